Context: an optimization exercise on an open-source flow, tuned for small area and a short achievable clock period. The choices shown serve that exercise and are no tape-out recipe. Only simulation tests tie the RTL to the original design; equivalence was not proved. Runs are listed by start time; runs that overlapped did not see each other's results, and the first one shown may already differ from the original design. Not every run is shown, and edits may drop behaviour that the tests do not exercise.

===== flow/run.sh =====
#!/bin/bash
# synth_recipe.tcl (not shown) runs the flow's synth.tcl, then flattens the netlist and writes it again
# the make line also repeats each setting of config.mk as NAME=value (left out here)
make -C /OpenROAD-flow-scripts/flow DESIGN_CONFIG=/design/flow/config.mk WORK_HOME=/design/flow/orfs CLKGATE_MAP_FILE= SYNTH_SCRIPT=/design/flow/synth_recipe.tcl finish

===== flow/config.mk =====
export PLATFORM = sky130hd
export DESIGN_NAME = spi_ram
export DESIGN_NICKNAME = spi_ram
export VERILOG_FILES = /design/flow/design.v
export SDC_FILE = /design/flow/constraint.sdc
export NUM_CORES = 4
export LEC_CHECK = 0
export CAP_MARGIN = 20
export CORE_MARGIN = 2
export CORE_UTILIZATION = 40
export SLEW_MARGIN = 20

===== flow/constraint.sdc =====
create_clock -name core_clock -period 4.5 [get_ports {clk}]
set_input_delay 0.9000 -clock core_clock [delete_from_list [all_inputs] [get_ports {clk}]]
set_output_delay 0.9000 -clock core_clock [all_outputs]
set_load 0.01 [all_outputs]

===== flow/design.v =====
module spi_ram #(
  parameter int MEM_DEPTH = 256,
  parameter int ADDR_SIZE = 8,
  parameter int TX_CYCLES = 8
) (
  input  logic       clk,
  input  logic       rst_n,
  input  logic [9:0] din,
  input  logic       rx_valid,
  output logic [7:0] dout,
  output logic       tx_valid,
  output logic       err
);
  localparam int DATA_W = 8;
  localparam int CNT_W  = (TX_CYCLES > 1) ? $clog2(TX_CYCLES) : 1;
  localparam logic [CNT_W-1:0] CNT_LOAD = CNT_W'(TX_CYCLES - 1);
  typedef enum logic {IDLE, SEND} tx_state_t;
  logic [DATA_W-1:0]    mem [MEM_DEPTH];
  logic                 rx_valid_d;
  logic [ADDR_SIZE-1:0] wr_addr, rd_addr;
  logic                 wr_addr_vld, rd_addr_vld;
  tx_state_t            state, state_next;
  logic [CNT_W-1:0]     cnt, cnt_next;
  logic                 tx_next, err_next;
  logic                 accept, wr_ok, rd_ok;
  logic [1:0]           cmd;
  assign accept = rx_valid & ~rx_valid_d;
  assign cmd    = din[9:8];
  assign wr_ok  = accept && (cmd == 2'b01) && wr_addr_vld;
  assign rd_ok  = accept && (cmd == 2'b11) && rd_addr_vld && (state == IDLE);
  always_comb begin
    state_next = state;
    cnt_next   = cnt;
    tx_next    = tx_valid;
    err_next   = 1'b0;
    case (state)
      IDLE: begin
        if (rd_ok) begin
          state_next = SEND;
          cnt_next   = CNT_LOAD;
          tx_next    = 1'b1;
        end
      end
      SEND: begin
        if (cnt == '0) begin
          state_next = IDLE;
          tx_next    = 1'b0;
        end else begin
          cnt_next = cnt - CNT_W'(1);
        end
      end
      default: state_next = IDLE;
    endcase
    if (accept) begin
      if (cmd == 2'b01 && !wr_addr_vld)
        err_next = 1'b1;
      if (cmd == 2'b11 && (!rd_addr_vld || state == SEND))
        err_next = 1'b1;
    end
  end
  always_ff @(posedge clk or negedge rst_n) begin
    if (!rst_n) begin
      rx_valid_d   <= 1'b0;
      state        <= IDLE;
      cnt          <= '0;
      tx_valid     <= 1'b0;
      err          <= 1'b0;
      dout         <= '0;
      wr_addr      <= '0;
      rd_addr      <= '0;
      wr_addr_vld  <= 1'b0;
      rd_addr_vld  <= 1'b0;
    end else begin
      rx_valid_d   <= rx_valid;
      state        <= state_next;
      cnt          <= cnt_next;
      tx_valid     <= tx_next;
      err          <= err_next;
      if (accept && cmd == 2'b00) begin
        wr_addr     <= din[ADDR_SIZE-1:0];
        wr_addr_vld <= 1'b1;
      end
      if (accept && cmd == 2'b10) begin
        rd_addr     <= din[ADDR_SIZE-1:0];
        rd_addr_vld <= 1'b1;
      end
      if (rd_ok)
        dout <= mem[rd_addr];
    end
  end
  always_ff @(posedge clk) begin
    if (wr_ok)
      mem[wr_addr] <= din[DATA_W-1:0];
  end
endmodule

==> run summary, run 1 <==
Outcome:
- The run finished with no timing, DRC or antenna violations.

STA:
- Across all setup checks in the final design, the least slack found is 0.542 ns.
- Setup repair after global routing left no endpoint under its margin.
- The final critical-path required period is 3.96 ns.
- The final-report max-slew violation count is 0.
- The headroom to the max-slew limit is 0.238.
- Setup violations remaining at the end of the flow were counted as 0.
- Summed over all failing endpoints, the final setup total negative slack is 0 ns.
- Timing would allow up to 253 MHz.
- The clock skew is 0.0409 ns.
- The final count of hold timing violations is 0.
- The actual slew at the worst max-slew pin is 1.14 ns.
- The final clock period utilization by the worst path is 0.880.

Floorplan:
- The area enclosed by the die boundary is 0.207 mm2.
- The die width is 455 um.
- The row count is 165.
- From bottom edge to top edge, the die measures 455 um.
- 23 I/O pins were placed.
- For this configuration, the core starts out at a cell density of 0.402.
- The core region is 0.202 mm2.

Cells and area:
- The filler cell count is 16778.
- The multi-input combinational cells in the finished layout cover a total of 0.0172 mm2.
- The number of antenna diodes in the final layout is 0.
- The area of all sequential standard cells is 0.0623 mm2.
- Of the cells placed in the final design, the portion with a size suffix greater than 1 is 0.256.
- From synthesis to final layout, the design area changed by 15.5%.
- At the end of the flow, the number of nets in the layout was 4467.

Route:
- The number of DRC violations after detailed-routing iteration 0 is 4930.
- The detail-routed net length per standard cell is 29.4 um.
- The count of vias placed by the detailed router is 41771.
- After detailed routing, the total wire length is 215 mm.
- The count of nets left with antenna violations after detail routing is 0.
- After detailed routing, the number of remaining DRC violations is 0.
- The first detailed-routing pass took 5 iterations.
- In the routed layout, each cell is associated on average with a via count of 5.72.

Critical path:
- For the worst flop-to-flop path, the logic depth is 9.
- The setup path with the least slack is of type reg -> reg.
- The cell with the largest stage delay on the worst path is dfrtp_4.
- The family of cells with the greatest summed delay on the critical path is compound AO/OA/AOI/OAI gates.
- The sort of element at the start of the critical path is a flop.
- Traced cell by cell, the critical path runs through buf_12, nand3_1, buf_4, buf_4, o221ai_1, a221oi_1, a2111oi_0, nand4_1, o211ai_1.
- The instance count on the critical path is 9.
- Along the worst path, the maximum fanout reaches 38.
- The worst setup path is captured at a flop.
- The total buffers and inverters traversed by the critical path is 3.
- The required time at the worst-slack endpoint is 5.25 ns.
- The most common cell type on the critical path is buf_4.
- The delay of the slowest cell on the worst path is 0.99 ns.
- For the worst setup path, the data arrival time is 4.71 ns.

Logic synthesis:
- Ranked by total cell area, the synthesized netlist is headed by edfxtp_1, mux4_2, mux2i_1.
- The share of the Yosys chip area taken by registers is 0.768.
- The synthesized design contains 2048 enable-type register cells.
- The cell area that synthesis handed to floorplanning was 0.0812 mm2.
- The post-synthesis async set-or-reset flop share is 0.0159.
- The top-area cell type share of the netlist area is 0.757.
- In this run the mean area of a mapped cell was 20.3 um2.
- When the netlist entered floorplanning its net count stood at 4013.
- Counting flops and latches in the post-synthesis netlist gives 2081.
- The cell count after synthesis is 3998.
- For this run, the number of Yosys warnings is 1.
- The flip-flop cell with the highest count after synthesis is edfxtp_1.
- The cell type with the largest total area after synthesis is edfxtp_1.
- In this run, distinct cell masters in the synthesized netlist total 66.

Place:
- Routability-driven placement finished with a final weighted congestion of 0.866.
- In this run the tool buffered the top-level ports with 22 buffer cells.
- The post-detailed-placement half-perimeter wirelength is 135 mm.
- Timing analysis after detailed placement gives a worst setup slack of 0.641 ns.

Clock network:
- The clock latency on the worst-skew pair is 0.85 ns.
- The tree is rooted in a clkbuf_16.
- The number of clock buffers added by TritonCTS is 206.
- The clock-pin slew on the worst setup and hold paths is 0.07 ns.
- TritonCTS built the clock tree.
- The total number of H-tree levels is 4.
- The CTS sink count is 2081.
- In this run the post-CTS setup repair buffer count came out at 0.
- In this run the deepest clock path goes through 3 buffers.
- For this design, the CTS-stage hold fixing added 0 buffers.
- In this run, post-CTS repair resized a total of 0 instances.

Global routing:
- The first global-routing pass estimated 307 mm of wire.
- In the global route stage, met3 resource usage came out at 0.0355.
- The number of antenna violations at the first check in global routing was 5.
- The total overflow left after global routing is 0.
- The global routing usage on met2 is 0.333.
- The total routing usage reported by global routing is 0.207.
- For this run, global-route usage on met1 was measured as 0.289.
- The pin count of the biggest net entering global routing is 122.
- The highest-utilization routing layer at the global route stage is met2.
- The via count of the first global-routing pass is 41696.

Run:
- The max-capacitance violation count is 0.

Hold path:
- The min-delay analysis places its worst path in the category in -> async.
cell usage after synthesis, types with 4 or more instances:
cell type and number:
buf_12 4, a21boi_0 4, a211oi_1 39, mux4_2 354
mux2i_1 300, buf_1 8, a2111oi_0 21, o221ai_1 53
nor4_1 5, a21oi_1 59, buf_4 26, or2_2 6
a22oi_1 60, nand2_1 125, inv_1 5, nor2b_1 13
o2111ai_1 5, o31ai_1 5, clkbuf_1 83, o22ai_1 85
buf_2 52, dfrtp_1 33, buf_6 40, and3_1 5
mux4_1 17, a221oi_1 21, o211ai_1 9, nor3_1 13
nand3_1 24, a211o_1 8, edfxtp_1 2048, nor2_1 288
nand3b_1 7, nand4_1 13, a31oi_1 8, and2_1 9
o21ai_0 42, buf_8 23, mux2_2 21, a22o_1 13
layout make-up:
class                   count  share of cell area
clock inverters           131              0.0134
well taps                2672              0.0357
repair buffers            483              0.0441
multi-input cells        1674               0.184
clock buffers             253              0.0581
inverters                   6            0.000267
flip-flops and latches   2081               0.665
cells in the final DEF (no fill, tap or decap), types with 9 or more instances in the layout:
master	n
edfxtp_1	2048
buf_4	427
mux4_2	354
mux2i_1	300
nor2_1	287
clkbuf_16	206
nand2_1	125
o22ai_1	85
a22oi_1	60
a21oi_1	59
o221ai_1	53
o21ai_0	42
clkinv_2	42
clkinv_1	41
a211oi_1	39
clkbuf_1	35
buf_12	34
dfrtp_1	29
nand3_1	23
mux2_2	21
a2111oi_0	21
a221oi_1	21
clkbuf_8	19
mux4_1	17
bufinv_16	16
nor3_1	13
nand4_1	13
a22o_1	13
clkdlybuf4s50_1	13
nor2b_1	10
clkinvlp_4	10
o211ai_1	9
worst paths after layout:
kind                             start     endpoint  slack [ns]
max in group asynchronous        rst_n   rd_addr[4]        3.54
setup reg to reg            rd_addr[0]      dout[4]        0.54
hold / removal                   rst_n   rx_valid_d        0.19
min in group core_clock    wr_addr_vld  wr_addr_vld        0.47
setup / recovery            rd_addr[0]      dout[4]        0.54
hold reg to reg            wr_addr_vld  wr_addr_vld        0.47
metal layers:
metal | vias up | share of wire | wire (um)
met3 | 317 | 0.073 | 15800
met1 | 22189 | 0.42 | 89300
met2 | 1739 | 0.48 | 103000
met5 | - | 0.000061 | 13
met4 | 2 | 0.031 | 6740
li1 | 17524 | - | -
cell families after synthesis:
| family | share of synthesized area |
|---|---|
| mux | 0.144 |
| flops | 0.768 |
| buf+inv | 0.0209 |
| compound gates | 0.0396 |
| fa+ha+maj | 0.000308 |
| simple gates | 0.0280 |
stage by stage:
step                area [um2]  cells  hold slack, ns   util
finish                   93800   7300           0.193  0.464
global route             93800   7300           0.217  0.464
CTS                      93800   7300           0.161  0.464
detailed placement       87100   6916           0.455  0.431
global placement         87100   6916           0.450  0.431
floorplan                81200   3998           0.440      -
flip-flops by register name, indices dropped and copies added, names as in the netlist:
name	cells
mem	2048
dout	8
rd_addr	8
wr_addr	8
cnt	3
err	1
rd_addr_vld	1
rx_valid_d	1
state	1
tx_valid	1
wr_addr_vld	1
Power of run 1 is not shown: the default activity estimate is doubtful for this run.
==> inputs of run 2 (changes only) <==
==> flow/design.v (replaced) <==
module spi_ram #(
  parameter int MEM_DEPTH = 256,
  parameter int ADDR_SIZE = 8,
  parameter int TX_CYCLES = 8
) (
  input  logic       clk,
  input  logic       rst_n,
  input  logic [9:0] din,
  input  logic       rx_valid,
  output logic [7:0] dout,
  output logic       tx_valid,
  output logic       err
);
  localparam int DATA_W = 8;
  localparam int CNT_W  = (TX_CYCLES > 1) ? $clog2(TX_CYCLES) : 1;
  localparam logic [CNT_W-1:0] CNT_LOAD = CNT_W'(TX_CYCLES - 1);
  localparam int LO_W   = 4;                        
  localparam int GRP    = 1 << LO_W;                
  localparam int NGRP   = MEM_DEPTH / GRP;          
  logic [DATA_W-1:0]    mem [MEM_DEPTH];
  logic [DATA_W-1:0]    rd_stage [NGRP];
  logic                 rx_valid_d;
  logic [ADDR_SIZE-1:0] wr_addr, rd_addr;
  logic                 wr_addr_vld, rd_addr_vld;
  logic [CNT_W-1:0]     cnt;
  logic                 accept, wr_ok, rd_ok, rd_bad, wr_bad;
  logic [1:0]           cmd;
  assign accept = rx_valid & ~rx_valid_d;
  assign cmd    = din[9:8];
  assign wr_ok  = accept && (cmd == 2'b01) && wr_addr_vld;
  assign wr_bad = accept && (cmd == 2'b01) && !wr_addr_vld;
  assign rd_ok  = accept && (cmd == 2'b11) && rd_addr_vld && !tx_valid;
  assign rd_bad = accept && (cmd == 2'b11) && (!rd_addr_vld || tx_valid);
  always_ff @(posedge clk or negedge rst_n) begin
    if (!rst_n) begin
      rx_valid_d   <= 1'b0;
      tx_valid     <= 1'b0;
      err          <= 1'b0;
      dout         <= '0;
      wr_addr_vld  <= 1'b0;
      rd_addr_vld  <= 1'b0;
    end else begin
      rx_valid_d   <= rx_valid;
      err          <= wr_bad | rd_bad;
      if (rd_ok)
        tx_valid <= 1'b1;
      else if (cnt == '0)
        tx_valid <= 1'b0;
      if (accept && cmd == 2'b00)
        wr_addr_vld <= 1'b1;
      if (accept && cmd == 2'b10)
        rd_addr_vld <= 1'b1;
      if (rd_ok)
        dout <= rd_stage[rd_addr[ADDR_SIZE-1:LO_W]];
    end
  end
  always_ff @(posedge clk) begin
    if (accept && cmd == 2'b00)
      wr_addr <= din[ADDR_SIZE-1:0];
    if (accept && cmd == 2'b10)
      rd_addr <= din[ADDR_SIZE-1:0];
    if (rd_ok)
      cnt <= CNT_LOAD;
    else if (cnt != '0)
      cnt <= cnt - CNT_W'(1);
  end
  always_ff @(posedge clk) begin
    for (int g = 0; g < NGRP; g++)
      rd_stage[g] <= mem[{g[ADDR_SIZE-LO_W-1:0], rd_addr[LO_W-1:0]}];
  end
  always_ff @(posedge clk) begin
    if (wr_ok)
      mem[wr_addr] <= din[DATA_W-1:0];
  end
endmodule
==> run 2 against run 1 <==
  * Still clean
  * Area after synthesis is 2.4% higher
  * Clock skew increased by 0.0084 ns
  * Routed wire length fell by 5.9%
  * Via count fell by 6.8%
  * Count of clock-buffer cells in the layout rose by 14
  * Worst hold slack gained 0.28 ns
  * Synthesized cell count is 7.7% lower
  * Fmax rose by 13%
  * Global-route usage decreased by 1.5 points
  * Critical path depth fell by 3
  * Critical path type is now in -> reg
  * Largest cell class unchanged
==> run summary, run 2 <==
Cells and area:
- Relative to the synthesized area, the layout overhead comes to 15.2%.
- The largest registers in the layout are mem (2048), rd_stage (128).
- More flip-flops sit in one register than any other, and that register is mem.
- The net count of the finished layout is 4039.
- Leaving out fill and tap cells, the most frequent cells in the layout are edfxtp_1, mux4_2, nor2_1.
- After filler insertion, the fill cell instance count of the layout stands at 16939.
- The area of all sequential standard cells is 0.0649 mm2.
- The commonest non-fill, non-tap cell in the layout is edfxtp_1.
- Of the cells placed in the final design, the portion with a size suffix greater than 1 is 0.298.
- The multi-input combinational cells in the finished layout cover a total of 0.0172 mm2.
- The register with the most flip-flops in the layout has 2048 of them.

Critical path:
- Traced cell by cell, the critical path runs through clkdlybuf4s50_1, nor2b_1, nand4_1, nor2_1, nand2_2, nor2_1.
- STA classifies the critical path endpoint as a flop.
- The highest fanout seen on the critical path is 14.
- The family of cells with the greatest summed delay on the critical path is simple AND/OR/NAND/NOR gates.
- The category of the critical setup timing path is in -> reg.
- The number of cells traversed by the worst register-to-register path is 6.
- The delay of the slowest cell on the worst path is 0.84 ns.
- The capture point of the critical path is mem[35][6].
- Setup slack on the worst reg-to-reg path comes out at 1.37 ns.
- The instance count on the critical path is 6.
- The total buffers and inverters traversed by the critical path is 1.
- Data on the critical path arrives at its endpoint at 3.93 ns.
- The critical path startpoint is rx_valid.
- Data on the critical path is required at its endpoint by 4.94 ns.
- The cell with the largest stage delay on the worst path is nor2_1.
- STA classifies the critical path startpoint as an input port.
- In this design, the critical path's most frequently occurring cell is nor2_1.
- The worst flop-to-flop path startpoint is rd_addr[0].
- The worst register-to-register path ends at rd_stage[7][4].

Logic synthesis:
- Sorting the synthesized cells by area gives the leading types as edfxtp_1, mux4_2, dfxtp_1.
- Synthesis produced a netlist with a net count of 3707.
- Yosys printed 2 warnings.
- The post-synthesis async set-or-reset flop share is 0.00589.
- For this run, the leading register cell type out of synthesis is edfxtp_1.
- The total standard cell area after synthesis is 0.0831 mm2.
- The synthesized design contains 2208 register bits.
- The portion of the post-synthesis area used by sequential elements is 0.781.
- A synthesized cell averages 22.5 um2.
- The synthesized design contains 2064 enable-type register cells.
- The cell count after synthesis is 3692.
- Synthesis instantiated 50 different standard cells from the library.
- In the post-synthesis netlist, the cell with the most instances is edfxtp_1.
- edfxtp_1 takes more of the synthesized area than any other cell.
- Of the post-synthesis cell area, the dominant cell type holds 0.746.
- Ranked by instance count, the synthesized netlist is headed by edfxtp_1, mux4_2, nor2_1.

STA:
- Setup repair after global routing left no endpoint under its margin.
- The clock skew is 0.0493 ns.
- Across all setup checks in the final design, the least slack found is 1.01 ns.
- Measured against its own limit, the worst slew margin works out to 0.197.
- The routed design could run at a clock period as short as 3.49 ns.
- The final setup violation count is 0.
- The achievable frequency is 286 MHz.
- The final count of hold timing violations is 0.
- The final-report max-slew violation count is 0.
- The post-route setup TNS is 0 ns.
- The final clock period utilization by the worst path is 0.776.
- For the pin with the worst max-slew slack, the measured transition is 1.21 ns.

Run:
- Across the run, the number of max-cap violations was 0.

Global routing:
- The first global-routing pass estimated 292 mm of wire.
- The pin count of the biggest net entering global routing is 127.
- The number of antenna violations at the first check in global routing is 7.
- The via count of the first global-routing pass came to 39717.
- The total global routing overflow is 0.
- The total routing usage reported by global routing is 0.192.

Route:
- The first-pass iteration count of the detailed router is 6.
- The detail-routed net length per standard cell is 29.2 um.
- The count of vias placed by the detailed router is 38938.
- The count of nets left with antenna violations after detail routing is 0.
- The number of DRC violations after detailed-routing iteration 0 is 4248.
- The total routed wirelength is 202 mm.
- After detailed routing, the number of vias per cell comes to 5.63.
- After detailed routing, the number of remaining DRC violations is 0.

Clock network:
- In this run, post-CTS hold repair placed 0 buffers.
- The number of instances resized during post-cts repair is 0.
- The number of buffers on the longest clock path is 3.
- The clock tree from TritonCTS is done.
- The H-tree generated during clock tree synthesis spans 4 levels.
- The CTS sink count is 2208.
- Clock latency on the worst-skew pair, taken at its later pin, is 0.85 ns.
- The number of buffers created by CTS is 215.
- The clock-pin slew on the worst setup and hold paths is 0.06 ns.
- The number of post-CTS setup repair buffers is 0.
- The root buffer cell is clkbuf_16.

Floorplan:
- For this configuration, the core starts out at a cell density of 0.402.
- The floorplan step defined a core boundary enclosing 0.207 mm2.
- Row generation in the floorplan step produced 167 rows.
- The area enclosed by the die boundary is 0.211 mm2.
- 23 I/O pins were placed.
- The die is 460 um tall.
- The die width is 460 um.

Place:
- The routability-driven placement congestion ratio is 0.862.
- The post-detailed-placement half-perimeter wirelength is 123 mm.
- OpenSTA, run right after detailed placement, puts the worst setup slack at 0.194 ns.
- Buffers placed on the I/O ports in this run total 22.

Hold path:
- The worst hold path belongs to the class reg -> reg.
- The worst hold path begins at wr_addr_vld.

Outcome:
- The flow ran to the end and the layout has no timing, DRC or antenna violations.
[run 2: cell count changes in the layout (fill, tap and decap cells not counted), sizes merged, moves of 55 or more]
cell    change
o22ai      -85
mux2i     -250
mux4      +225
dfxtp     +131
buf       -152
nand2      -92
a22oi      -55
o221ai     -55
[run 2: layer usage]
metal	global-route usage	up-vias	wire, um
met4	0.0586	2	5770
met2	0.307	1500	98300
met5	0	-	13
met3	0.0285	274	13200
li1	-	16139	-
met1	0.274	21023	84800
[run 2: worst min path at each step]
stage	to	slack [ns]	cells past startpoint
3_3_place_gp	wr_addr_vld	0.45	1
5_1_grt	mem[13][7]	0.49	1
6_report	wr_addr_vld	0.48	1
4_1_cts	mem[133][7]	0.46	1
3_5_place_dp	rd_addr_vld	0.45	1
2_1_floorplan	wr_addr_vld	0.43	1
[run 2: cell families after synthesis]
kind of cell | Yosys count | share of synthesized area
compound gates | 179 | 0.0146
simple gates | 432 | 0.0231
fa+ha+maj | 2 | 0.000301
xor+xnor | 1 | 0.000105
flops | 2208 | 0.781
buf+inv | 216 | 0.0122
mux | 654 | 0.169
[run 2: layout make-up]
class                           instances  area share
Sequential cell                      2208       0.678
Multi-Input combinational cell       1268       0.180
Clock buffer                          267      0.0592
Tap cell                             2704      0.0353
Timing Repair Buffer                  325      0.0320
Clock inverter                        135      0.0148
Inverter                                6    0.000235
Antenna cell                            5    0.000131
[run 2: stage by stage]
| stage | utilization | area [um2] | hold slack, ns | std cells |
|---|---|---|---|---|
| after floorplan | - | 83100 | 0.431 | 3692 |
| after global placement | 0.428 | 88600 | 0.454 | 6511 |
| after detailed placement | 0.428 | 88600 | 0.449 | 6511 |
| after CTS | 0.463 | 95700 | 0.461 | 6913 |
| after global routing | 0.463 | 95700 | 0.489 | 6915 |
| final | 0.463 | 95700 | 0.475 | 6918 |
Power of run 2 is not shown: the default activity estimate is doubtful for this run.
==> inputs of run 3 (changes only) <==
--- a/flow/design.v
+++ b/flow/design.v
@@ -15,9 +15,17 @@
   localparam int CNT_W  = (TX_CYCLES > 1) ? $clog2(TX_CYCLES) : 1;
   localparam logic [CNT_W-1:0] CNT_LOAD = CNT_W'(TX_CYCLES - 1);
+  localparam int NPAIR  = MEM_DEPTH / 2;
   localparam int LO_W   = 4;                        
   localparam int GRP    = 1 << LO_W;                
   localparam int NGRP   = MEM_DEPTH / GRP;          
-  logic [DATA_W-1:0]    mem [MEM_DEPTH];
+  logic [DATA_W-1:0]    slot_a [NPAIR];
+  logic [DATA_W-1:0]    slot_b [NPAIR];
+  logic                 ph;
+  logic                 wp;                         
+  logic [ADDR_SIZE-1:0] wp_addr;
+  logic [DATA_W-1:0]    wp_data;
+  logic                 wp_land;                    
   logic [DATA_W-1:0]    rd_stage [NGRP];
+  logic                 rd_byp;
   logic                 rx_valid_d;
   logic [ADDR_SIZE-1:0] wr_addr, rd_addr;
@@ -52,5 +60,5 @@
         rd_addr_vld <= 1'b1;
       if (rd_ok)
-        dout <= rd_stage[rd_addr[ADDR_SIZE-1:LO_W]];
+        dout <= rd_byp ? wp_data : rd_stage[rd_addr[ADDR_SIZE-1:LO_W]];
     end
   end
@@ -65,11 +73,28 @@
       cnt <= cnt - CNT_W'(1);
   end
+  assign wp_land = wp && (wp_addr[0] != ph);
   always_ff @(posedge clk) begin
+    ph <= ~ph;
+    wp <= wr_ok | (wp & ~wp_land);
+    if (wr_ok) begin
+      wp_addr <= wr_addr;
+      wp_data <= din[DATA_W-1:0];
+    end
+    for (int p = 0; p < NPAIR; p++) begin
+      slot_b[p] <= slot_a[p];
+      slot_a[p] <= (wp_land && wp_addr[ADDR_SIZE-1:1] == (ADDR_SIZE-1)'(p)) ? wp_data : slot_b[p];
+    end
+  end
+  logic [ADDR_SIZE-1:0] rd_pos;
+  assign rd_pos = {rd_addr[ADDR_SIZE-1:1], rd_addr[0] ^ ph};
+  always_ff @(posedge clk) begin
+    rd_byp <= wp && (wp_addr == rd_addr);
     for (int g = 0; g < NGRP; g++)
-      rd_stage[g] <= mem[{g[ADDR_SIZE-LO_W-1:0], rd_addr[LO_W-1:0]}];
-  end
-  always_ff @(posedge clk) begin
-    if (wr_ok)
-      mem[wr_addr] <= din[DATA_W-1:0];
+      for (int b = 0; b < DATA_W; b++) begin
+        logic [GRP-1:0] col;
+        for (int j = 0; j < GRP; j++)
+          col[j] = j[0] ? slot_b[g*GRP/2 + j/2][b] : slot_a[g*GRP/2 + j/2][b];
+        rd_stage[g][b] <= col[rd_pos[LO_W-1:0]];
+      end
   end
 endmodule
--- a/flow/config.mk
+++ b/flow/config.mk
@@ -9,3 +9,4 @@
 export CORE_MARGIN = 2
 export CORE_UTILIZATION = 40
+export SETUP_SLACK_MARGIN = 1.5
 export SLEW_MARGIN = 20
==> run 3 against run 2 <==
  * Final area is 9.4% lower
  * Worst hold slack worse by 0.16 ns
  * Sequential cell count is 19 higher
  * Sequential share of layout area is 16 points lower
  * Highest routed layer unchanged
  * Critical endpoint is now slot_a[69][6]
  * Via count is 34% higher
  * Clock skew is 0.0064 ns lower
  * Die area is 8.4% lower
  * Critical path type is now reg -> reg
  * Final cell count is 39% higher
  * First-iteration DRC count is 1.1% higher
==> run summary, run 3 <==
Route:
- In this run, the number of DRC markers left after iteration 0 of detailed routing was 4296.
- Across all layers, the routed design uses 52114 vias.
- The total routed wirelength is 215 mm.
- Dividing the detail-routed via count by the number of cells gives 5.41.
- In this run the remaining antenna-violating nets after routing total 0.
- The detail-routed net length per standard cell is 22.4 um.
- Before antenna repair, the detailed router went through 6 iterations.
- The remaining routing DRC violations is 0.

STA:
- Setup repair after global routing could not meet its margin everywhere.
- In the final timing run, aggregate negative setup slack is 0 ns.
- The final critical-path required period is 3.08 ns.
- The actual slew at the worst max-slew pin is 1.14 ns.
- The final count of hold timing violations is 0.
- Setup violations remaining at the end of the flow were counted as 0.
- The final-report max-slew violation count is 0.
- Dividing the final minimum period by the clock period gives 0.685.
- Hold timing on the final database bottoms out at a slack of 0.317 ns.
- Derived from the worst setup path, the maximum achievable clock frequency is 324 MHz.
- Clock skew on the completed layout was measured at 0.0429 ns.
- The headroom to the max-slew limit is 0.241.

Place:
- The post-detailed-placement half-perimeter wirelength is 130 mm.
- In this run the tool buffered the top-level ports with 22 buffer cells.
- The congestion estimate from routability-driven global placement came to 0.916.

Floorplan:
- The top-level port count is 23.
- The floorplan step defined a die boundary enclosing 0.194 mm2.
- Measured along the x axis, the die boundary spans 440 um.
- The initial utilization of the core area, before any placement, comes to 0.401.
- The floorplan has 160 rows.
- The core region is 0.190 mm2.
- The vertical die dimension is 440 um.

Logic synthesis:
- The mapped netlist covers 0.0761 mm2.
- The commonest cells after synthesis are dfxtp_1, nand2_1, mux2_2.
- Each instance of the synthesized netlist takes up on average 10.8 um2.
- By instance count, the leading cell after synthesis is dfxtp_1.
- The most used flip-flop cell after synthesis is dfxtp_1.
- The share of synthesized area in the top cell type comes to 0.574.
- The number of warning messages in the yosys log is 4.
- After synthesis, the cell types taking the most area are dfxtp_1, mux2_2, nand2_1.
- The flop and latch count out of synthesis is 2227.
- Yosys mapped the design onto 64 distinct sky130hd cell types.
- For this run, asynchronously set or reset flops after synthesis account for 0.00584.
- The synthesized design spends more area on one cell type than any other, namely dfxtp_1.
- The post-synth net total is 7057.
- The portion of the post-synthesis area used by sequential elements is 0.591.
- Counting flops with a built-in enable in the synthesized netlist gives 32.
- Counting every instance in the synthesized netlist gives 7042.

Critical path:
- On the critical path the largest part of the delay comes from simple AND/OR/NAND/NOR gates.
- The category of the critical setup timing path is reg -> reg.
- The largest individual stage delay along the critical path comes from the cell nand2_2.
- The highest fanout seen on the critical path is 16.
- The number of buffers and inverters on the critical path is 0.
- The endpoint kind of the worst setup timing path is a flop.
- The signal on the critical path passes through xnor2_1, nor2_1, nand2_2, nor2_2, mux2_2.
- The arrival time of the worst setup path is 3.79 ns.
- For the worst setup path, the data required time is 5.21 ns.
- For this run, the slowest stage of the critical path takes 0.61 ns.
- STA classifies the critical path startpoint as a flop.
- The register-to-register path setup slack is 1.42 ns.

Global routing:
- Across every metal layer, demand over resource in global routing totals 0.217.
- The number of antenna violations at the first check in global routing is 5.
- The total global routing overflow is 0.
- The via count of the first global-routing pass is 51447.
- Entering global routing, the biggest net connects 137 pins.
- The global-route wire length before repair is 324 mm.

Run:
- The tool flagged a number of max-cap violations equal to 0.

Clock network:
- Counting the buffers created by CTS gives 218.
- The clock latency on the worst-skew pair is 0.87 ns.
- After clock tree synthesis, the clock-pin slew on the worst setup and hold paths is 0.06 ns.
- The total number of H-tree levels is 4.
- In this run, post-CTS hold repair placed 0 buffers.
- The number of buffers on the longest clock path is 3.
- Clock tree synthesis found a total of 2227 sinks.
- TritonCTS built the clock tree.
- The tree is rooted in a clkbuf_16.

Cells and area:
- The top cell types in the final layout, fill and taps aside, are dfxtp_1, nand2_1, mux2_2.
- The combined area of the multi-input logic cells is 0.0295 mm2.
- The filler cells instantiated in the layout total 17116.
- Registers take 0.0450 mm2.
- The library cell used most frequently in the layout, excluding fill and tap cells, is dfxtp_1.
- The net count of the finished layout is 6963.
- The area added between synthesis and finish is 14.0%.
- In the final layout, the registers with the most flip-flops are slot_a (1024), slot_b (1024), rd_stage (128).
- In the final layout, the share of cells above drive strength 1 is 0.233.

Outcome:
- The flow ran to the end and the layout has no timing, DRC or antenna violations.

Hold path:
- The path class of the lowest-slack min-delay path is reg -> reg.
==> run 3: cell type report <==
type                            instances  share of cell area
Tap cell                             2511              0.0362
Clock inverter                         70              0.0112
Antenna cell                            1           0.0000289
Clock buffer                          324              0.0740
Inverter                                8            0.000346
Multi-Input combinational cell       4331               0.341
Sequential cell                      2227               0.519
Timing Repair Buffer                  162              0.0190
==> run 3: what timing repair did <==
action                                  in CTS  in global routing
setup buffers                                9                  0
endpoints found under the setup margin     208                378
gates cloned                                 1                  0
pin swaps                                    1                  0
resized for setup                            7                 38
==> run 3: logic make-up after synthesis <==
group                      Yosys count  share of synthesized area
AOI/OAI and AO/OA                  555                     0.0447
xor gates and xnor gates            12                    0.00138
adders and majority gates            2                   0.000329
buffers and inverters              485                     0.0249
DFF                               2227                      0.591
muxes                             1264                      0.194
and+or+nand+nor                   2497                      0.144
==> run 3: worst paths after layout <==
check / end / cells past startpoint / startpoint
min: slot_b[24][6] / 0 / slot_a[24][6]
min in group asynchronous: err / 1 / rst_n
max in group asynchronous: dout[6] / 1 / rst_n
min reg2reg: slot_b[24][6] / 0 / slot_a[24][6]
max: slot_a[69][6] / 5 / ph
max reg2reg: slot_a[69][6] / 5 / ph
==> run 3: layer usage <==
layer,vias up,track usage,share of wire
met5,-,0,0.00012
met4,4,0.0861,0.038
met3,378,0.0350,0.057
met1,26010,0.293,0.45
li1,24237,-,-
met2,1485,0.347,0.46
==> run 3: stage by stage <==
step / area [um2] / setup slack, ns / cells / utilization
finish: 86700 / 1.42 / 9634 / 0.457
global route: 86700 / 1.31 / 9633 / 0.457
CTS: 86500 / 1.33 / 9633 / 0.456
detailed placement: 79000 / 1.24 / 9229 / 0.417
global placement: 79000 / 1.29 / 9228 / 0.417
floorplan: 76100 / 2.18 / 7042 / -
Power of run 3 is not shown: the default activity estimate is doubtful for this run.
==> inputs of run 4 (changes only) <==
--- a/flow/config.mk
+++ b/flow/config.mk
@@ -9,4 +9,4 @@
 export CORE_MARGIN = 2
 export CORE_UTILIZATION = 40
-export SETUP_SLACK_MARGIN = 1.5
+export SETUP_SLACK_MARGIN = 2.2
 export SLEW_MARGIN = 20
==> run 4 against run 3 <==
  * Worst hold slack worse by 0.0043 ns
  * Non-clock buffer count is 249 higher
  * Sequential cell count stayed put
  * Sequential share of layout area is 3.1 points lower
  * Critical endpoint is now dout[5]
  * Highest routed layer unchanged
==> run summary, run 4 <==
Outcome:
- The run finished with no timing, DRC or antenna violations.

Floorplan:
- The area enclosed by the die boundary is 0.194 mm2.
- The die width is 440 um.
- In this run the count of I/O pins placed on the die edge is 23.
- The vertical die dimension is 440 um.
- The row count is 160.
- In this run the standard cell core region covers 0.190 mm2.
- The starting utilization of the core area is 0.401.

Global routing:
- The number of antenna violations at the first check in global routing is 8.
- The global-route wire length before repair is 339 mm.
- For this run, the total global-route usage over all layers was measured as 0.230.
- The via count of the first global-routing pass is 52444.
- The total global routing overflow is 0.
- Entering global routing, the biggest net connects 149 pins.

Logic synthesis:
- The average instance in the mapped netlist occupies 10.8 um2.
- By instance count, the leading cell after synthesis is dfxtp_1.
- Counting instances in the post-synthesis netlist gives the leading cell types as dfxtp_1, nand2_1, mux2_2.
- Counting flops with a built-in enable in the synthesized netlist gives 32.
- The synthesized netlist contains 64 unique library cells.
- The post-synthesis async set-or-reset flop share is 0.00584.
- The portion of the post-synthesis area used by sequential elements is 0.591.
- After synthesis the netlist holds a flip-flop and latch count of 2227.
- By area the synthesized netlist is led by dfxtp_1, mux2_2, nand2_1.
- During synthesis, Yosys emitted a total of 4 warnings.
- The total standard cell area after synthesis is 0.0761 mm2.
- The post-synth net total is 7057.
- The cell count after synthesis is 7042.
- The share of synthesized area in the top cell type comes to 0.574.
- The flip-flop cell with the highest count after synthesis is dfxtp_1.
- The synthesized design spends more area on one cell type than any other, namely dfxtp_1.

Clock network:
- The clock latency on the worst-skew pair is 0.87 ns.
- The clock tree synthesis step divided the H-tree into 4 levels.
- The number of buffers on the longest clock path is 3.
- The number of buffers created by CTS is 217.
- The clock-pin slew on the worst setup and hold paths is 0.06 ns.
- The clock drives 2227 sinks.
- The count of hold buffers inserted by post-cts repair is 0.
- The tree is rooted in a clkbuf_16.
- TritonCTS built the clock tree.

Place:
- The placement-stage cell area is 0.0788 mm2.
- The routability-driven placement congestion ratio is 0.924.
- Counting tap cells, the placed design contains a total of 9200 instances.
- The count of input and output buffers is 22.
- The HPWL after detailed placement is 129 mm.

Cells and area:
- The filler cell count is 16503.
- The net count of the finished layout is 7213.
- In the final layout, the share of cells above drive strength 1 is 0.289.
- The library cells used most frequently in the layout, excluding fill and tap cells, are dfxtp_1, nand2_1, mux2_2.
- Leaving out fill and tap cells, the most frequent cell in the layout is dfxtp_1.
- The area added between synthesis and finish is 21.3%.
- At the end of the flow the core is filled with cells to 0.487.
- With fillers left out, the area of the finished cells amounts to 0.0923 mm2.
- The post-layout instance count excluding filler cells is 9885.
- The largest registers in the layout are slot_a (1024), slot_b (1024), rd_stage (128).

STA:
- Measured against its own limit, the worst slew margin works out to 0.214.
- The final setup violation count is 0.
- The post-route setup TNS is 0 ns.
- The final clock period utilization by the worst path is 0.538.
- The clock skew is 0.0508 ns.
- Static timing analysis puts the maximum clock frequency at 413 MHz.
- Setup repair after global routing could not meet its margin everywhere.
- After layout, the minimum clock period comes to 2.42 ns.
- The actual slew at the worst max-slew pin is 1.18 ns.
- The final-report max-slew violation count is 0.
- The final count of hold timing violations came to 0.

Route:
- For this run, design rule violations remaining after detail routing come to 0.
- The routed layout has 54558 vias.
- The via density per instance is 5.52.
- The first routing iteration left 5181 violations.
- The count of nets left with antenna violations once routing finished came out at 0.
- Wires add up to 241 mm.
- Dividing the detail-routed wire length by the instance count gives 24.4 um.
- The first-pass iteration count of the detailed router is 8.

Critical path:
- For the worst setup path, the data required time is 5.22 ns.
- The arrival time of the worst setup path is 3.14 ns.
- The endpoint kind of the worst setup timing path is a flop.
- Along the worst path, the maximum fanout reaches 18.
- The sort of element at the start of the critical path is a flop.
- By startpoint and endpoint, the worst setup path is classified as reg -> reg.

Hold path:
- The path class of the lowest-slack min-delay path is reg -> reg.

Run:
- The max-capacitance violation count is 0.
## run 4: cell counts after synthesis
Identical to the previous run, type by type.
## run 4: layout make-up
class	count	area [um2]	area share
clock buffers	317	6290	0.0682
inverters	8	33.8	0.000366
well taps	2511	3140	0.0341
multi-input cells	4333	30800	0.334
flip-flops and latches	2227	45000	0.487
diodes	4	10.0	0.000108
clock inverters	74	920	0.00997
repair buffers	411	6060	0.0656
## run 4: cell families after synthesis
family / Yosys count / share of synthesized area
buf+inv: 485 / 0.0249
compound gates: 555 / 0.0447
fa+ha+maj: 2 / 0.000329
xor+xnor: 12 / 0.00138
mux: 1264 / 0.194
simple gates: 2497 / 0.144
flops: 2227 / 0.591
## run 4: worst max-delay path, cell delays in order (launching register included)
cell and delay, ns:
edfxtp_1 0.41, buf_4 0.30, mux2_2 0.40, a221oi_1 0.31, nor3_1 0.10, nor4_2 0.56
o22ai_1 0.18
## run 4: per-layer routing
metal	wire, um	up-vias	global-route usage	share of wire
met5	14	-	0	0.000058
met1	102000	27259	0.306	0.42
met4	11300	2	0.0996	0.047
met2	112000	2046	0.370	0.46
met3	16800	476	0.0376	0.070
li1	-	24775	-	-
## run 4: final timing paths
path	end	start	slack, ns	cells after the start
min in group asynchronous	rx_valid_d	rst_n	0.49	1
max in group asynchronous	dout[1]	rst_n	3.44	1
max	dout[5]	rd_addr[4]	2.08	6
min	slot_b[94][5]	slot_a[94][5]	0.31	0
min reg2reg	slot_b[94][5]	slot_a[94][5]	0.31	0
max reg2reg	dout[5]	rd_addr[4]	2.08	6
## run 4: repair_timing
action	CTS	global route
pin swaps	26	96
endpoints found under the hold margin	0	0
endpoints found under the setup margin	1137	833
cloned	34	50
resized for setup	311	209
setup buffers	87	118
## run 4: per-stage QoR
stage	hold slack [ns]	worst slack, ns
2_1_floorplan	0.326	2.25
3_3_place_gp	0.329	1.34
3_5_place_dp	0.334	1.30
4_1_cts	0.303	2.02
5_1_grt	0.311	2.08
6_report	0.313	2.08
Power of run 4 is not shown: the default activity estimate is doubtful for this run.
==> inputs of run 5 (changes only) <==
--- a/flow/design.v
+++ b/flow/design.v
@@ -88,12 +88,17 @@
   logic [ADDR_SIZE-1:0] rd_pos;
   assign rd_pos = {rd_addr[ADDR_SIZE-1:1], rd_addr[0] ^ ph};
+  logic [GRP-1:0] lo_sel;
+  always_comb
+    for (int j = 0; j < GRP; j++)
+      lo_sel[j] = (rd_pos[LO_W-1:0] == LO_W'(j));
   always_ff @(posedge clk) begin
     rd_byp <= wp && (wp_addr == rd_addr);
     for (int g = 0; g < NGRP; g++)
       for (int b = 0; b < DATA_W; b++) begin
-        logic [GRP-1:0] col;
+        logic acc;
+        acc = 1'b1;
         for (int j = 0; j < GRP; j++)
-          col[j] = j[0] ? slot_b[g*GRP/2 + j/2][b] : slot_a[g*GRP/2 + j/2][b];
-        rd_stage[g][b] <= col[rd_pos[LO_W-1:0]];
+          acc &= (j[0] ? slot_b[g*GRP/2 + j/2][b] : slot_a[g*GRP/2 + j/2][b]) | ~lo_sel[j];
+        rd_stage[g][b] <= acc;
       end
   end
==> run 5 against run 4 <==
  * Register-to-register slack got worse by 0.19 ns
  * Setup slack worse by 0.19 ns
  * Area after synthesis decreased by 2.5%
  * Still clean on timing, DRC and antenna
==> run summary, run 5 <==
Critical path:
- The cell with the largest stage delay on the worst path is mux2i_2.
- The worst setup path is captured at a flop.
- The critical path goes through buf_12, buf_4, mux2i_2, o22ai_1, a221o_1, o221ai_1, o211ai_1.
- The worst setup path is launched from a flop.
- In this run the worst path has a maximum fanout of 32.
- The category of the critical setup timing path is reg -> reg.
- On the worst path, the slowest cell contributes a delay of 0.69 ns.
- The required time at the worst-slack endpoint is 5.25 ns.
- The arrival time of the worst setup path is 3.36 ns.

Cells and area:
- In the final layout, the share of cells above drive strength 1 is 0.353.
- The area of all sequential standard cells is 0.0450 mm2.
- The combined area of the multi-input logic cells is 0.0290 mm2.
- Relative to the synthesized area, the layout overhead comes to 25.0%.
- Leaving out fill and tap cells, the most frequent cell in the layout is dfxtp_1.
- In the final layout, the registers with the most flip-flops are slot_a (1024), slot_b (1024), rd_stage (128).
- The filler cell count is 15622.
- The net count of the finished layout is 6491.
- The library cells used most frequently in the layout, excluding fill and tap cells, are dfxtp_1, mux2_2, o22ai_1.

Logic synthesis:
- The total standard cell area after synthesis is 0.0742 mm2.
- Yosys instantiated no cell more often than dfxtp_1.
- Of the synthesized area, sequential elements account for 0.606.
- Counting distinct cell types in the post-synthesis netlist gives 70.
- The post-synthesis area per instance is 12.2 um2.
- During synthesis, Yosys emitted a total of 4 warnings.
- The post-synth net total is 6106.
- The top-area cell type share of the netlist area is 0.589.
- In the post-synthesis netlist, the biggest area contributors are dfxtp_1, mux2_2, o22ai_1.
- In the synthesized netlist, the cells that appear most often are dfxtp_1, mux2_2, o22ai_1.
- Counting flops with an async set or reset pin after synthesis yields a share of 0.00584.
- Counting flops and latches in the post-synthesis netlist gives 2227.
- The number of enable-type register cells in the synthesized netlist is 32.
- Among all flip-flop cells after synthesis, the most frequent one is dfxtp_1.
- The cell type with the largest total area after synthesis is dfxtp_1.
- Synthesis handed over a netlist of 6091 instances.

Global routing:
- For this run the aggregate overflow at the end of global routing stands at 0.
- In the global route stage, overall resource usage came out at 0.299.
- The via count of the first global-routing pass is 53103.
- The first global-routing pass estimated 402 mm of wire.
- The number of antenna violations at the first check in global routing is 17.
- Entering global routing, the biggest net connects 130 pins.

Hold path:
- The path class of the tightest hold or removal check is reg -> reg.

Route:
- The highest metal layer with signal wires is met5.
- The final layout contains routed wiring with a total length of 302 mm.
- The count of nets left with antenna violations after detail routing is 0.
- In this run, the number of DRC markers left after iteration 0 of detailed routing was 7752.
- Detailed routing placed a total of 128 mm of wire on met2.
- The total met3 wirelength after detailed routing is 35.1 mm.
- The first-pass iteration count of the detailed router is 8.
- After detailed routing, the number of remaining DRC violations is 0.
- Dividing the detail-routed wire length by the instance count gives 33.0 um.
- The via density per instance is 6.13.
- The detailed-route wire length on metal 1 is 119 mm.
- Summing over every cut layer, the via total after detailed routing is 56066.

Floorplan:
- The die is 435 um wide.
- For this configuration, the core starts out at a cell density of 0.401.
- The area enclosed by the die boundary is 0.189 mm2.
- Pin placement for this block handled 23 I/O pins.
- The row count is 158.
- In this run the standard cell core region covers 0.185 mm2.
- The vertical die dimension is 435 um.

Clock network:
- The tree is rooted in a clkbuf_16.
- The H-tree generated during clock tree synthesis spans 4 levels.
- Hold repair after CTS inserted 0 buffers.
- The longest clock path from root to sink contains 3 buffers.
- The clock net in this run drives a total of 2227 sinks.
- The clock tree from TritonCTS is done.
- The number of buffers created by CTS is 211.
- The clock-pin slew on the worst setup and hold paths is 0.06 ns.
- For the worst-skew pair, the clock arrives at the later sink with an insertion delay of 0.90 ns.

STA:
- In the final timing run, aggregate negative setup slack is 0 ns.
- Setup violations remaining at the end of the flow were counted as 0.
- The clock skew is 0.0496 ns.
- Dividing the final minimum period by the clock period gives 0.580.
- Setup repair after global routing could not meet its margin everywhere.
- The actual slew at the worst max-slew pin is 1.12 ns.
- The final-layout worst hold slack is 0.322 ns.
- The final count of hold timing violations is 0.
- Headroom to the max-slew limit came out at 0.253.
- Based on the critical path, the design can be clocked at up to 383 MHz.
- The final-report max-slew violation count is 0.
- The worst path in the final design needs a cycle of 2.61 ns, including I/O delays and setup.
- The post-route worst setup slack is 1.89 ns.

Run:
- Across the run, the number of max-cap violations was 0.

Place:
- At the end of routability-driven placement, the weighted congestion stood at 0.922.
- OpenSTA, run right after detailed placement, puts the worst setup slack at 1.21 ns.
- The wire-length estimate of the detail-placed layout is 157 mm.
- Port buffering added 22 buffers.

Outcome:
- The run finished with no timing, DRC or antenna violations.
run 5: per-layer routing:
layer / GRT usage / up-vias
li1: - / 23201
met3: 0.0821 / 976
met4: 0.177 / 18
met1: 0.391 / 28182
met5: 0 / -
met2: 0.440 / 3689
run 5: worst max-delay path, delay by kind of cell (launching register included):
| family | cells | cell delay, ns |
|---|---|---|
| flops | 1 | 0.38 |
| mux | 1 | 0.69 |
| buf+inv | 2 | 0.52 |
| compound gates | 4 | 0.85 |
run 5: what timing repair did:
item,4_1_cts,5_1_grt
endpoints found under the setup margin,1167,804
pin swaps,60,87
gates resized for setup,359,255
gates cloned,45,26
setup buffers,214,138
hold endpoints to repair,0,0
run 5: cell families (layout without fill, tap and decap cells):
logic type	after synthesis	in the layout	share of synthesized area
xor+xnor	12	12	0.00142
fa+ha+maj	2	2	0.000337
mux	1313	1313	0.200
buf+inv	456	1009	0.0260
compound gates	1149	1149	0.104
other cells	0	13	0
flops	2227	2227	0.606
simple gates	932	948	0.0617
run 5: layout make-up:
class	instances	area share
Multi-Input combinational cell	3424	0.313
Timing Repair Buffer	590	0.0874
Inverter	22	0.00111
Clock buffer	323	0.0687
Tap cell	2480	0.0335
Clock inverter	74	0.0103
Sequential cell	2227	0.485
Antenna cell	13	0.000351
run 5: final timing paths:
check	start	to	slack [ns]	cells after the start
worst max-delay path	rd_addr[4]	dout[0]	1.89	7
worst min-delay path	slot_a[15][6]	slot_b[15][6]	0.32	0
worst max register to register	rd_addr[4]	dout[0]	1.89	7
worst min register to register	slot_a[15][6]	slot_b[15][6]	0.32	0
max in group asynchronous	rst_n	dout[0]	3.26	1
min in group asynchronous	rst_n	rd_addr_vld	0.54	1
run 5: metrics by stage:
step / utilization / cell area [um2] / cells
6_report: 0.501 / 92700 / 9153
4_1_cts: 0.485 / 89600 / 8976
3_5_place_dp: 0.419 / 77400 / 8320
3_3_place_gp: 0.419 / 77400 / 8320
2_1_floorplan: - / 74200 / 6091
5_1_grt: 0.501 / 92700 / 9144
Power of run 5 is not shown: the default activity estimate is doubtful for this run.
==> inputs of run 6 (changes only) <==
--- a/flow/config.mk
+++ b/flow/config.mk
@@ -8,5 +8,6 @@
 export CAP_MARGIN = 20
 export CORE_MARGIN = 2
-export CORE_UTILIZATION = 40
+export CORE_UTILIZATION = 55
+export CTS_BUF_LIST = sky130_fd_sc_hd__clkbuf_8
 export SETUP_SLACK_MARGIN = 2.2
 export SLEW_MARGIN = 20
==> run 6 against run 5 <==
  * Core utilization is 17 points higher
  * Sequential cell count stayed put
  * Fmax is 3.8% higher
  * Non-clock buffer count is 76 lower
  * Synthesized cell count stayed put
  * Clock skew is 0.025 ns higher
  * Largest cell class unchanged
  * Highest routed layer unchanged
==> run summary, run 6 <==
Outcome:
- The flow ran to the end and the layout has no timing, DRC or antenna violations.

Route:
- The count of vias placed by the detailed router is 56304.
- The total routed wirelength is 296 mm.
- The first detailed-routing pass ran for 8 iterations.
- The via density per instance is 6.55.
- After detailed routing, the average wire length per cell comes to 34.4 um.
- The detail route stage leaves a number of antenna-violating nets equal to 0.
- For this block, the initial DRC count from the detailed router was 7243.
- For this run, design rule violations remaining after detail routing come to 0.

Clock network:
- The number of buffers created by CTS is 366.
- The number of buffers on the longest clock path is 4.
- The clock latency on the worst-skew pair is 1.06 ns.
- The number of hold buffers added after CTS was 0.
- After clock tree synthesis, the clock-pin slew on the worst setup and hold paths is 0.07 ns.
- TritonCTS built the clock tree.
- The tree is rooted in a clkbuf_8.
- The total number of H-tree levels is 5.
- The CTS sink count is 2227.

STA:
- In the finished design, the share of the clock period the worst path needs comes to 0.559.
- The final count of hold timing violations was 0.
- The final-report max-slew violation count is 0.
- After routing, the total negative slack on setup checks comes to 0 ns.
- Hold is met by 0.318 ns.
- Subtracting the final worst setup slack from the clock period gives 2.52 ns.
- At the pin with the least slew margin, the transition time is 1.02 ns.
- Setup violations remaining at the end of the flow were counted as 0.
- Derived from the worst setup path, the maximum achievable clock frequency is 398 MHz.
- The headroom to the max-slew limit is 0.317.
- Across the routed clock network, the largest skew measured is 0.0742 ns.
- Setup repair after global routing could not meet its margin everywhere.

Logic synthesis:
- The portion of the post-synthesis area used by sequential elements is 0.606.
- The top-area cell type share of the netlist area is 0.589.
- The post-synthesis area per instance is 12.2 um2.
- The number of different library cells used by synthesis comes to 70.
- Counting instances in the post-synthesis netlist gives the leading cell types as dfxtp_1, mux2_2, o22ai_1.
- The cell with the most instances after synthesis is dfxtp_1.
- Yosys attributes the largest share of cell area to dfxtp_1, mux2_2, o22ai_1.
- Counting every net in the synthesized netlist gives 6106.
- In the synthesized netlist the dominant register cell turns out to be dfxtp_1.
- The cell type with the largest total area after synthesis is dfxtp_1.
- The number of warning messages in the yosys log is 4.
- The cell area that synthesis handed to floorplanning was 0.0742 mm2.
- For this run, asynchronously set or reset flops after synthesis account for 0.00584.
- The synthesized design contains 32 enable-type register cells.
- In this run, synthesis produced a sequential element count of 2227.
- The cell count after synthesis is 6091.

Cells and area:
- The area of all sequential standard cells is 0.0450 mm2.
- The largest registers in the layout are slot_a (1024), slot_b (1024), rd_stage (128).
- The cell area after layout is 0.0903 mm2.
- The commonest non-fill, non-tap cell in the layout is dfxtp_1.
- After filler insertion, the fill cell instance count of the layout stands at 9964.
- In the layout the commonest cells are dfxtp_1, mux2_2, o22ai_1.
- For this run, the post-layout net count is 6569.
- Summing all multi-input logic gate instances after layout gives 0.0289 mm2.
- In the final layout, the share of cells above drive strength 1 is 0.349.
- Excluding fillers, the count of instances in the completed layout stands at 8595.
- From synthesis to final layout, the design area changed by 21.7%.

Critical path:
- The family of cells with the greatest summed delay on the critical path is flip-flops.
- STA classifies the critical path startpoint as a flop.
- The endpoint kind of the worst setup timing path is an output pin.
- The cell with the largest stage delay on the worst path is dfrtp_2.
- The number of buffers and inverters on the critical path is 1.
- The largest single stage delay on the critical path is 0.47 ns.
- Of all nets on the critical path, the largest fanout is 1.
- The required time at the worst-slack endpoint is 3.60 ns.
- The arrival time of the worst setup path is 1.62 ns.
- The category of the critical setup timing path is reg -> out.
- Walking the worst path, the cells encountered are buf_6.

Floorplan:
- The row count is 134.
- The starting utilization of the core area is 0.555.
- The die width is 371 um.
- The total area inside the core boundary comes to 0.134 mm2.
- 23 I/O pins were placed.
- The floorplan step defined a die boundary enclosing 0.138 mm2.
- The vertical die dimension is 371 um.

Hold path:
- In this run the worst hold path is classified as in -> async.

Global routing:
- The pin count of the biggest net entering global routing is 130.
- The global-route wire length before repair is 399 mm.
- The total routing usage reported by global routing is 0.407.
- The total global routing overflow is 0.
- The via count of the first global-routing pass is 53477.
- The number of antenna violations at the first check in global routing came to 23.

Place:
- The count of input and output buffers is 22.
- The post-detailed-placement half-perimeter wirelength is 159 mm.
- Once placement completed, the tool counted placed cells totaling 7611.
- In this run the cell area measured after placement is 0.0766 mm2.
- The routability-driven placement congestion ratio is 0.926.

Run:
- The max-capacitance violation count is 0.
-- run 6: layout make-up --
| type | instances | area share |
|---|---|---|
| Clock buffer | 459 | 0.0700 |
| Inverter | 22 | 0.00108 |
| Multi-Input combinational cell | 3423 | 0.320 |
| Timing Repair Buffer | 514 | 0.0772 |
| Antenna cell | 13 | 0.000360 |
| Clock inverter | 169 | 0.00882 |
| Tap cell | 1768 | 0.0245 |
| Sequential cell | 2227 | 0.498 |
-- run 6: repair_timing --
action / 4_1_cts / 5_1_grt
resized for setup: 299 / 219
pin swaps: 56 / 74
cloned: 31 / 15
setup buffers: 183 / 114
endpoints found under the setup margin: 1168 / 713
-- run 6: layer usage --
metal	wire length, um	track usage	share of wire
met1	118000	0.541	0.40
met2	126000	0.600	0.42
met3	32800	0.102	0.11
met4	19300	0.236	0.065
met5	76	0	0.00026
-- run 6: through the flow --
step                       util  setup slack (ns)
after global routing      0.675              1.95
after floorplan               -              2.27
after global placement    0.573              1.44
after detailed placement  0.573              1.32
after CTS                 0.655              1.92
final                     0.675              1.98
-- run 6: path summary, 6_finish.rpt --
kind / cells after the start / slack, ns / start / endpoint
setup / recovery: 1 / 1.98 / err / err
hold / removal: 1 / 0.32 / rst_n / dout[6]
setup reg to reg: 6 / 2.06 / wp_addr[1] / slot_a[18][6]
hold reg to reg: 0 / 0.32 / slot_a[127][6] / slot_b[127][6]
max in group asynchronous: 1 / 3.67 / rst_n / err
min in group core_clock: 0 / 0.32 / slot_a[127][6] / slot_b[127][6]
-- run 6: cell families (layout without fill, tap and decap cells) --
logic type      count (synthesis)  after routing  share of synthesized area
compound gates               1149           1149                      0.104
simple gates                  932            947                     0.0617
other cells                     0             13                          0
fa+ha+maj                       2              2                   0.000337
buf+inv                       456           1164                     0.0260
mux                          1313           1313                      0.200
xor+xnor                       12             12                    0.00142
flops                        2227           2227                      0.606
-- run 6: worst register-to-register path, stage by stage (launching register included) --
cell	delay, ns
edfxtp_1	0.40
buf_4	0.20
buf_4	0.16
nand2b_1	0.39
nor3_4	0.45
nand2_2	0.33
mux2_2	0.37
Power of run 6 is not shown: the default activity estimate is doubtful for this run.
==> inputs of run 7 (changes only) <==
--- a/flow/design.v
+++ b/flow/design.v
@@ -16,16 +16,19 @@
   localparam logic [CNT_W-1:0] CNT_LOAD = CNT_W'(TX_CYCLES - 1);
   localparam int NPAIR  = MEM_DEPTH / 2;
-  localparam int LO_W   = 4;                        
+  localparam int LO_W   = 5;                        
   localparam int GRP    = 1 << LO_W;                
   localparam int NGRP   = MEM_DEPTH / GRP;          
   logic [DATA_W-1:0]    slot_a [NPAIR];
   logic [DATA_W-1:0]    slot_b [NPAIR];
+  logic [1:0]           ring_cnt;
   logic                 ph;
-  logic                 wp;                         
+  logic                 wp, wp_dup;                 
   logic [ADDR_SIZE-1:0] wp_addr;
   logic [DATA_W-1:0]    wp_data;
-  logic                 wp_land;                    
+  logic                 wp_land, wp_land_dup;       
+  logic [DATA_W-1:0]    wp_ins;                     
+  logic [NPAIR-1:0]     land_sel, land_seln;
   logic [DATA_W-1:0]    rd_stage [NGRP];
-  logic                 rd_byp;
+  logic                 rd_byp, rd_pol;
   logic                 rx_valid_d;
   logic [ADDR_SIZE-1:0] wr_addr, rd_addr;
@@ -60,5 +63,5 @@
         rd_addr_vld <= 1'b1;
       if (rd_ok)
-        dout <= rd_byp ? wp_data : rd_stage[rd_addr[ADDR_SIZE-1:LO_W]];
+        dout <= rd_byp ? wp_data : (rd_stage[rd_addr[ADDR_SIZE-1:LO_W]] ^ {DATA_W{rd_pol}});
     end
   end
@@ -73,8 +76,17 @@
       cnt <= cnt - CNT_W'(1);
   end
-  assign wp_land = wp && (wp_addr[0] != ph);
+  assign ph          = ring_cnt[0];
+  assign wp_land     = wp && (wp_addr[0] != ph);
+  assign wp_land_dup = wp_dup && (wp_addr[0] != ph);
+  assign wp_ins      = ~wp_data ^ {DATA_W{ring_cnt[1] ^ ring_cnt[0] ^ wp_addr[0]}};
+  always_comb
+    for (int p = 0; p < NPAIR; p++) begin
+      land_sel[p]  =   wp_land     && wp_addr[ADDR_SIZE-1:1] == (ADDR_SIZE-1)'(p);
+      land_seln[p] = !(wp_land_dup && wp_addr[ADDR_SIZE-1:1] == (ADDR_SIZE-1)'(p));
+    end
   always_ff @(posedge clk) begin
-    ph <= ~ph;
-    wp <= wr_ok | (wp & ~wp_land);
+    ring_cnt <= ring_cnt + 2'd1;
+    wp       <= wr_ok | (wp & ~wp_land);
+    wp_dup   <= wr_ok | (wp_dup & ~wp_land_dup);
     if (wr_ok) begin
       wp_addr <= wr_addr;
@@ -83,5 +95,6 @@
     for (int p = 0; p < NPAIR; p++) begin
       slot_b[p] <= slot_a[p];
-      slot_a[p] <= (wp_land && wp_addr[ADDR_SIZE-1:1] == (ADDR_SIZE-1)'(p)) ? wp_data : slot_b[p];
+      for (int b = 0; b < DATA_W; b++)
+        slot_a[p][b] <= ~((slot_b[p][b] | land_sel[p]) & (land_seln[p] | wp_ins[b]));
     end
   end
@@ -94,4 +107,5 @@
   always_ff @(posedge clk) begin
     rd_byp <= wp && (wp_addr == rd_addr);
+    rd_pol <= ring_cnt[1] ^ (rd_addr[0] & ring_cnt[0]);
     for (int g = 0; g < NGRP; g++)
       for (int b = 0; b < DATA_W; b++) begin
--- a/flow/config.mk
+++ b/flow/config.mk
@@ -8,6 +8,6 @@
 export CAP_MARGIN = 20
 export CORE_MARGIN = 2
-export CORE_UTILIZATION = 55
-export CTS_BUF_LIST = sky130_fd_sc_hd__clkbuf_8
+export CORE_UTILIZATION = 40
 export SETUP_SLACK_MARGIN = 2.2
 export SLEW_MARGIN = 20
+export TNS_END_PERCENT = 0
==> run 7 against run 6 <==
  * Via count up 4.2%
  * Critical path type is now reg -> reg
  * Final area shrank 12%
  * Count of clock-buffer cells in the layout is 148 lower
  * Global-route usage down 5.0 points
  * Fmax shrank 13%
  * Routed wire length grew 6.5%
  * Still clean on timing, DRC and antenna
  * Synthesized cell count decreased by 7.7%
==> run summary, run 7 <==
Outcome:
- The run finished with no timing, DRC or antenna violations.

Logic synthesis:
- The commonest cells after synthesis are dfxtp_1, o22ai_1, nor2_1.
- In this run the cell area of the synthesized design comes to 0.0637 mm2.
- Each instance of the synthesized netlist takes up on average 11.3 um2.
- The post-synthesis async set-or-reset flop share is 0.00600.
- The post-synth net total is 5636.
- The cell with the most instances after synthesis is dfxtp_1.
- The largest total area in the synthesized netlist belongs to dfxtp_1.
- The top-area cell type share of the netlist area is 0.666.
- The cell count after synthesis is 5620.
- The flip-flop cell with the highest count after synthesis is dfxtp_1.
- After synthesis, the netlist uses 62 different library cells.
- The share of the Yosys chip area taken by registers is 0.687.
- Sorting the synthesized cells by area gives the leading types as dfxtp_1, o22ai_1, nor2_1.
- In this run, synthesis produced a sequential element count of 2166.
- The number of enable-type register cells in the synthesized netlist is 32.
- The number of warning messages in the yosys log is 4.

Critical path:
- For the worst setup path, the data required time is 5.24 ns.
- The endpoint kind of the worst setup timing path is a flop.
- The largest individual stage delay along the critical path comes from the cell edfxtp_1.
- The highest fanout seen on the critical path is 6.
- Walking the worst path, the cells encountered are nor2b_1, a22oi_2, clkbuf_4, nor2_1, nor3_1, mux2i_1, o211ai_1.
- At the worst endpoint, the arrival time is 3.63 ns.
- The register-to-register path setup slack is 1.61 ns.
- In this run the critical register-to-register path is captured at dout[1].
- In this run the critical register-to-register path is launched from rd_addr[6].
- The number of buffers and inverters on the critical path is 1.
- The worst register-to-register path has a depth of 7.
- The category of the critical setup timing path is reg -> reg.
- The family of cells with the greatest summed delay on the critical path is flip-flops.
- The delay of the slowest cell on the worst path is 0.86 ns.
- STA classifies the critical path startpoint as a flop.

Clock network:
- The number of buffers created by CTS is 201.
- The root buffer cell is clkbuf_16.
- The clock tree from TritonCTS is done.
- After clock tree synthesis, the clock-pin slew on the worst setup and hold paths is 0.06 ns.
- CTS built an H-tree with a depth of 4.
- Counting along the longest clock path gives a buffer depth of 3.
- Clock tree synthesis found a total of 2166 sinks.
- The clock latency on the worst-skew pair is 0.90 ns.

Route:
- The final route contains 58661 vias.
- The number of DRC violations after detailed-routing iteration 0 is 10884.
- The first detailed-routing pass ran for 14 iterations.
- Summed over all layers, the routed wires come to 315 mm.
- The via density per instance is 7.13.
- In this run the remaining antenna-violating nets after routing total 0.
- In the routed design, unresolved DRC markers number 0.
- Dividing the detail-routed wire length by the instance count gives 38.3 um.

STA:
- The final-report max-slew violation count was 0.
- Of the available clock period, the critical path in the final layout requires 0.642.
- In this run the tightest slew margin relative to its limit is 0.214.
- Setup violations remaining at the end of the flow were counted as 0.
- The clock skew is 0.0495 ns.
- For this run, the top clock speed supported by timing is 346 MHz.
- The final count of hold timing violations is 0.
- The actual slew at the worst max-slew pin is 1.18 ns.
- Setup repair after global routing could not meet its margin everywhere.
- The clock period could shrink to 2.89 ns.
- Summed over all failing endpoints, the final setup total negative slack is 0 ns.

Hold path:
- The number of cells on the worst hold path is 0.
- The path with the worst hold slack has its endpoint at slot_b[73][3].
- The startpoint of the tightest hold check path is slot_a[73][3].
- The path class of the lowest-slack min-delay path is reg -> reg.

Global routing:
- The via count of the first global-routing pass is 54719.
- For this run, the total global-route usage over all layers was measured as 0.357.
- Entering global routing, the biggest net connects 81 pins.
- The total global routing overflow is 0.
- The global-route wire length before repair is 415 mm.
- The number of antenna violations at the first check in global routing is 20.

Cells and area:
- The largest registers in the layout are slot_a (1024), slot_b (1024), rd_stage (64).
- In the final layout, the multi-input gates occupy 0.0203 mm2.
- In the final layout, the share of cells above drive strength 1 is 0.175.
- The top cell types in the final layout, fill and taps aside, are dfxtp_1, o22ai_1, buf_4.
- The count of cells in the finished layout, fillers not included, comes to 8231.
- The cell area after layout is 0.0791 mm2.
- The area growth from synthesis to layout is 24.1%.
- The commonest non-fill, non-tap cell in the layout is dfxtp_1.
- Across the whole layout, storage elements account for 0.0437 mm2.
- The filler cell count is 13636.
- In the final design database the tool counted 5998 nets.

Place:
- The post-detailed-placement half-perimeter wirelength is 170 mm.
- The count of placed standard cells including taps is 7585.
- The routability-driven placement congestion ratio is 0.973.
- Summing all placed instances gives a cell area of 0.0675 mm2.
- The count of input and output buffers is 22.

Floorplan:
- For this design the top-level I/O count stands at 23.
- The core region is 0.158 mm2.
- From left edge to right edge, the die measures 403 um.
- The row count is 146.
- The die covers 0.163 mm2.
- The die is 403 um tall.
- The starting utilization of the core area is 0.402.

Run:
- The max-capacitance violation count is 0.
==> run 7: changes by cell type in the layout (fill, tap and decap cells not counted), moves of 91 or more <==
cell	before	now
clkbuf_8	459	53
inv_1	149	9
nor4_1	38	149
clkbuf_16	14	219
mux2i_1	135	15
a21oi_1	131	11
o221ai_1	117	16
o22ai_1	517	1998
mux2_2	1076	9
o21ai_0	97	6
==> run 7: layout make-up <==
type                    instances  share of cell area
repair buffers                498              0.0729
flip-flops and latches       2166               0.553
diodes                         21            0.000665
multi-input cells            3105               0.256
inverters                      10            0.000475
clock buffers                 311              0.0756
well taps                    2072              0.0328
clock inverters                48             0.00817
==> run 7: cells by family (layout without fill, tap and decap cells) <==
kind of cell,count (synthesis),after routing,synth area share
DFF,2166,2166,0.687
and+or+nand+nor,953,967,0.0729
adders and majority gates,3,3,0.000589
muxes,27,27,0.00481
other,0,21,0
AOI/OAI and AO/OA,2083,2083,0.206
buffers and inverters,365,867,0.0252
xor gates and xnor gates,23,25,0.00357
==> run 7: how the worst max path moves through the flow <==
stage                    start              to  cells after the start
detailed placement      din[8]         dout[6]                      6
floorplan               din[9]      wr_addr[0]                      1
CTS                 rd_addr[0]  rd_stage[5][2]                      9
global route        rd_addr[6]         dout[6]                      8
global placement        din[8]         dout[6]                      6
finish              rd_addr[6]         dout[1]                      7
==> run 7: metal layers <==
| metal | up-vias | routed length [um] | GRT usage |
|---|---|---|---|
| li1 | 22527 | - | - |
| met1 | 28172 | 109000 | 0.438 |
| met2 | 6096 | 124000 | 0.499 |
| met3 | 1856 | 50900 | 0.149 |
| met4 | 10 | 30600 | 0.262 |
| met5 | - | 161 | 0 |
==> run 7: timing repair <==
item,CTS,global route
setup endpoints to repair,1106,1106
setup buffers,125,97
cloned,20,23
endpoints found under the hold margin,0,0
hold buffers,0,0
pin swaps,28,37
resized for setup,259,159
==> run 7: metrics by stage <==
step,worst slack [ns],utilization,hold slack [ns]
after floorplan,2.18,-,0.326
after global placement,1.15,0.426,0.333
after detailed placement,1.10,0.426,0.335
after CTS,1.90,0.485,0.343
after global routing,1.68,0.499,0.320
final,1.61,0.499,0.305
Power of run 7 is not shown: the default activity estimate is doubtful for this run.
==> inputs of run 8 (changes only) <==
--- a/flow/config.mk
+++ b/flow/config.mk
@@ -9,4 +9,6 @@
 export CORE_MARGIN = 2
 export CORE_UTILIZATION = 40
+export CTS_CLUSTER_DIAMETER = 80
+export CTS_CLUSTER_SIZE = 30
 export SETUP_SLACK_MARGIN = 2.2
 export SLEW_MARGIN = 20
==> run 8 against run 7 <==
  * Critical path depth decreased by 2
  * Area after synthesis unchanged
  * Via count decreased by 2.5%
  * Core utilization decreased by 2.8 points
  * Global-route usage increased by 0.54 points
  * Highest routed layer unchanged
  * Final area decreased by 5.6%
  * First-iteration DRC count decreased by 2.5%
  * Final cell count decreased by 2.9%
  * Register-to-register slack improved by 0.16 ns
  * Synthesized cell count unchanged
==> run summary, run 8 <==
Logic synthesis:
- By count the netlist is led by dfxtp_1, o22ai_1, nor2_1.
- The synthesized netlist occupies a cell area of 0.0637 mm2.
- In the post-synthesis netlist, the biggest area contributors are dfxtp_1, o22ai_1, nor2_1.
- The portion of the post-synthesis area used by sequential elements is 0.687.
- The number of warning messages in the yosys log is 4.
- The number of nets in the synthesized netlist is 5636.
- The post-synthesis area per instance is 11.3 um2.
- Synthesis handed over a netlist of 5620 instances.
- Counting distinct cell types in the post-synthesis netlist gives 62.
- The cell type with the largest total area after synthesis is dfxtp_1.
- Among all flip-flop cells after synthesis, the most frequent one is dfxtp_1.
- Yosys mapped a number of flops with a built-in enable equal to 32.
- The post-synthesis async set-or-reset flop share is 0.00600.
- The flop and latch count out of synthesis is 2166.
- The top-area cell type share of the netlist area is 0.666.
- The cell with the most instances after synthesis is dfxtp_1.

Route:
- Wire segments on met3 add up to 48.9 mm in the final route.
- After detailed routing, the met2 layer carries 122 mm of wire.
- The detailed router placed 57199 vias in this run.
- The detailed-route wire length on metal 1 is 107 mm.
- The first-pass iteration count of the detailed router is 9.
- The remaining routing DRC violations is 0.
- In this run the remaining antenna-violating nets after routing total 0.
- The highest metal layer with signal wires is met5.
- The total routed wirelength is 307 mm.
- The via density per instance is 7.16.
- The detail-routed net length per standard cell is 38.5 um.
- The first routing iteration left 10608 violations.

Critical path:
- Traced cell by cell, the critical path runs through nand2b_1, nor2_2, buf_4, nand2_2, o22ai_1.
- The sort of element at the start of the critical path is a flop.
- At the worst endpoint, the arrival time is 3.38 ns.
- The number of cells traversed by the worst register-to-register path is 5.
- The family of cells with the greatest summed delay on the critical path is simple AND/OR/NAND/NOR gates.
- In this run the worst path has a maximum fanout of 11.
- The required time at the worst-slack endpoint is 5.15 ns.
- The category of the critical setup timing path is reg -> reg.
- The total buffers and inverters traversed by the critical path is 1.
- The endpoint kind of the worst setup timing path is a flop.
- Counting buffers and inverters, the worst setup path is 5 cells deep.
- The register-to-register path setup slack is 1.77 ns.
- The delay of the slowest cell on the worst path is 0.63 ns.
- The cell with the largest stage delay on the worst path is nor2_2.

Floorplan:
- The die width is 403 um.
- The floorplan step set the die height to 403 um.
- The die covers 0.163 mm2.
- The initial utilization of the core area, before any placement, comes to 0.402.
- The row count is 146.
- The core box area is 0.158 mm2.
- The top-level port count is 23.

STA:
- The smallest clock period supported by the final layout is computed as 2.73 ns.
- The achievable frequency is 366 MHz.
- The clock skew is 0.0706 ns.
- The final clock period utilization by the worst path is 0.607.
- Measured against its own limit, the worst slew margin works out to 0.419.
- The actual slew at the worst max-slew pin is 0.869 ns.
- The final setup violation count is 0.
- The final-report max-slew violation count came to 0.
- The post-route setup TNS is 0 ns.
- The final count of hold timing violations was 0.
- The post-route worst setup slack is 1.77 ns.
- Setup repair after global routing could not meet its margin everywhere.

Global routing:
- The via count of the first global-routing pass was 53990.
- The total global routing overflow is 0.
- Entering global routing, the biggest net connects 81 pins.
- The number of antenna violations at the first check in global routing came to 14.
- Across every metal layer, demand over resource in global routing totals 0.362.
- The first global-routing pass estimated 419 mm of wire.

Place:
- The pre-CTS worst setup slack is 1.10 ns.
- The congestion estimate from routability-driven global placement came to 0.973.
- Once placement completed, the tool counted placed cells totaling 7585.
- The post-detailed-placement half-perimeter wirelength is 170 mm.
- Port buffering added 22 buffers.

Clock network:
- At the later pin of the worst-skew pair, clock insertion delay measures 0.80 ns.
- The clock tree from TritonCTS is done.
- The total number of H-tree levels is 3.
- The CTS sink count is 2166.
- The root buffer cell is clkbuf_16.
- The number of buffers on the longest clock path is 3.
- The number of buffers created by CTS is 88.
- The clock-pin slew on the worst setup and hold paths is 0.12 ns.
- The count of hold buffers inserted by post-cts repair is 0.

Cells and area:
- The top cell types in the final layout, fill and taps aside, are dfxtp_1, o22ai_1, buf_4.
- The post-layout instance count excluding filler cells is 7989.
- The area of all sequential standard cells is 0.0438 mm2.
- The share of final-layout standard cells stronger than drive strength 1 is 0.148.
- The filler cell count is 14084.
- Summing all multi-input logic gate instances after layout gives 0.0201 mm2.
- The largest registers in the layout are slot_a (1024), slot_b (1024), rd_stage (64).
- The commonest non-fill, non-tap cell in the layout is dfxtp_1.
- Compared with the post-synthesis result, the final layout area differs by 17.2%.
- The final layout contains 5882 nets.

Outcome:
- The flow ran to the end and the layout has no timing, DRC or antenna violations.

Hold path:
- The min-delay analysis places its worst path in the category reg -> reg.
- The worst hold path was traced through 0 stages.

Run:
- Max-cap violations in this run came to 0.
==> run 8: cell counts after synthesis <==
Identical to the previous run, type by type.
==> run 8: layer usage <==
layer / GRT usage / up-vias
met5: 0.00862 / -
met4: 0.271 / 16
met3: 0.154 / 1680
met2: 0.504 / 5747
met1: 0.442 / 27602
li1: - / 22154
==> run 8: path summary, 6_finish.rpt <==
path / from / endpoint
worst max register to register: wp_addr[2] / slot_a[109][4]
max in group asynchronous: rst_n / dout[2]
worst max-delay path: wp_addr[2] / slot_a[109][4]
worst min-delay path: slot_a[32][3] / slot_b[32][3]
min in group asynchronous: rst_n / dout[4]
worst min register to register: slot_a[32][3] / slot_b[32][3]
==> run 8: area by class of cell <==
type / instances / area share
Tap cell: 2072 / 0.0347
Inverter: 10 / 0.000503
Timing Repair Buffer: 496 / 0.0738
Sequential cell: 2166 / 0.586
Clock inverter: 26 / 0.00434
Antenna cell: 15 / 0.000503
Multi-Input combinational cell: 3104 / 0.269
Clock buffer: 100 / 0.0308
==> run 8: cells by family after synthesis <==
kind of cell,after synthesis,synth area share
multiplexers,27,0.00481
buffers and inverters,365,0.0252
XOR/XNOR,23,0.00357
AO/OA/AOI/OAI,2083,0.206
flip-flops,2166,0.687
AND/OR/NAND/NOR,953,0.0729
adder cells (fa/ha/maj),3,0.000589
==> run 8: through the flow <==
step / utilization / hold WS (ns) / cell area [um2]
after global placement: 0.426 / 0.333 / 67500
after global routing: 0.471 / 0.311 / 74600
after CTS: 0.468 / 0.316 / 74100
after floorplan: - / 0.326 / 63700
after detailed placement: 0.426 / 0.335 / 67500
final: 0.471 / 0.315 / 74700
==> run 8: what timing repair did <==
item,in CTS,in global routing
pin swaps,50,9
setup endpoints to repair,1106,1103
gates cloned,31,1
gates resized for setup,336,48
setup buffers,199,31
Power of run 8 is not shown: the default activity estimate is doubtful for this run.
==> inputs of run 9 (changes only) <==
--- a/flow/design.v
+++ b/flow/design.v
@@ -19,13 +19,18 @@
   localparam int GRP    = 1 << LO_W;                
   localparam int NGRP   = MEM_DEPTH / GRP;          
+  localparam int PLO_W  = 3;                        
+  localparam int NPLO   = 1 << PLO_W;
+  localparam int NPHI   = NPAIR / NPLO;
   logic [DATA_W-1:0]    slot_a [NPAIR];
   logic [DATA_W-1:0]    slot_b [NPAIR];
-  logic [1:0]           ring_cnt;
+  logic [1:0]           ring_cnt, ring_cnt_n;
   logic                 ph;
-  logic                 wp, wp_dup;                 
-  logic [ADDR_SIZE-1:0] wp_addr;
-  logic [DATA_W-1:0]    wp_data;
+  logic                 wp, wp_dup, wp_n, wp_dup_n;  
+  logic [ADDR_SIZE-1:0] wp_addr, wp_addr_n;
+  logic [DATA_W-1:0]    wp_data, wp_data_n;
   logic                 wp_land, wp_land_dup;       
   logic [DATA_W-1:0]    wp_ins;                     
+  logic [NPLO-1:0]      land_lo, land_lo_n;         
+  logic [NPHI-1:0]      land_hi, land_hi_n;         
   logic [NPAIR-1:0]     land_sel, land_seln;
   logic [DATA_W-1:0]    rd_stage [NGRP];
@@ -79,18 +84,31 @@
   assign wp_land     = wp && (wp_addr[0] != ph);
   assign wp_land_dup = wp_dup && (wp_addr[0] != ph);
-  assign wp_ins      = ~wp_data ^ {DATA_W{ring_cnt[1] ^ ring_cnt[0] ^ wp_addr[0]}};
+  assign ring_cnt_n  = ring_cnt + 2'd1;
+  assign wp_n        = wr_ok | (wp & ~wp_land);
+  assign wp_dup_n    = wr_ok | (wp_dup & ~wp_land_dup);
+  assign wp_addr_n   = wr_ok ? wr_addr : wp_addr;
+  assign wp_data_n   = wr_ok ? din[DATA_W-1:0] : wp_data;
   always_comb
     for (int p = 0; p < NPAIR; p++) begin
-      land_sel[p]  =   wp_land     && wp_addr[ADDR_SIZE-1:1] == (ADDR_SIZE-1)'(p);
-      land_seln[p] = !(wp_land_dup && wp_addr[ADDR_SIZE-1:1] == (ADDR_SIZE-1)'(p));
+      land_sel[p]  =   land_lo[p % NPLO]     && land_hi[p / NPLO];
+      land_seln[p] =   land_lo_n[p % NPLO]   || land_hi_n[p / NPLO];
     end
   always_ff @(posedge clk) begin
-    ring_cnt <= ring_cnt + 2'd1;
-    wp       <= wr_ok | (wp & ~wp_land);
-    wp_dup   <= wr_ok | (wp_dup & ~wp_land_dup);
-    if (wr_ok) begin
-      wp_addr <= wr_addr;
-      wp_data <= din[DATA_W-1:0];
+    ring_cnt <= ring_cnt_n;
+    wp       <= wp_n;
+    wp_dup   <= wp_dup_n;
+    wp_addr  <= wp_addr_n;
+    wp_data  <= wp_data_n;
+    for (int j = 0; j < NPLO; j++) begin
+      land_lo[j]     <= wp_n     && (wp_addr_n[0] != ring_cnt_n[0]) &&
+                        wp_addr_n[PLO_W:1] == PLO_W'(j);
+      land_lo_n[j]   <= !(wp_dup_n && (wp_addr_n[0] != ring_cnt_n[0]) &&
+                          wp_addr_n[PLO_W:1] == PLO_W'(j));
     end
+    for (int i = 0; i < NPHI; i++) begin
+      land_hi[i]   <= wp_addr_n[ADDR_SIZE-1:PLO_W+1] == (ADDR_SIZE-PLO_W-1)'(i);
+      land_hi_n[i] <= wp_addr_n[ADDR_SIZE-1:PLO_W+1] != (ADDR_SIZE-PLO_W-1)'(i);
+    end
+    wp_ins <= ~wp_data_n ^ {DATA_W{ring_cnt_n[1] ^ ring_cnt_n[0] ^ wp_addr_n[0]}};
     for (int p = 0; p < NPAIR; p++) begin
       slot_b[p] <= slot_a[p];
--- a/flow/config.mk
+++ b/flow/config.mk
@@ -9,6 +9,6 @@
 export CORE_MARGIN = 2
 export CORE_UTILIZATION = 40
-export CTS_CLUSTER_DIAMETER = 80
-export CTS_CLUSTER_SIZE = 30
+export CTS_CLUSTER_DIAMETER = 60
+export CTS_CLUSTER_SIZE = 24
 export SETUP_SLACK_MARGIN = 2.2
 export SLEW_MARGIN = 20
==> run 9 against run 8 <==
  * Via count is 7.6% higher
  * Fmax grew 1.4%
  * Critical path depth rose by 5
  * Register-to-register slack better by 0.04 ns
  * Count of clock-buffer cells in the layout rose by 62
  * Final cell count is 5.8% higher
  * Critical endpoint is now rd_stage[3][7]
  * Largest cell class unchanged
==> run summary, run 9 <==
Clock network:
- The number of buffers on the longest clock path is 3.
- The clock reaches the later pin of the worst-skew pair after 0.84 ns.
- The CTS sink count is 2222.
- The clock tree from TritonCTS is done.
- The number of buffers created by CTS is 137.
- After clock tree synthesis, the clock-pin slew on the worst setup and hold paths is 0.09 ns.
- The tree is rooted in a clkbuf_16.
- The number of hold buffers added after CTS was 0.
- The H-tree was split into 4 levels.

Logic synthesis:
- The number of unique standard cell types used by synthesis is 59.
- In the post-synthesis netlist, the biggest area contributors are dfxtp_1, o22ai_1, nor3_1.
- The post-synth net total is 6233.
- The number of warning messages in the yosys log is 4.
- The number of enable-type register cells in the synthesized netlist is 16.
- Synthesis inferred 2222 register bits.
- The mapped netlist covers 0.0679 mm2.
- The post-synthesis area per instance is 10.9 um2.
- The cell count after synthesis is 6217.
- Of the post-synthesis cell area, the dominant cell type holds 0.647.
- The flip-flop cell with the highest count after synthesis is dfxtp_1.
- After synthesis, the share of flip-flops with an asynchronous set or reset is 0.00585.
- For this run, the register share of the synthesized area comes to 0.659.
- Ranked by instance count, the synthesized netlist is headed by dfxtp_1, o22ai_1, nor3_1.
- Yosys instantiated no cell more often than dfxtp_1.
- The largest total area in the synthesized netlist belongs to dfxtp_1.

Run:
- The max-capacitance violation count is 0.

STA:
- The final setup violation count is 0.
- The clock skew is 0.0363 ns.
- The final count of hold timing violations was 0.
- At the pin with the least slew margin, the transition time is 1.17 ns.
- Setup repair after global routing could not meet its margin everywhere.
- The headroom to the max-slew limit is 0.219.
- Dividing the final minimum period by the clock period gives 0.598.
- The post-route setup TNS is 0 ns.
- The achievable frequency is 371 MHz.
- Once routing completed, OpenROAD measured the worst setup slack at 1.81 ns.
- The final-report max-slew violation count is 0.
- For the finished layout, the period the worst path requires is 2.69 ns.

Critical path:
- STA puts the critical path data required time at 5.26 ns.
- The cell with the largest stage delay on the worst path is edfxtp_1.
- In this design, the largest share of critical-path delay is due to simple AND/OR/NAND/NOR gates.
- The highest fanout seen on the critical path is 13.
- The arrival time of the worst setup path is 3.45 ns.
- The number of cells traversed by the worst register-to-register path is 10.
- The instance count on the critical path is 10.
- The worst register-to-register path has a setup slack of 1.81 ns.
- By instance count, the cell type seen most on the critical path is buf_12.
- Walking the worst path, the cells encountered are buf_4, buf_12, buf_4, nand2b_4, buf_12, or2_4, buf_12, o22ai_1, nor4_2, and4_1.
- The delay of the slowest cell on the worst path is 0.40 ns.
- The worst setup path is launched from a flop.
- The total buffers and inverters traversed by the critical path is 5.
- The endpoint kind of the worst setup timing path is a flop.
- The category of the critical setup timing path is reg -> reg.

Cells and area:
- The largest registers in the layout are slot_a (1024), slot_b (1024), rd_stage (64).
- Of the cells placed in the final design, the portion with a size suffix greater than 1 is 0.143.
- After the last flow step, the layout net total stands at 6117.
- The area added between synthesis and finish is 15.8%.
- The filler cell count is 15339.
- The top cell types in the final layout, fill and taps aside, are dfxtp_1, o22ai_1, nor3_1.
- The library cell used most frequently in the layout, excluding fill and tap cells, is dfxtp_1.

Global routing:
- For this run the aggregate overflow at the end of global routing stands at 0.
- The via count of the first global-routing pass is 56412.
- The global-route wire length before repair is 439 mm.
- The number of antenna violations at the first check in global routing is 28.
- The pin count of the biggest net entering global routing is 81.
- For this run, the total global-route usage over all layers was measured as 0.357.

Floorplan:
- The die covers 0.173 mm2.
- The vertical die dimension is 416 um.
- The die width is 416 um.
- In this run the core area contains 151 standard-cell rows.
- The region available for standard cell placement spans 0.169 mm2.
- The top-level port count is 23.
- The starting utilization of the core area is 0.402.

Route:
- In this run the remaining antenna-violating nets after routing total 0.
- The routed layout has 61519 vias.
- The via density per instance is 7.28.
- Dividing the detail-routed wire length by the instance count gives 39.5 um.
- Before antenna repair, the detailed router went through 12 iterations.
- After detailed routing, the number of remaining DRC violations is 0.
- The detailed router finished its first iteration with 12461 violations.
- After detailed routing, the total wire length is 334 mm.

Place:
- The count of buffers added on input and output ports is 22.
- The pre-CTS worst setup slack is 0.831 ns.
- The post-detailed-placement half-perimeter wirelength is 176 mm.
- At the end of routability-driven placement, the weighted congestion stood at 0.964.

Outcome:
- The run finished with no timing, DRC or antenna violations.

Hold path:
- The tightest min-delay check is of the reg -> reg type.
- Along the worst hold path, the cell count comes to 0.
[run 9: changes by cell type in the layout (fill, tap and decap cells not counted), moves of 64 or more]
cell | previous run | this run
or4_1 | 13 | 113
clkbuf_16 | 88 | 163
and2_1 | 1 | 128
dfxtp_1 | 2120 | 2184
o22ai_1 | 1999 | 1805
nor2_4 | 77 | 1
nor3_1 | 19 | 574
or2_2 | 4 | 131
buf_4 | 338 | 214
nor2_1 | 264 | 34
nand2_1 | 161 | 52
[run 9: worst register-to-register path, stage by stage (launching register included)]
cell      delay, ns
edfxtp_1       0.40
buf_4          0.21
buf_12         0.17
buf_4          0.18
nand2b_4       0.13
buf_12         0.19
or2_4          0.30
buf_12         0.25
o22ai_1        0.15
nor4_2         0.35
and4_1         0.30
[run 9: kinds of logic after synthesis]
| kind of cell | after synthesis | share of synthesized area |
|---|---|---|
| muxes | 22 | 0.00381 |
| buffers and inverters | 695 | 0.0433 |
| xor gates and xnor gates | 22 | 0.00284 |
| adders and majority gates | 3 | 0.000553 |
| and+or+nand+nor | 1360 | 0.116 |
| AOI/OAI and AO/OA | 1893 | 0.175 |
| DFF | 2222 | 0.659 |
[run 9: metal layers]
metal,part of all wire,vias to the layer above,GRT usage
met4,0.091,29,0.246
met1,0.35,29539,0.450
met5,0.0015,-,0
li1,-,23347,-
met3,0.17,1967,0.160
met2,0.38,6637,0.484
[run 9: layout make-up]
class	count	area [um2]	share of cell area
Clock inverter	77	968	0.0123
Sequential cell	2222	44700	0.569
Tap cell	2218	2780	0.0353
Clock buffer	162	3810	0.0485
Multi-Input combinational cell	3324	21100	0.268
Timing Repair Buffer	403	5070	0.0645
Inverter	13	48.8	0.000621
Antenna cell	36	90.1	0.00115
[run 9: path summary, 6_finish.rpt]
check / end / from
max: rd_stage[3][7] / rd_addr[1]
min: slot_b[23][6] / slot_a[23][6]
max reg2reg: rd_stage[3][7] / rd_addr[1]
min reg2reg: slot_b[23][6] / slot_a[23][6]
max in group asynchronous: wr_addr_vld / rst_n
min in group asynchronous: dout[6] / rst_n
[run 9: timing repair]
item / 4_1_cts / 5_1_grt
setup endpoints to repair: 105 / 115
endpoints found under the hold margin: 0 / 0
pin swaps: 27 / 20
setup buffers: 167 / 37
cloned: 29 / 20
gates resized for setup: 125 / 92
[run 9: through the flow]
stage | std cells | hold slack (ns) | util | area, um2
2_1_floorplan | 6217 | 0.326 | - | 67900
3_3_place_gp | 7927 | 0.332 | 0.413 | 69700
3_5_place_dp | 7927 | 0.335 | 0.413 | 69800
4_1_cts | 8362 | 0.330 | 0.456 | 77100
5_1_grt | 8420 | 0.344 | 0.465 | 78500
6_report | 8455 | 0.340 | 0.465 | 78600
Power of run 9 is not shown: the default activity estimate is doubtful for this run.
==> inputs of run 10 (changes only) <==
==> flow/design.v: back to that of run 7 <==
==> run 10 against run 9 <==
  * Still clean
  * Final cell count fell by 4.9%
  * Fmax down 1.8%
  * Global-route usage decreased by 0.28 points
  * Non-clock buffer count up 69
  * Worst hold slack better by 0.0039 ns
  * Clock skew grew 0.015 ns
  * Area after synthesis is 6.1% lower
  * Critical path type unchanged
==> run summary, run 10 <==
Floorplan:
- The area enclosed by the die boundary is 0.163 mm2.
- After floorplanning, the core was sized to cover 0.158 mm2.
- The row count is 146.
- The floorplan step set the die width to 403 um.
- The initial utilization of the core area, before any placement, comes to 0.402.
- For this design the top-level I/O count stands at 23.
- The vertical die dimension is 403 um.

Critical path:
- The worst setup path is captured at a flop.
- The highest fanout seen on the critical path is 12.
- The required time at the worst-slack endpoint is 5.21 ns.
- The number of cells traversed by the worst register-to-register path is 5.
- The worst flop-to-flop path startpoint is wp_addr[2].
- The register-to-register path setup slack is 1.76 ns.
- In this run the critical register-to-register path is captured at slot_a[127][7].
- The sort of element at the start of the critical path is a flop.
- The category of the critical setup timing path is reg -> reg.
- STA puts the critical path data arrival time at 3.45 ns.

Route:
- Dividing the detail-routed wire length by the instance count gives 38.0 um.
- The remaining routing DRC violations is 0.
- Using the TritonRoute via totals, the vias-per-cell ratio works out to 7.13.
- The pre-antenna-repair detailed-routing pass consisted of 8 iterations.
- Summing over every cut layer, the via total after detailed routing is 57339.
- The total routed wirelength is 306 mm.
- In this run, the number of DRC markers left after iteration 0 of detailed routing was 11126.
- Once detail routing completed, the nets flagged for antenna violations numbered 0.

Logic synthesis:
- Counting instances in the post-synthesis netlist gives the leading cell types as dfxtp_1, o22ai_1, nor2_1.
- The synthesized netlist occupies a cell area of 0.0637 mm2.
- For this run, the register share of the synthesized area comes to 0.687.
- The post-synthesis area per instance is 11.3 um2.
- The post-synthesis async set-or-reset flop share is 0.00600.
- Of the total synthesized cell area, the portion taken by full adders, half adders and majority gates is 0.000589.
- The compound-cell area share of the yosys netlist is 0.206.
- The flop and latch count out of synthesis is 2166.
- The synthesized design contains 32 enable-type register cells.
- The number of nets handed over by synthesis was 5636.
- Of the total synthesized cell area, the portion taken by XOR and XNOR cells is 0.00357.
- The number of unique standard cell types used by synthesis is 62.
- After technology mapping, the gate count stands at 5620.
- The combinational family with the most area after synthesis is compound AO/OA/AOI/OAI gates.
- The portion of synthesized area spent on multiplexers is 0.00481.
- The Yosys step of the flow raised 4 warnings.
- The cell with the most instances after synthesis is dfxtp_1.
- Sorting the synthesized cells by area gives the leading types as dfxtp_1, o22ai_1, nor2_1.
- The flip-flop cell with the highest count after synthesis is dfxtp_1.
- Of the total synthesized cell area, the portion taken by AND, OR, NAND and NOR gates is 0.0729.
- Of all cell types, the one taking the most synthesized area is dfxtp_1.
- Of the post-synthesis cell area, the dominant cell type holds 0.666.

Cells and area:
- The area added between synthesis and finish is 19.1%.
- In the layout the commonest cells are dfxtp_1, o22ai_1, buf_4.
- The net count of the finished layout is 5888.
- The commonest non-fill, non-tap cell in the layout is dfxtp_1.
- The filler cell count is 13988.
- In the final layout, the registers with the most flip-flops are slot_a (1024), slot_b (1024), rd_stage (64).
- The share of final-layout standard cells stronger than drive strength 1 is 0.157.
- After routing the design area is 0.0759 mm2.
- The count of cells in the finished layout, fillers not included, comes to 8039.

Global routing:
- The number of antenna violations at the first check in global routing is 12.
- The global-route wire length before repair is 412 mm.
- The total overflow left after global routing is 0.
- The total routing usage reported by global routing is 0.354.
- Entering global routing, the biggest net connects 81 pins.
- The via count of the first global-routing pass is 53561.

Clock network:
- In this run the clock root is driven by a clkbuf_16.
- The number of buffers on the longest clock path is 3.
- The clock tree from TritonCTS is done.
- The number of buffers created by CTS is 118.
- The clock latency on the worst-skew pair is 0.81 ns.
- For this design, the sink count on the clock tree is 2166.
- The clock-pin slew on the worst setup and hold paths is 0.10 ns.
- The H-tree generated during clock tree synthesis spans 3 levels.

STA:
- The post-route setup TNS is 0 ns.
- The final count of hold timing violations is 0.
- The achievable frequency is 365 MHz.
- The final clock period utilization by the worst path is 0.610.
- For the finished layout, the period the worst path requires is 2.74 ns.
- At the pin with the least slew margin, the transition time is 0.832 ns.
- The final-report max-slew violation count was 0.
- Setup repair after global routing could not meet its margin everywhere.
- Setup violations remaining at the end of the flow were counted as 0.
- The headroom to the max-slew limit is 0.444.
- The clock skew is 0.0512 ns.

Outcome:
- The run finished with no timing, DRC or antenna violations.

Place:
- The placement-stage cell area is 0.0675 mm2.
- Once detailed placement completed, the half-perimeter wirelength came to 170 mm.
- The routability-driven placement congestion ratio is 0.973.
- Including well taps, the total number of placed cells is 7585.
- During placement, the flow inserted port buffers numbering 22.

Hold path:
- The path class of the lowest-slack min-delay path is reg -> reg.
- The path with the worst hold slack has its endpoint at slot_b[50][5].
- The worst hold path begins at slot_a[50][5].
- The worst hold path was traced through 0 stages.

Run:
- The max-capacitance violation count is 0.
[run 10: cell types whose count changed after synthesis, moves of 58 or more]
cell      previous run  this run
dfxtp_1           2193      2121
nor2_1              36       308
and2_1             129         1
or4_1              114        14
or2_2              142         4
clkbuf_1           457       168
nor3_1             589        27
o22ai_1           1819      2003
and4_1              64         6
nand2_1             58       242
[run 10: repair_timing]
action / CTS / global route
setup endpoints to repair: 1106 / 1106
resized for setup: 272 / 142
pin swaps: 31 / 33
hold buffers: 0 / 0
cloned: 24 / 7
setup buffers: 118 / 89
[run 10: worst max-delay path by stage]
stage | startpoint | cells after the start | end
after floorplan | din[9] | 1 | wr_addr[0]
final | wp_addr[2] | 5 | slot_a[127][7]
after CTS | rd_addr[0] | 7 | rd_stage[6][5]
after global routing | rd_addr[3] | 8 | rd_stage[6][5]
after detailed placement | din[8] | 6 | dout[6]
after global placement | din[8] | 6 | dout[6]
[run 10: worst max-delay path: stages (launching register included)]
cell,delay [ns]
edfxtp_1,0.67
nand2_1,0.32
nor2_2,0.53
buf_4,0.34
nand2_1,0.41
o22ai_1,0.35
[run 10: kinds of logic (layout without fill, tap and decap cells)]
logic type / Yosys count / after routing
flops: 2166 / 2166
compound gates: 2083 / 2083
simple gates: 953 / 966
buf+inv: 365 / 684
mux: 27 / 27
xor+xnor: 23 / 25
fa+ha+maj: 3 / 3
other cells: 0 / 13
[run 10: layer usage]
layer	vias to the layer above	global-route usage	wire, um
met5	-	0.00684	420
li1	22245	-	-
met1	27791	0.439	108000
met2	5611	0.498	123000
met4	27	0.254	27200
met3	1665	0.142	47300
[run 10: per-stage QoR]
step                hold WS, ns  setup WS [ns]   util
finish                    0.344           1.76  0.479
global route              0.341           1.83  0.479
CTS                       0.343           1.90  0.468
detailed placement        0.335           1.10  0.426
global placement          0.333           1.15  0.426
floorplan                 0.326           2.18      -
[run 10: area by class of cell]
cell class,instances,area [um2],share of cell area
multi-input combinational,3104,20200,0.266
tap,2072,2590,0.0342
sequential,2166,43700,0.576
timing repair buffer,472,5320,0.0701
antenna,13,32.5,0.000429
inverter,10,37.5,0.000495
clock buffer,139,3170,0.0418
clock inverter,63,777,0.0102
Power of run 10 is not shown: the default activity estimate is doubtful for this run.
==> inputs of run 11 (changes only) <==
--- a/flow/design.v
+++ b/flow/design.v
@@ -19,16 +19,23 @@
   localparam int GRP    = 1 << LO_W;                
   localparam int NGRP   = MEM_DEPTH / GRP;          
+  localparam int PLO_W  = 3;                        
+  localparam int NPLO   = 1 << PLO_W;
+  localparam int NPHI   = NPAIR / NPLO;
   logic [DATA_W-1:0]    slot_a [NPAIR];
   logic [DATA_W-1:0]    slot_b [NPAIR];
-  logic [1:0]           ring_cnt;
+  logic [1:0]           ring_cnt, ring_cnt_n;
   logic                 ph;
-  logic                 wp, wp_dup;                 
-  logic [ADDR_SIZE-1:0] wp_addr;
-  logic [DATA_W-1:0]    wp_data;
+  logic                 wp, wp_dup, wp_n, wp_dup_n;  
+  logic [ADDR_SIZE-1:0] wp_addr, wp_addr_n;
+  logic [DATA_W-1:0]    wp_data, wp_data_n;
   logic                 wp_land, wp_land_dup;       
   logic [DATA_W-1:0]    wp_ins;                     
+  logic [NPLO-1:0]      land_lo, land_lo_n;         
+  logic [NPHI-1:0]      land_hi, land_hi_n;         
   logic [NPAIR-1:0]     land_sel, land_seln;
   logic [DATA_W-1:0]    rd_stage [NGRP];
+  logic [NGRP-1:0]      grp_sel;                    
   logic                 rd_byp, rd_pol;
+  logic [DATA_W-1:0]    rd_word;
   logic                 rx_valid_d;
   logic [ADDR_SIZE-1:0] wr_addr, rd_addr;
@@ -37,4 +44,10 @@
   logic                 accept, wr_ok, rd_ok, rd_bad, wr_bad;
   logic [1:0]           cmd;
+  always_comb begin
+    rd_word = '0;
+    for (int g = 0; g < NGRP; g++)
+      rd_word |= rd_stage[g] & {DATA_W{grp_sel[g]}};
+    rd_word = (rd_word ^ {DATA_W{rd_pol}}) | (wp_data & {DATA_W{rd_byp}});
+  end
   assign accept = rx_valid & ~rx_valid_d;
   assign cmd    = din[9:8];
@@ -63,5 +76,5 @@
         rd_addr_vld <= 1'b1;
       if (rd_ok)
-        dout <= rd_byp ? wp_data : (rd_stage[rd_addr[ADDR_SIZE-1:LO_W]] ^ {DATA_W{rd_pol}});
+        dout <= rd_word;
     end
   end
@@ -79,18 +92,31 @@
   assign wp_land     = wp && (wp_addr[0] != ph);
   assign wp_land_dup = wp_dup && (wp_addr[0] != ph);
-  assign wp_ins      = ~wp_data ^ {DATA_W{ring_cnt[1] ^ ring_cnt[0] ^ wp_addr[0]}};
+  assign ring_cnt_n  = ring_cnt + 2'd1;
+  assign wp_n        = wr_ok | (wp & ~wp_land);
+  assign wp_dup_n    = wr_ok | (wp_dup & ~wp_land_dup);
+  assign wp_addr_n   = wr_ok ? wr_addr : wp_addr;
+  assign wp_data_n   = wr_ok ? din[DATA_W-1:0] : wp_data;
   always_comb
     for (int p = 0; p < NPAIR; p++) begin
-      land_sel[p]  =   wp_land     && wp_addr[ADDR_SIZE-1:1] == (ADDR_SIZE-1)'(p);
-      land_seln[p] = !(wp_land_dup && wp_addr[ADDR_SIZE-1:1] == (ADDR_SIZE-1)'(p));
+      land_sel[p]  =   land_lo[p % NPLO]     && land_hi[p / NPLO];
+      land_seln[p] =   land_lo_n[p % NPLO]   || land_hi_n[p / NPLO];
     end
   always_ff @(posedge clk) begin
-    ring_cnt <= ring_cnt + 2'd1;
-    wp       <= wr_ok | (wp & ~wp_land);
-    wp_dup   <= wr_ok | (wp_dup & ~wp_land_dup);
-    if (wr_ok) begin
-      wp_addr <= wr_addr;
-      wp_data <= din[DATA_W-1:0];
+    ring_cnt <= ring_cnt_n;
+    wp       <= wp_n;
+    wp_dup   <= wp_dup_n;
+    wp_addr  <= wp_addr_n;
+    wp_data  <= wp_data_n;
+    for (int j = 0; j < NPLO; j++) begin
+      land_lo[j]     <= wp_n     && (wp_addr_n[0] != ring_cnt_n[0]) &&
+                        wp_addr_n[PLO_W:1] == PLO_W'(j);
+      land_lo_n[j]   <= !(wp_dup_n && (wp_addr_n[0] != ring_cnt_n[0]) &&
+                          wp_addr_n[PLO_W:1] == PLO_W'(j));
     end
+    for (int i = 0; i < NPHI; i++) begin
+      land_hi[i]   <= wp_addr_n[ADDR_SIZE-1:PLO_W+1] == (ADDR_SIZE-PLO_W-1)'(i);
+      land_hi_n[i] <= wp_addr_n[ADDR_SIZE-1:PLO_W+1] != (ADDR_SIZE-PLO_W-1)'(i);
+    end
+    wp_ins <= ~wp_data_n ^ {DATA_W{ring_cnt_n[1] ^ ring_cnt_n[0] ^ wp_addr_n[0]}};
     for (int p = 0; p < NPAIR; p++) begin
       slot_b[p] <= slot_a[p];
@@ -99,13 +125,25 @@
     end
   end
-  logic [ADDR_SIZE-1:0] rd_pos;
-  assign rd_pos = {rd_addr[ADDR_SIZE-1:1], rd_addr[0] ^ ph};
-  logic [GRP-1:0] lo_sel;
+  logic [ADDR_SIZE-1:0] rd_addr_n;
+  logic [GRP/8-1:0]     pos_hi_n;
+  logic [7:0]           pos_lo_n;
+  logic [GRP-1:0]       lo_seln;
+  assign rd_addr_n = (accept && cmd == 2'b10) ? din[ADDR_SIZE-1:0] : rd_addr;
+  always_ff @(posedge clk) begin
+    for (int j = 0; j < 8; j++)
+      pos_lo_n[j] <= {rd_addr_n[2:1], rd_addr_n[0] ^ ring_cnt_n[0]} != 3'(j);
+    for (int j = 0; j < GRP/8; j++)
+      pos_hi_n[j] <= rd_addr_n[LO_W-1:3] != (LO_W-3)'(j);
+  end
   always_comb
     for (int j = 0; j < GRP; j++)
-      lo_sel[j] = (rd_pos[LO_W-1:0] == LO_W'(j));
+      lo_seln[j] = pos_hi_n[j / 8] | pos_lo_n[j % 8];
   always_ff @(posedge clk) begin
-    rd_byp <= wp && (wp_addr == rd_addr);
-    rd_pol <= ring_cnt[1] ^ (rd_addr[0] & ring_cnt[0]);
+    logic byp;
+    byp = wp && (wp_addr == rd_addr);
+    rd_byp <= byp;
+    rd_pol <= !byp && (ring_cnt[1] ^ (rd_addr[0] & ring_cnt[0]));
+    for (int g = 0; g < NGRP; g++)
+      grp_sel[g] <= !byp && rd_addr[ADDR_SIZE-1:LO_W] == (ADDR_SIZE-LO_W)'(g);
     for (int g = 0; g < NGRP; g++)
       for (int b = 0; b < DATA_W; b++) begin
@@ -113,5 +151,5 @@
         acc = 1'b1;
         for (int j = 0; j < GRP; j++)
-          acc &= (j[0] ? slot_b[g*GRP/2 + j/2][b] : slot_a[g*GRP/2 + j/2][b]) | ~lo_sel[j];
+          acc &= (j[0] ? slot_b[g*GRP/2 + j/2][b] : slot_a[g*GRP/2 + j/2][b]) | lo_seln[j];
         rd_stage[g][b] <= acc;
       end
==> run 11 against run 10 <==
  * Routed wire length decreased by 13%
  * Final cell count increased by 4.3%
  * Core utilization decreased by 4.2 points
  * Area after synthesis increased by 8.5%
  * Register-to-register slack improved by 0.09 ns
  * First-iteration DRC count decreased by 29%
  * Sequential share of layout area increased by 2.5 points
  * Critical endpoint is now rd_stage[5][2]
  * Setup slack improved by 0.088 ns
  * Critical path type unchanged
  * Clock skew decreased by 0.019 ns
==> run summary, run 11 <==
Run:
- Max-cap violations in this run came to 0.

Cells and area:
- Of the cells placed in the final design, the portion with a size suffix greater than 1 is 0.0869.
- After the last flow step, the layout net total stands at 5990.
- The largest registers in the layout are slot_a (1024), slot_b (1024), rd_stage (64).
- Leaving out fill and tap cells, the most frequent cell in the layout is dfxtp_1.
- The area added between synthesis and finish is 8.50%.
- The top cell types in the final layout, fill and taps aside, are dfxtp_1, o22ai_1, o21ai_0.
- Measured on the finished design, the core utilization comes to 0.437.

Place:
- The count of input and output buffers is 22.
- At the end of routability-driven placement, the weighted congestion stood at 0.946.
- The post-detailed-placement half-perimeter wirelength is 158 mm.

Logic synthesis:
- The cell with the most instances after synthesis is dfxtp_1.
- Of the synthesized area, sequential elements account for 0.652.
- The commonest cells after synthesis are dfxtp_1, o22ai_1, clkbuf_1.
- The share of synthesized area in the top cell type comes to 0.642.
- The most used flip-flop cell after synthesis is dfxtp_1.
- The number of enable-type register cells in the synthesized netlist is 11.
- Counting every instance in the synthesized netlist gives 6403.
- In the synthesized netlist the async set-or-reset flop fraction comes to 0.00580.
- The number of unique standard cell types used by synthesis is 66.
- Averaged over all synthesized cells, the footprint is 10.8 um2.
- The flop and latch count out of synthesis is 2242.
- The cell type with the largest total area after synthesis is dfxtp_1.
- Sorting the synthesized cells by area gives the leading types as dfxtp_1, o22ai_1, clkbuf_1.
- The total standard cell area after synthesis is 0.0691 mm2.
- The post-synth net total is 6418.
- The number of warning messages in the yosys log is 4.

STA:
- The final-report max-slew violation count is 0.
- In the finished design, the share of the clock period the worst path needs comes to 0.590.
- After layout, the minimum clock period comes to 2.66 ns.
- For this run, the top clock speed supported by timing is 377 MHz.
- Setup violations remaining at the end of the flow were counted as 0.
- The post-route setup TNS is 0 ns.
- The final count of hold timing violations is 0.
- The headroom to the max-slew limit is 0.247.
- For the pin with the worst max-slew slack, the measured transition is 1.13 ns.
- Across the routed clock network, the largest skew measured is 0.0320 ns.
- Setup repair after global routing could not meet its margin everywhere.

Critical path:
- In this run the register-to-register setup slack is 1.84 ns.
- Walking the worst path, the cells encountered are buf_6, buf_4, o22ai_1, o21ai_0, nand4_1, a211oi_1.
- In this design, the largest share of critical-path delay is due to compound AO/OA/AOI/OAI gates.
- STA classifies the critical path startpoint as a flop.
- The number of cells traversed by the worst register-to-register path is 6.
- The endpoint of the most critical register-to-register path is rd_stage[5][2].
- The critical path is of the reg -> reg type.
- For this run, the slowest stage of the critical path takes 0.58 ns.
- The worst flop-to-flop path startpoint is pos_lo_n[4].
- On the critical path, the stage with the largest delay is an instance of dfxtp_4.
- The worst setup path is captured at a flop.
- Of all nets on the critical path, the largest fanout is 28.
- The required time at the worst-slack endpoint is 5.20 ns.
- The arrival time of the worst setup path is 3.36 ns.
- The total buffers and inverters traversed by the critical path is 2.

Hold path:
- The end point of the most critical hold path is slot_b[102][1].
- The number of cells on the worst hold path is 0.
- The worst hold path begins at slot_a[102][1].
- The path class of the lowest-slack min-delay path is reg -> reg.

Floorplan:
- The die width is 420 um.
- The die is 420 um tall.
- The die covers 0.176 mm2.
- The row count is 152.
- The core box area is 0.172 mm2.
- The top-level port count is 23.
- The starting utilization of the core area is 0.403.

Clock network:
- CTS built an H-tree with a depth of 4.
- The clock reaches the later pin of the worst-skew pair after 0.83 ns.
- The clock net in this run drives a total of 2242 sinks.
- The clock-pin slew on the worst setup and hold paths is 0.09 ns.
- The number of buffers on the longest clock path is 3.
- In this run, post-CTS hold repair placed 0 buffers.
- The clock tree from TritonCTS is done.
- The number of buffers created by CTS is 130.
- The root buffer cell is clkbuf_16.

Route:
- The remaining routing DRC violations is 0.
- For this run, the detailed router's first-pass iteration total came to 8.
- For this block, wires on met1 add up to 106 mm.
- The total met3 wirelength after detailed routing is 30.9 mm.
- In this run, the number of DRC markers left after iteration 0 of detailed routing was 7953.
- The detailed router used layers up to and including met5.
- The total routed wirelength is 265 mm.
- The count of nets left with antenna violations after detail routing is 0.
- The detail-routed net length per standard cell is 31.6 um.
- Summed over all nets, wire length on met2 after detailed routing comes to 113 mm.
- The count of vias placed by the detailed router is 55223.
- Using the TritonRoute via totals, the vias-per-cell ratio works out to 6.59.

Global routing:
- The via count of the first global-routing pass is 53668.
- The global-route wire length before repair is 379 mm.
- The total global routing overflow is 0.
- Entering global routing, the biggest net connects 112 pins.
- The total routing usage reported by global routing is 0.290.
- The number of antenna violations at the first check in global routing is 14.

Outcome:
- The run finished with no timing, DRC or antenna violations.
==> run 11: metal layers <==
layer / vias up / global-route usage
met1: 27349 / 0.390
met4: 4 / 0.146
met5: - / 0
met3: 769 / 0.0768
li1: 23235 / -
met2: 3866 / 0.429
==> run 11: how the worst max path moves through the flow <==
stage                     cells past startpoint             end  slack, ns         from
after floorplan                               4     pos_hi_n[0]       2.36       din[8]
after global placement                        5      land_hi[0]       1.37       din[8]
final                                         6  rd_stage[5][2]       1.84  pos_lo_n[4]
after detailed placement                      5    land_lo_n[3]       1.29       din[9]
after CTS                                     5  rd_stage[5][5]       2.02  pos_hi_n[2]
after global routing                          5  rd_stage[5][5]       1.94  pos_hi_n[1]
==> run 11: layout make-up <==
type	instances	area [um2]
Sequential cell	2242	45100
Clock buffer	155	3570
Antenna cell	8	20.0
Tap cell	2310	2890
Clock inverter	66	716
Multi-Input combinational cell	3429	21000
Timing Repair Buffer	147	1530
Inverter	25	109
Fill cell	16006	96700
==> run 11: kinds of logic (layout without fill, tap and decap cells) <==
| kind of cell | after synthesis | in the layout | synth area share |
|---|---|---|---|
| xor+xnor | 46 | 46 | 0.00583 |
| simple gates | 899 | 899 | 0.0668 |
| fa+ha+maj | 2 | 2 | 0.000362 |
| buf+inv | 732 | 393 | 0.0454 |
| flops | 2242 | 2242 | 0.652 |
| compound gates | 2459 | 2459 | 0.226 |
| other cells | 0 | 8 | 0 |
| mux | 23 | 23 | 0.00353 |
==> run 11: timing repair <==
item                       4_1_cts  5_1_grt
resized for setup               28        6
gates cloned                     0        0
setup endpoints to repair       78      117
setup buffers                    7        1
==> run 11: metrics by stage <==
step	area, um2	cells	hold slack (ns)	setup WS (ns)
3_5_place_dp	70500	8145	0.329	1.29
4_1_cts	74900	8373	0.333	2.02
3_3_place_gp	70500	8145	0.329	1.37
6_report	75000	8382	0.331	1.84
2_1_floorplan	69100	6403	0.323	2.36
5_1_grt	75000	8376	0.330	1.94
Power of run 11 is not shown: the default activity estimate is doubtful for this run.
==> inputs of run 12 (changes only) <==
--- a/flow/config.mk
+++ b/flow/config.mk
@@ -8,5 +8,5 @@
 export CAP_MARGIN = 20
 export CORE_MARGIN = 2
-export CORE_UTILIZATION = 40
+export CORE_UTILIZATION = 50
 export CTS_CLUSTER_DIAMETER = 60
 export CTS_CLUSTER_SIZE = 24
==> run 12 against run 11 <==
  * Via count increased by 1.2%
  * Largest cell class unchanged
  * Die area decreased by 20%
  * Register-to-register slack improved by 0.05 ns
  * Critical path type unchanged
  * Core utilization increased by 11 points
  * Sequential share of layout area decreased by 0.15 points
  * First-iteration DRC count increased by 1.9%
  * Global-route usage increased by 7.6 points
  * Final area increased by 0.25%
  * Area after synthesis unchanged
  * Count of clock-buffer cells in the layout increased by 9
  * Final cell count decreased by 5.3%
==> run summary, run 12 <==
Route:
- In the routed design, unresolved DRC markers number 0.
- For this block, wires on met1 add up to 108 mm.
- The number of DRC violations after detailed-routing iteration 0 is 8108.
- Once detail routing completed, the nets flagged for antenna violations numbered 0.
- The first-pass iteration count of the detailed router is 6.
- The routed design uses 115 mm of met2 wire.
- After detailed routing, the number of vias per cell comes to 7.05.
- Across all layers, the routed design uses 55912 vias.
- For this block, the routed nets add up to 270 mm of wire.
- The total met3 wirelength after detailed routing is 31.0 mm.
- After detailed routing, the average wire length per cell comes to 34.1 um.
- The highest metal layer with signal wires is met5.

Floorplan:
- The region available for standard cell placement spans 0.137 mm2.
- The area enclosed by the die boundary is 0.141 mm2.
- The vertical die dimension is 376 um.
- The floorplan has 136 rows.
- The die width is 376 um.
- The starting utilization of the core area is 0.503.
- For this design the top-level I/O count stands at 23.

Place:
- The placement-stage cell area is 0.0699 mm2.
- Buffers placed on the I/O ports in this run total 22.
- The post-detailed-placement half-perimeter wirelength is 162 mm.
- At the end of routability-driven placement, the weighted congestion stood at 0.976.

Clock network:
- The longest clock path from root to sink contains 3 buffers.
- The clock tree from TritonCTS is done.
- The tree built by TritonCTS fans out to 2242 sinks.
- The clock-pin slew on the worst setup and hold paths is 0.09 ns.
- In this run, CTS created clock tree buffers numbering 137.
- The root buffer cell is clkbuf_16.
- The number of hold buffers added after CTS was 0.
- The total number of H-tree levels is 4.
- Clock latency on the worst-skew pair, taken at its later pin, is 0.81 ns.

Cells and area:
- The net count of the finished layout is 6033.
- The share of final-layout standard cells stronger than drive strength 1 is 0.0974.
- The cell area after layout is 0.0752 mm2.
- The area added between synthesis and finish is 8.77%.
- The library cell used most frequently in the layout, excluding fill and tap cells, is dfxtp_1.
- In the final layout, the registers with the most flip-flops are slot_a (1024), slot_b (1024), rd_stage (64).
- The top cell types in the final layout, fill and taps aside, are dfxtp_1, o22ai_1, o21ai_0.

Logic synthesis:
- The cell type with the largest total area after synthesis is dfxtp_1.
- The synthesized design contains 11 enable-type register cells.
- The cell with the most instances after synthesis is dfxtp_1.
- The top-area cell type share of the netlist area is 0.642.
- In this run the mean area of a mapped cell was 10.8 um2.
- Synthesis handed over a netlist of 6403 instances.
- The most used flip-flop cell after synthesis is dfxtp_1.
- After synthesis, the most frequently instantiated cells are dfxtp_1, o22ai_1, clkbuf_1.
- The synthesized netlist contains 66 unique library cells.
- The number of nets handed over by synthesis was 6418.
- Of all flip-flops after synthesis, the portion carrying an async set or reset was 0.00580.
- In this run the cell area of the synthesized design comes to 0.0691 mm2.
- Sorting the synthesized cells by area gives the leading types as dfxtp_1, o22ai_1, clkbuf_1.
- Of the synthesized area, sequential elements account for 0.652.
- For this run, the number of Yosys warnings is 4.
- Synthesis inferred 2242 register bits.

Global routing:
- After global routing the overflow that remains totals 0.
- In the global route stage, overall resource usage came out at 0.367.
- The pin count of the biggest net entering global routing is 129.
- The first global-routing pass estimated 381 mm of wire.
- The number of antenna violations at the first check in global routing is 22.
- The via count of the first global-routing pass is 52869.

Run:
- The max-capacitance violation count is 0.

Critical path:
- Data on the critical path is required at its endpoint by 5.13 ns.
- The worst setup path is captured at a flop.
- The category of the critical setup timing path is reg -> reg.
- Of all nets on the critical path, the largest fanout is 85.
- The arrival time of the worst setup path is 3.23 ns.
- The sort of element at the start of the critical path is a flop.

STA:
- In this run the tightest slew margin relative to its limit is 0.289.
- The final count of hold timing violations is 0.
- The actual slew at the worst max-slew pin is 1.06 ns.
- Setup violations remaining at the end of the flow were counted as 0.
- The final clock period utilization by the worst path is 0.579.
- The final critical-path required period is 2.61 ns.
- The final-report max-slew violation count was 0.
- Setup repair after global routing could not meet its margin everywhere.
- Based on the critical path, the design can be clocked at up to 384 MHz.
- For the final database, setup skew stands at 0.0390 ns.
- For the final routed database, the setup TNS stands at 0 ns.

Outcome:
- The flow ran to the end and the layout has no timing, DRC or antenna violations.

Hold path:
- The path class of the tightest hold or removal check is reg -> reg.
[run 12: final timing paths]
| path | from | endpoint | slack [ns] | cells past startpoint |
|---|---|---|---|---|
| max reg2reg | pos_lo_n[5] | rd_stage[7][7] | 1.89 | 4 |
| max | pos_lo_n[5] | rd_stage[7][7] | 1.89 | 4 |
| min reg2reg | slot_a[85][0] | slot_b[85][0] | 0.34 | 0 |
| min in group asynchronous | rst_n | dout[5] | 0.54 | 1 |
| max in group asynchronous | rst_n | tx_valid | 3.44 | 1 |
| min | slot_a[85][0] | slot_b[85][0] | 0.34 | 0 |
[run 12: layout make-up]
class,instances,area [um2]
timing repair buffer,183,1890
clock inverter,88,947
antenna,11,27.5
inverter,25,114
multi-input combinational,3429,21000
tap,1794,2240
clock buffer,164,3810
fill,11870,62100
sequential,2242,45100
[run 12: per-layer routing]
layer,vias up,GRT usage
met5,-,0
met4,20,0.196
met3,876,0.0900
met2,4060,0.538
met1,27577,0.499
li1,23379,-
[run 12: logic make-up (layout without fill, tap and decap cells)]
| kind of cell | after synthesis | count (layout) | synth area share |
|---|---|---|---|
| xor+xnor | 46 | 46 | 0.00583 |
| buf+inv | 732 | 460 | 0.0454 |
| flops | 2242 | 2242 | 0.652 |
| simple gates | 899 | 899 | 0.0668 |
| fa+ha+maj | 2 | 2 | 0.000362 |
| mux | 23 | 23 | 0.00353 |
| other cells | 0 | 11 | 0 |
| compound gates | 2459 | 2459 | 0.226 |
[run 12: critical path, cell delays in order, from the launching register on]
cell     delay, ns
dfxtp_4       0.59
buf_12        0.47
o32ai_1       0.22
a221o_1       0.29
nor4_1        0.74
[run 12: repair_timing]
action | in CTS | in global routing
gates resized for setup | 28 | 15
setup endpoints to repair | 81 | 123
cloned | 0 | 2
setup buffers | 15 | 15
[run 12: per-stage QoR]
step | worst slack, ns | utilization | instances | hold WS, ns
2_1_floorplan | 2.36 | - | 6403 | 0.323
3_3_place_gp | 1.35 | 0.509 | 7640 | 0.325
3_5_place_dp | 1.29 | 0.509 | 7640 | 0.331
4_1_cts | 1.99 | 0.545 | 7907 | 0.332
5_1_grt | 1.99 | 0.547 | 7927 | 0.342
6_report | 1.89 | 0.548 | 7936 | 0.337
Power of run 12 is not shown: the default activity estimate is doubtful for this run.
==> inputs of run 13 (changes only) <==
--- a/flow/config.mk
+++ b/flow/config.mk
@@ -8,7 +8,7 @@
 export CAP_MARGIN = 20
 export CORE_MARGIN = 2
-export CORE_UTILIZATION = 50
-export CTS_CLUSTER_DIAMETER = 60
-export CTS_CLUSTER_SIZE = 24
+export CORE_UTILIZATION = 40
+export CTS_CLUSTER_DIAMETER = 70
+export CTS_CLUSTER_SIZE = 28
 export SETUP_SLACK_MARGIN = 2.2
 export SLEW_MARGIN = 20
==> run 13 against run 12 <==
  * Largest cell class unchanged
  * Area after synthesis did not move
  * Sequential share of layout area is 0.66 points higher
  * Still clean
  * Core utilization down 11 points
  * Final cell count grew 5.2%
  * Final area down 1.1%
  * Count of clock-buffer cells in the layout fell by 43
  * First-iteration DRC count grew 1.2%
  * Synthesized cell count unchanged
==> run summary, run 13 <==
Place:
- Detailed placement ended at an HPWL of 158 mm.
- The routability-driven placement congestion ratio is 0.946.
- Port buffering added 22 buffers.

Logic synthesis:
- The number of warning messages in the yosys log is 4.
- The number of enable-type register cells in the synthesized netlist is 11.
- The cell with the most instances after synthesis is dfxtp_1.
- The total standard cell area after synthesis is 0.0691 mm2.
- By count the netlist is led by dfxtp_1, o22ai_1, clkbuf_1.
- The post-synthesis async set-or-reset flop share is 0.00580.
- Summed over all instances, the cell type with the most area after synthesis is dfxtp_1.
- The flip-flop cell with the highest count after synthesis is dfxtp_1.
- The synthesized design contains 2242 register bits.
- The share of synthesized area in the top cell type comes to 0.642.
- After technology mapping, the gate count stands at 6403.
- The portion of the post-synthesis area used by sequential elements is 0.652.
- The post-synthesis area per instance is 10.8 um2.
- The number of nets handed over by synthesis was 6418.
- The number of unique standard cell types used by synthesis is 66.
- Yosys attributes the largest share of cell area to dfxtp_1, o22ai_1, clkbuf_1.

Cells and area:
- The share of final-layout standard cells stronger than drive strength 1 is 0.0830.
- In the final layout, the registers with the most flip-flops are slot_a (1024), slot_b (1024), rd_stage (64).
- The commonest non-fill, non-tap cell in the layout is dfxtp_1.
- The net count of the finished layout is 5970.
- The library cells used most frequently in the layout, excluding fill and tap cells, are dfxtp_1, o22ai_1, o21ai_0.
- The filler cell count is 16030.
- The area added between synthesis and finish is 7.58%.

Floorplan:
- The die covers 0.176 mm2.
- The core box area is 0.172 mm2.
- The top-level port count is 23.
- The row count is 152.
- The initial utilization of the core area, before any placement, comes to 0.403.
- The die width is 420 um.
- The vertical die dimension is 420 um.

Hold path:
- In this run the worst hold path is classified as reg -> reg.
- Along the worst hold path, the cell count comes to 0.

STA:
- Static timing analysis puts the maximum clock frequency at 374 MHz.
- Setup repair after global routing could not meet its margin everywhere.
- Counting I/O delays and the setup requirement, the final critical path takes 2.67 ns.
- At the pin with the least slew margin, the transition time is 1.11 ns.
- The final count of hold timing violations is 0.
- The final setup violation count is 0.
- For the final database, setup skew stands at 0.0702 ns.
- The final-report max-slew violation count is 0.
- The post-route setup TNS is 0 ns.
- The headroom to the max-slew limit is 0.260.
- The final clock period utilization by the worst path is 0.594.

Run:
- Across the run, the number of max-cap violations was 0.

Clock network:
- Clock-pin slew was measured on the worst setup and hold paths at 0.11 ns.
- The clock latency on the worst-skew pair is 0.81 ns.
- Buffers inserted during clock tree synthesis total 109.
- The clock tree synthesis step divided the H-tree into 3 levels.
- For this design, the sink count on the clock tree is 2242.
- The number of buffers on the longest clock path is 3.
- The count of hold buffers inserted by post-cts repair is 0.
- The tree is rooted in a clkbuf_16.
- The clock tree from TritonCTS is done.

Critical path:
- Counting buffers and inverters, the worst setup path is 5 cells deep.
- In this run the worst path has a maximum fanout of 71.
- By startpoint and endpoint, the worst setup path is classified as reg -> reg.
- The arrival time of the worst setup path is 3.40 ns.
- Broken down by cell family, the worst path's largest delay share belongs to compound AO/OA/AOI/OAI gates.
- The number of cells traversed by the worst register-to-register path is 5.
- STA classifies the critical path startpoint as a flop.
- The worst setup path is captured at a flop.
- The cell with the largest stage delay on the worst path is o41ai_1.
- The number of buffers and inverters on the critical path is 1.
- The required time at the worst-slack endpoint is 5.22 ns.
- The delay of the slowest cell on the worst path is 0.86 ns.
- Walking the worst path, the cells encountered are buf_12, o22ai_1, o41ai_1, nand3_1, nor3_1.

Route:
- The via density per instance is 6.61.
- The detail-routed net length per standard cell is 31.6 um.
- The count of nets left with antenna violations once routing finished came out at 0.
- The total routed wirelength is 264 mm.
- The first-pass iteration count of the detailed router is 8.
- The number of DRC violations after detailed-routing iteration 0 is 8202.
- The count of vias placed by the detailed router is 55176.
- After detailed routing, the number of remaining DRC violations is 0.

Global routing:
- For this run, the total global-route usage over all layers was measured as 0.289.
- Entering global routing, the biggest net connects 112 pins.
- The total global routing overflow is 0.
- The first global-routing pass estimated 378 mm of wire.
- The number of antenna violations at the first check in global routing came to 12.
- The via count of the first global-routing pass came to 53333.

Outcome:
- The run finished with no timing, DRC or antenna violations.
run 13: cell counts after synthesis:
No cell type changed its count.
run 13: layer usage:
metal  up-vias  share of wire  track usage
met5         -        0.00025            0
met4        10          0.052        0.143
met3       769           0.12       0.0689
met2      3789           0.43        0.431
met1     27412           0.40        0.391
li1      23196              -            -
run 13: worst paths after layout:
| path | slack (ns) | to | start |
|---|---|---|---|
| worst max-delay path | 1.83 | rd_stage[3][7] | pos_lo_n[2] |
| worst min-delay path | 0.33 | slot_b[70][2] | slot_a[70][2] |
| worst max register to register | 1.83 | rd_stage[3][7] | pos_lo_n[2] |
| worst min register to register | 0.33 | slot_b[70][2] | slot_a[70][2] |
| max in group asynchronous | 3.61 | dout[5] | rst_n |
| min in group asynchronous | 0.47 | dout[6] | rst_n |
run 13: cell families (layout without fill, tap and decap cells):
logic type	Yosys count	after routing	synth area share
and+or+nand+nor	899	899	0.0668
muxes	23	23	0.00353
xor gates and xnor gates	46	46	0.00583
AOI/OAI and AO/OA	2459	2459	0.226
other	0	2	0
buffers and inverters	732	366	0.0454
DFF	2242	2242	0.652
adders and majority gates	2	2	0.000362
run 13: timing repair:
item | CTS | global route
setup endpoints to repair | 94 | 120
pin swaps | 0 | 0
resized for setup | 28 | 2
setup buffers | 9 | 0
run 13: area by class of cell:
cell class / instances / area (um2) / share of cell area
Clock buffer: 121 / 2810 / 0.0378
Timing Repair Buffer: 148 / 1540 / 0.0206
Multi-Input combinational cell: 3429 / 21000 / 0.283
Antenna cell: 2 / 5.00 / 0.0000673
Clock inverter: 72 / 858 / 0.0115
Sequential cell: 2242 / 45100 / 0.607
Inverter: 25 / 106 / 0.00143
Tap cell: 2310 / 2890 / 0.0389
run 13: through the flow:
| stage | area [um2] | hold slack, ns | util | std cells | setup WS (ns) |
|---|---|---|---|---|---|
| after floorplan | 69100 | 0.323 | - | 6403 | 2.36 |
| after global placement | 70500 | 0.329 | 0.410 | 8145 | 1.37 |
| after detailed placement | 70500 | 0.329 | 0.410 | 8145 | 1.29 |
| after CTS | 74400 | 0.331 | 0.433 | 8347 | 2.03 |
| after global routing | 74400 | 0.340 | 0.433 | 8347 | 1.90 |
| final | 74400 | 0.331 | 0.433 | 8349 | 1.83 |
Power of run 13 is not shown: the default activity estimate is doubtful for this run.
==> inputs of run 14 (changes only) <==
--- a/flow/config.mk
+++ b/flow/config.mk
@@ -8,7 +8,7 @@
 export CAP_MARGIN = 20
 export CORE_MARGIN = 2
-export CORE_UTILIZATION = 40
-export CTS_CLUSTER_DIAMETER = 70
-export CTS_CLUSTER_SIZE = 28
+export CORE_UTILIZATION = 58
+export CTS_CLUSTER_DIAMETER = 60
+export CTS_CLUSTER_SIZE = 24
 export SETUP_SLACK_MARGIN = 2.2
 export SLEW_MARGIN = 20
==> run 14 against run 13 <==
  * Still clean
  * Routed wire length increased by 0.38%
  * Critical path depth unchanged
  * Core utilization increased by 20 points
  * Sequential share of layout area decreased by 0.15 points
  * Critical endpoint is now rd_stage[1][2]
  * Highest routed layer unchanged
==> run summary, run 14 <==
Outcome:
- The run finished with no timing, DRC or antenna violations.

Floorplan:
- In this run the count of I/O pins placed on the die edge is 23.
- In this run the standard cell core region covers 0.118 mm2.
- After floorplanning, the core was divided into 126 placement rows.
- The die width is 349 um.
- The starting utilization of the core area is 0.586.
- Measured along the y axis, the die boundary spans 349 um.
- The die covers 0.122 mm2.

Clock network:
- The clock tree from TritonCTS is done.
- The clock latency on the worst-skew pair is 0.78 ns.
- The clock net in this run drives a total of 2242 sinks.
- The total number of H-tree levels is 4.
- The clock-pin slew on the worst setup and hold paths is 0.10 ns.
- The number of buffers on the longest clock path is 3.
- The root buffer cell is clkbuf_16.
- Counting the buffers created by CTS gives 142.

Critical path:
- The worst setup path is launched from a flop.
- STA classifies the critical path endpoint as a flop.
- The required time at the worst-slack endpoint is 5.20 ns.
- The arrival time of the worst setup path is 3.36 ns.
- The critical path in this run is classified as reg -> reg.
- Setup slack on the worst reg-to-reg path comes out at 1.83 ns.
- Of all nets on the critical path, the largest fanout is 22.

STA:
- The final-report max-slew violation count is 0.
- Setup repair after global routing could not meet its margin everywhere.
- On the final layout, the worst clock skew is 0.0328 ns.
- The final critical-path required period is 2.67 ns.
- The post-route setup TNS is 0 ns.
- The achievable frequency is 375 MHz.
- The actual slew at the worst max-slew pin is 1.15 ns.
- Setup violations remaining at the end of the flow were counted as 0.
- The final clock period utilization by the worst path is 0.592.
- The final count of hold timing violations is 0.
- The headroom to the max-slew limit is 0.232.

Logic synthesis:
- After synthesis, the most frequently instantiated cells are dfxtp_1, o22ai_1, clkbuf_1.
- The flop and latch count out of synthesis is 2242.
- After synthesis, the cell types taking the most area are dfxtp_1, o22ai_1, clkbuf_1.
- The cell type with the largest total area after synthesis is dfxtp_1.
- Among all flip-flop cells after synthesis, the most frequent one is dfxtp_1.
- Measured against the total synthesized area, the mux share comes to 0.00353.
- The number of warning messages in the yosys log is 4.
- The share of the Yosys chip area taken by registers is 0.652.
- The XOR/XNOR share of the synthesized area is 0.00583.
- The post-synth net total is 6418.
- In the synthesized netlist, the number of instances is 6403.
- For this run, asynchronously set or reset flops after synthesis account for 0.00580.
- The number of enable-type register cells in the synthesized netlist is 11.
- The most common cell in the synthesized netlist is dfxtp_1.
- The simple-gate share of the synthesized area is 0.0668.
- After synthesis, the mean cell area works out to 10.8 um2.
- The adder and majority cell fraction of the synthesized area is 0.000362.
- Of the post-synthesis cell area, the dominant cell type holds 0.642.
- The mapped netlist covers 0.0691 mm2.
- The combinational family with the most area after synthesis is compound AO/OA/AOI/OAI gates.
- Counting distinct cell types in the post-synthesis netlist gives 66.
- The compound-cell area share of the yosys netlist came to 0.226.

Cells and area:
- The top cell types in the final layout, fill and taps aside, are dfxtp_1, o22ai_1, o21ai_0.
- The post-layout instance count excluding filler cells is 7645.
- In the final layout, the registers with the most flip-flops are slot_a (1024), slot_b (1024), rd_stage (64).
- The combined area of the multi-input logic cells is 0.0210 mm2.
- The commonest non-fill, non-tap cell in the layout is dfxtp_1.
- Across the whole layout, storage elements account for 0.0451 mm2.
- The area added between synthesis and finish is 7.85%.
- The final layout contains 6011 nets.
- For this run, the share of the core covered by cells in the final layout is 0.631.
- The filler cell count is 9686.
- The share of final-layout standard cells stronger than drive strength 1 is 0.0917.

Global routing:
- The global-route wire length before repair is 378 mm.
- The via count of the first global-routing pass came to 52636.
- The total global routing overflow is 0.
- The number of antenna violations at the first check in global routing came to 14.
- For this run, the total global-route usage over all layers was measured as 0.423.
- The pin count of the biggest net entering global routing is 94.

Route:
- The final layout contains routed wiring with a total length of 265 mm.
- The first-pass iteration count of the detailed router is 7.
- The remaining routing DRC violations is 0.
- The count of vias placed by the detailed router is 55506.
- The via density per instance is 7.26.
- The detail-routed net length per standard cell is 34.6 um.
- The number of DRC violations after detailed-routing iteration 0 is 8369.
- The count of nets left with antenna violations after detail routing is 0.

Hold path:
- The path class of the lowest-slack min-delay path is reg -> reg.

Place:
- The post-detailed-placement half-perimeter wirelength is 160 mm.
- After detailed placement, the design holds a cell count of 7381.
- Routability-driven placement finished with a final weighted congestion of 0.947.
- In this run the tool buffered the top-level ports with 22 buffer cells.

Run:
- The tool flagged a number of max-cap violations equal to 0.
## run 14: metal layers
metal | routed length (um) | up-vias | global-route usage | part of all wire
met2 | 110000 | 3952 | 0.610 | 0.42
met1 | 106000 | 27448 | 0.580 | 0.40
met5 | 134 | - | 0.00280 | 0.00051
li1 | - | 23301 | - | -
met4 | 14900 | 14 | 0.214 | 0.056
met3 | 33500 | 791 | 0.118 | 0.13
## run 14: what timing repair did
item | CTS | global route
gates resized for setup | 21 | 3
pin swaps | 1 | 0
setup buffers | 6 | 0
hold buffers | 0 | 0
endpoints found under the setup margin | 119 | 145
gates cloned | 1 | 0
## run 14: logic make-up after synthesis
group                    count (synthesis)
flip-flops                            2242
buffers and inverters                  732
AO/OA/AOI/OAI                         2459
multiplexers                            23
AND/OR/NAND/NOR                        899
adder cells (fa/ha/maj)                  2
XOR/XNOR                                46
## run 14: critical path, cell delays in order (launching register included)
cell     delay (ns)
dfxtp_4        0.76
buf_4          0.48
o22ai_1        0.15
o41ai_1        0.86
nand3_1        0.16
nor3_1         0.16
## run 14: cell type report
| type | count | share of cell area |
|---|---|---|
| Sequential cell | 2242 | 0.605 |
| Multi-Input combinational cell | 3430 | 0.282 |
| Clock buffer | 172 | 0.0524 |
| Tap cell | 1536 | 0.0258 |
| Timing Repair Buffer | 155 | 0.0212 |
| Clock inverter | 72 | 0.0117 |
| Inverter | 25 | 0.00136 |
| Antenna cell | 13 | 0.000436 |
## run 14: path summary, 6_finish.rpt
path                               start        endpoint  depth (start not counted)
setup reg to reg             pos_lo_n[2]  rd_stage[1][2]                          5
min in group asynchronous          rst_n         dout[0]                          1
hold / removal             slot_a[81][2]   slot_b[81][2]                          0
setup / recovery             pos_lo_n[2]  rd_stage[1][2]                          5
max in group asynchronous          rst_n        tx_valid                          1
hold reg to reg            slot_a[81][2]   slot_b[81][2]                          0
## run 14: through the flow
| stage | hold WS (ns) | worst slack, ns | instance area (um2) |
|---|---|---|---|
| 3_3_place_gp | 0.328 | 1.11 | 69600 |
| 2_1_floorplan | 0.323 | 2.36 | 69100 |
| 3_5_place_dp | 0.334 | 1.09 | 69600 |
| 6_report | 0.330 | 1.83 | 74600 |
| 4_1_cts | 0.333 | 2.01 | 74500 |
| 5_1_grt | 0.341 | 1.87 | 74500 |
Power of run 14 is not shown: the default activity estimate is doubtful for this run.

re-timing with driven ports:
Ports are ideal in the flow. The routed layouts listed here were re-timed in OpenROAD. Step 1 sets driving cells, clkbuf_16 on the clock port and buf_2 on the other inputs (assumed; they add their load-dependent delay and slew). Step 2 moves the port delays by t, midway between the first and last clock arrival at a register: inputs arrive t later, outputs are due t later. That takes back most of the time a late clock gives input paths. Slacks: ideal / step 1 / step 2; pairs: ideal / step 1.
run | t, ns | slack for setup (ns) | worst hold slack (ns) | clock arrival spread, ns
run 1 | 0.922 | 0.542 / 0.542 / 0.542 | 0.193 / 0.122 / 0.467 | 0.046 / 0.046
run 2 | 0.921 | 1.007 / 1.064 / 0.142 | 0.475 / 0.461 / 0.475 | 0.062 / 0.061
run 3 | 0.932 | 1.418 / 1.418 / 1.418 | 0.317 / 0.317 / 0.317 | 0.055 / 0.054
run 4 | 0.939 | 2.080 / 2.053 / 1.537 | 0.313 / 0.313 / 0.313 | 0.054 / 0.054
run 5 | 0.957 | 1.889 / 1.889 / 1.649 | 0.322 / 0.322 / 0.322 | 0.050 / 0.050
run 6 | 1.107 | 1.985 / 1.902 / 1.610 | 0.318 / 0.267 / 0.318 | 0.077 / 0.077
run 7 | 0.960 | 1.611 / 1.611 / 1.328 | 0.305 / 0.305 / 0.305 | 0.054 / 0.053
run 8 | 0.850 | 1.768 / 1.768 / 1.319 | 0.315 / 0.315 / 0.315 | 0.085 / 0.085
run 9 | 0.903 | 1.807 / 1.807 / 1.116 | 0.340 / 0.340 / 0.340 | 0.042 / 0.043
run 10 | 0.868 | 1.757 / 1.757 / 1.337 | 0.344 / 0.344 / 0.344 | 0.055 / 0.056
run 11 | 0.899 | 1.845 / 1.845 / 1.290 | 0.331 / 0.331 / 0.331 | 0.045 / 0.045
run 12 | 0.875 | 1.894 / 1.894 / 1.285 | 0.337 / 0.337 / 0.337 | 0.046 / 0.046
run 13 | 0.865 | 1.827 / 1.827 / 1.309 | 0.331 / 0.331 / 0.331 | 0.079 / 0.079
run 14 | 0.858 | 1.835 / 1.835 / 1.294 | 0.330 / 0.330 / 0.330 | 0.040 / 0.040
After both steps setup and hold are still met in every run listed. For run 2, which loses most, drivers alone change the setup slack by +0.057 ns; drivers and shift together by -0.865 ns.
